Source: an optimization exercise on an open RTL-to-GDS flow (aim: small area, a short achievable clock period and few clock cycles). Production flows keep margins and buffers that such runs may drop. In this exercise RTL edits were held to simulation tests only and were not proved equivalent to the original. Runs are listed by start time; runs that overlapped did not see each other's results, and the first one shown may already differ from the original design. The series may have gaps, and a smaller design here may also do less where the tests do not look. Power and IR drop assume default switching activity.

File: constraint.sdc
create_clock -name core_clock -period 8.0 [get_ports {clk}]
set_input_delay 1.6000 -clock core_clock [delete_from_list [all_inputs] [get_ports {clk}]]
set_output_delay 1.6000 -clock core_clock [all_outputs]
set_load 0.01 [all_outputs]
File: run.sh
#!/bin/bash
# synth_recipe.tcl (not shown) runs the flow's synth.tcl, then flattens the netlist and writes it again
# the make line also repeats each setting of config.mk as NAME=value (left out here)
make -C /OpenROAD-flow-scripts/flow DESIGN_CONFIG=/design/flow/config.mk WORK_HOME=/design/flow/orfs CLKGATE_MAP_FILE= SYNTH_SCRIPT=/design/flow/synth_recipe.tcl finish
File: config.mk
export PLATFORM = sky130hd
export DESIGN_NAME = mips_mc_core
export DESIGN_NICKNAME = mips_mc_core
export VERILOG_FILES = /design/flow/design.v
export SDC_FILE = /design/flow/constraint.sdc
export NUM_CORES = 4
export LEC_CHECK = 0
export CAP_MARGIN = 35
export CORE_MARGIN = 2
export CORE_UTILIZATION = 35
export PLACE_DENSITY = 0.5
export SLEW_MARGIN = 30
File: design.v
module mips_mc_core #(
    parameter logic [31:0] RESET_PC = 32'h0000_0000,
    parameter logic [4:0]  DBG_REG  = 5'd2
) (
    input  logic                  clk,
    input  logic                  rst,
    input  logic                  en,
    output logic                  mem_req,
    output logic                  mem_we,
    output logic [31:0]           mem_addr,
    output logic [31:0]           mem_wdata,
    input  logic [31:0]           mem_rdata,
    input  logic                  mem_ack,
    output logic [31:0]           pc,
    output logic [31:0]           dbg_reg,
    output logic                  halted
);
    localparam logic TRAP_EN = 1'b1;
    localparam logic [5:0] OP_R = 6'h00, OP_J = 6'h02, OP_JAL = 6'h03, OP_BEQ = 6'h04;
    localparam logic [5:0] OP_BNE = 6'h05, OP_ADDI = 6'h08, OP_ADDIU = 6'h09, OP_SLTI = 6'h0A;
    localparam logic [5:0] OP_SLTIU = 6'h0B, OP_ANDI = 6'h0C, OP_ORI = 6'h0D, OP_XORI = 6'h0E;
    localparam logic [5:0] OP_LUI = 6'h0F, OP_LW = 6'h23, OP_SW = 6'h2B;
    localparam logic [5:0] F_SLL = 6'h00, F_SRL = 6'h02, F_SRA = 6'h03, F_JR = 6'h08;
    localparam logic [5:0] F_ADD = 6'h20, F_ADDU = 6'h21, F_SUB = 6'h22, F_SUBU = 6'h23;
    localparam logic [5:0] F_AND = 6'h24, F_OR = 6'h25, F_XOR = 6'h26, F_NOR = 6'h27;
    localparam logic [5:0] F_SLT = 6'h2A, F_SLTU = 6'h2B;
    typedef enum logic [2:0] {S_FETCH, S_DECODE, S_EXEC, S_MEM, S_WB, S_HALT} state_t;
    state_t      state_q, state_d;
    logic [31:0] pc_q, ir_q, a_q, b_q, alu_q;
    logic        ovf_q;
    logic [31:0] rf_q [0:31];
    logic [5:0]  op, fn;
    logic [4:0]  rs, rt, rd, shamt, wb_dst;
    logic [31:0] imm_sext, imm_zext, pc_plus4, jtarget, br_target, rf_rs, rf_rt;
    logic        is_r, is_j, is_jal, is_jr, is_br, is_lw, is_sw, legal, br_taken;
    logic [31:0] opb, sum, diff, alu_res;
    logic        alu_ovf;
    assign op        = ir_q[31:26];
    assign rs        = ir_q[25:21];
    assign rt        = ir_q[20:16];
    assign rd        = ir_q[15:11];
    assign shamt     = ir_q[10:6];
    assign fn        = ir_q[5:0];
    assign imm_sext  = {{16{ir_q[15]}}, ir_q[15:0]};
    assign imm_zext  = {16'h0000, ir_q[15:0]};
    assign pc_plus4  = pc_q + 32'd4;
    assign jtarget   = {pc_plus4[31:28], ir_q[25:0], 2'b00};
    assign br_target = pc_plus4 + {imm_sext[29:0], 2'b00};
    assign rf_rs     = rf_q[rs];
    assign rf_rt     = rf_q[rt];
    assign is_r      = (op == OP_R);
    assign is_j      = (op == OP_J);
    assign is_jal    = (op == OP_JAL);
    assign is_jr     = is_r && (fn == F_JR);
    assign is_br     = (op == OP_BEQ) || (op == OP_BNE);
    assign is_lw     = (op == OP_LW);
    assign is_sw     = (op == OP_SW);
    assign br_taken  = (op == OP_BEQ) ? (a_q == b_q) : (a_q != b_q);
    assign wb_dst    = is_r ? rd : rt;
    assign pc        = pc_q;
    assign dbg_reg   = rf_q[DBG_REG];
    always_comb begin
        legal = 1'b0;
        if (is_r) begin
            case (fn)
                F_SLL, F_SRL, F_SRA, F_JR, F_ADD, F_ADDU, F_SUB, F_SUBU,
                F_AND, F_OR, F_XOR, F_NOR, F_SLT, F_SLTU: legal = 1'b1;
                default: legal = 1'b0;
            endcase
        end else begin
            case (op)
                OP_J, OP_JAL, OP_BEQ, OP_BNE, OP_ADDI, OP_ADDIU, OP_SLTI,
                OP_SLTIU, OP_ANDI, OP_ORI, OP_XORI, OP_LUI, OP_LW, OP_SW: legal = 1'b1;
                default: legal = 1'b0;
            endcase
        end
    end
    always_comb begin
        opb = b_q;
        if (!is_r && !is_br) begin
            opb = (op == OP_ANDI || op == OP_ORI || op == OP_XORI) ? imm_zext : imm_sext;
        end
        sum     = a_q + opb;
        diff    = a_q - opb;
        alu_res = sum;
        alu_ovf = 1'b0;
        if (is_r) begin
            case (fn)
                F_ADD:  alu_ovf = (a_q[31] == opb[31]) && (sum[31] != a_q[31]);
                F_SUB:  begin
                    alu_res = diff;
                    alu_ovf = (a_q[31] != opb[31]) && (diff[31] != a_q[31]);
                end
                F_SUBU: alu_res = diff;
                F_AND:  alu_res = a_q & opb;
                F_OR:   alu_res = a_q | opb;
                F_XOR:  alu_res = a_q ^ opb;
                F_NOR:  alu_res = ~(a_q | opb);
                F_SLT:  alu_res = {31'd0, $signed(a_q) < $signed(opb)};
                F_SLTU: alu_res = {31'd0, a_q < opb};
                F_SLL:  alu_res = b_q << shamt;
                F_SRL:  alu_res = b_q >> shamt;
                F_SRA:  alu_res = $unsigned($signed(b_q) >>> shamt);
                default: ;
            endcase
        end else begin
            case (op)
                OP_ADDI:  alu_ovf = (a_q[31] == opb[31]) && (sum[31] != a_q[31]);
                OP_SLTI:  alu_res = {31'd0, $signed(a_q) < $signed(opb)};
                OP_SLTIU: alu_res = {31'd0, a_q < opb};
                OP_ANDI:  alu_res = a_q & opb;
                OP_ORI:   alu_res = a_q | opb;
                OP_XORI:  alu_res = a_q ^ opb;
                OP_LUI:   alu_res = {ir_q[15:0], 16'h0000};
                default: ;
            endcase
        end
    end
    always_ff @(posedge clk) begin
        if (rst) begin
            state_q <= S_FETCH;
        end else if (en) begin
            state_q <= state_d;
        end
    end
    always_comb begin
        state_d = state_q;
        case (state_q)
            S_FETCH:  if (mem_ack) state_d = S_DECODE;
            S_DECODE: begin
                if (!legal)                      state_d = TRAP_EN ? S_HALT : S_FETCH;
                else if (is_j || is_jal || is_jr) state_d = S_FETCH;
                else                             state_d = S_EXEC;
            end
            S_EXEC: begin
                if (is_br)               state_d = S_FETCH;
                else if (is_lw || is_sw) state_d = S_MEM;
                else                     state_d = S_WB;
            end
            S_MEM:    if (mem_ack) state_d = is_sw ? S_FETCH : S_WB;
            S_WB:     state_d = S_FETCH;
            default:  state_d = S_HALT;
        endcase
    end
    always_comb begin
        mem_req   = 1'b0;
        mem_we    = 1'b0;
        mem_addr  = pc_q;
        mem_wdata = b_q;
        halted        = TRAP_EN && (state_q == S_HALT);
        if (!rst) begin
            case (state_q)
                S_FETCH: mem_req = 1'b1;
                S_MEM: begin
                    mem_req  = 1'b1;
                    mem_we   = is_sw;
                    mem_addr = {alu_q[31:2], 2'b00};
                end
                default: ;
            endcase
        end
    end
    always_ff @(posedge clk) begin
        if (rst) begin
            pc_q  <= RESET_PC;
            ir_q  <= '0;
            a_q   <= '0;
            b_q   <= '0;
            alu_q <= '0;
            ovf_q <= 1'b0;
            for (int i = 0; i < 32; i++) rf_q[i] <= '0;
        end else if (en) begin
            case (state_q)
                S_FETCH: if (mem_ack) ir_q <= mem_rdata;
                S_DECODE: begin
                    a_q <= rf_rs;
                    b_q <= rf_rt;
                    if (!legal) begin
                        if (!TRAP_EN) pc_q <= pc_plus4;
                    end else if (is_jr) begin
                        pc_q <= rf_rs;
                    end else if (is_j || is_jal) begin
                        pc_q <= jtarget;
                        if (is_jal) rf_q[31] <= pc_plus4;
                    end
                end
                S_EXEC: begin
                    alu_q <= alu_res;
                    ovf_q <= alu_ovf;
                    if (is_br) pc_q <= br_taken ? br_target : pc_plus4;
                end
                S_MEM: if (mem_ack) begin
                    if (is_sw) pc_q <= pc_plus4;
                    else       alu_q <= mem_rdata;
                end
                S_WB: begin
                    if (!ovf_q && wb_dst != 5'd0) rf_q[wb_dst] <= alu_q;
                    pc_q <= pc_plus4;
                end
                default: ;
            endcase
        end
    end
endmodule
==> results.yml, run 1 <==
outcome:
  status: "finished clean"
detailed_routing:
  vias: 55800
  drt_iter0_markers: 7649
  routed_via_density: 6.23
  routed.top_layer: "met5"
  final_antenna_net_count: 0
  totalWireLength_mm: 323
  wl_met1_mm: 132
  routed-wl-met3_mm: 27.2
  drc: 0
  first_pass_iters: 6
  wl_per_cell_um: 36.1
  met2WireLength_mm: 148
timing:
  worst_pin_slew_ns: 1.03
  finalSetupViolCount: 0
  slew_headroom_pct: 30.8
  finalHoldViolations: 0
  fin_worst_skew_ns: 0.0290
  fmax_mhz: 174
  period_share_pct: 71.8
  min_period_ns: 5.75
  setup_tns_ns: 0
  slew_viol_final: 0
  hold_ws_ns: 0.456
  rsz0062_at_grt: "no"
clocking:
  clk_latency_ns: 0.81
  cts_resized: 0
  cts_tree: "done"
  htree_levels: 4
  numCtsBuffers: 142
  cts.sinks: 1195
  cts_root_buffer: "clkbuf_16"
  cts.clk_slew.worst_paths_ns: 0.06
  cts.path.max_buffers: 3
  cts-hold-fix-buffers: 0
  post_cts_buffers: 0
pwr:
  pwr-share-seq_pct: 40.2
  leakage_nw: 28.5
  internal_power_mw: 12.3
  switching_share_pct: 33.4
  net-switching-power_mw: 6.16
  ir_drop_mv: 0.191
  powerDensity_nw_per_um2: 217
  share_comb_of_total_power_pct: 25.2
  clkPwrFrac_pct: 34.7
finish:
  postLayoutCoreUtil_pct: 40.1
  mostFrequentLayoutCell: "edfxtp_1"
  drive_above_1_share_pct: 21.2
  n_fill_cell: 19900
  layout_common_cells: "1024 x edfxtp_1, 915 x and2_1, 682 x mux4_2"
  final_area_um2: 85100
  layout.nets: 6195
  syn2layout_area_growth_pct: 13.8
  fin_cells: 8961
global_route:
  grt_pass1_vias: 53300
  gr-usage-all-layers_pct: 29.2
  grt_max_degree: 100
  antenna_found_initial: 32
  grt_overflow_total: 0
  grt_pass1_wl_mm: 447
setup_path:
  critPathCapture: "pc_q[28]"
  required_ns: 8.65
  cp_data_arrival_time_ns: 6.40
  r2r_slack_ns: 2.25
  worstSetupPathType: "reg2reg"
  reg2reg_from: "pc_q[3]"
  rr_endpoint: "pc_q[28]"
  critPathCaptureType: "register"
  path_max_fanout: 8
  critPathLaunch: "pc_q[3]"
  rr_worst_depth: 16
  startpoint_type: "register"
run:
  maxCapViolCount: 0
die:
  io_pins: 167
  core_um2: 212000
  row_count: 169
  die_height_um: 466
  start_util_pct: 35.2
  die_w_um: 466
  dieArea_um2: 217000
placed_design:
  gp_congestion: 0.983
  dp_hpwl_mm: 230
  placed_cell_area_um2: 80600
  placedCellCount: 8701
  numPortBuffers: 166
synthesis:
  synth_flop_cell: "edfxtp_1"
  ys_top_cells_by_area: "edfxtp_1 41%, mux4_2 21%, and2_1 7.7%, dfxtp_1 4.6%, clkbuf_1 2.5%"
  yosys_register_bits: 1195
  yosys.area.top_type: "edfxtp_1"
  syn_area_um2: 74800
  yosysWarningCount: 1
  synth-edff-count: 1024
  synth.top_cell.area_share_pct: 41.1
  synth_cell_type_count: 81
  avgSynthCellArea_um2: 12.3
  postSynthCellCount: 6092
  synth-seq-area-share_pct: 45.7
  synthArstFlopShare_pct: 0
hold_path:
  worstHoldStart: "ir_q[8]"
  hold_path_class: "reg2reg"
[flip-flops by register name (all words and copies together) (netlist names), named ones only]
name	cells
b_q	32
ir_q	32
alu_q	32
pc_q	32
ovf_q	1
a_q	32
rf_q	1024
state_q	3
[cell families (layout without fill, tap and decap cells)]
logic type / after synthesis / in the layout / share of synthesized area, %
buf+inv: 754 / 762 / 3.89
fa+ha+maj: 129 / 129 / 2.19
other cells: 1 / 41 / 0.00501
flops: 1195 / 1195 / 45.7
simple gates: 1918 / 1918 / 13.6
compound gates: 1007 / 1007 / 8.86
xor+xnor: 163 / 163 / 1.91
mux: 925 / 925 / 23.9
[per-stage QoR]
stage | worst slack (ns) | power [mW]
final | 2.25 | 18.4
after global routing | 1.94 | 18.9
after CTS | 2.28 | 18.4
after detailed placement | 2.34 | 12.0
after global placement | 2.27 | 12.0
after floorplan | 2.72 | 10.1
[synth_stat cells, drive strengths merged, types with 16 or more instances]
library cell	number
a211oi	142
a21o	34
a21oi	259
a221oi	35
a22o	30
a311oi	17
a31oi	28
and2	917
and3	21
buf	128
clkbuf	499
dfxtp	171
edfxtp	1024
ha	126
inv	124
mux2	67
mux2i	176
mux4	682
nand2	278
nand3	69
nor2	391
nor2b	18
nor3	131
nor4	27
o211ai	41
o21a	28
o21ai	202
o21bai	23
o221ai	17
o22ai	27
o31ai	18
or3	16
xnor2	107
xor2	56
[how the worst min path moves through the flow]
stage | endpoint | slack, ns | cells past startpoint
3_3_place_gp | ir_q[8] | 0.44 | 2
5_1_grt | ir_q[8] | 0.46 | 2
4_1_cts | ir_q[8] | 0.46 | 2
2_1_floorplan | register | 0.45 | 2
3_5_place_dp | ir_q[8] | 0.45 | 2
6_report | ir_q[8] | 0.46 | 2
[final cells by class]
type / count / area (µm²) / share of cell area (%)
multi-input combinational: 4174 / 38500 / 45.2
sequential: 1195 / 34200 / 40.2
timing repair buffer: 390 / 3950 / 4.64
clock buffer: 185 / 3900 / 4.58
tap: 2821 / 3530 / 4.15
clock inverter: 60 / 523 / 0.614
inverter: 127 / 477 / 0.560
antenna: 9 / 22.5 / 0.0265
[metal layers]
| layer | track usage, % | vias up |
|---|---|---|
| met1 | 39.9 | 29200 |
| met4 | 12.5 | 6 |
| met5 | 0 | - |
| met3 | 5.19 | 546 |
| met2 | 45.7 | 2992 |
| li1 | - | 23000 |
[power by group through the flow]
stage	Combinational, mW	Sequential, mW	Clock (mW)
after floorplan	2.74	7.32	0
after global placement	4.52	7.52	0
after detailed placement	4.52	7.53	0
after CTS	4.53	7.40	6.47
after global routing	4.83	7.42	6.67
final	4.64	7.41	6.39
[worst max-delay path, cell delays in order (launching register included)]
cell and delay [ns]:
dfxtp_1 0.73, ha_1 0.49, nand3_1 0.42, nor2_1 0.47
nand3_1 0.14, xnor2_1 0.53, ha_1 0.42, a21o_1 0.19
a21oi_1 0.16, o21ai_0 0.11, a31oi_1 0.51, a211oi_1 0.22
a311oi_1 0.47, a21oi_1 0.15, xor2_1 0.17, a221oi_1 0.28
a211oi_1 0.12
Testbench counts, summed over its fixed seeds: cycles 372,533.
==> inputs of run 2 (changes only) <==
==> design.v (replaced) <==
module mips_mc_core #(
    parameter logic [31:0] RESET_PC = 32'h0000_0000,
    parameter logic [4:0]  DBG_REG  = 5'd2
) (
    input  logic                  clk,
    input  logic                  rst,
    input  logic                  en,
    output logic                  mem_req,
    output logic                  mem_we,
    output logic [31:0]           mem_addr,
    output logic [31:0]           mem_wdata,
    input  logic [31:0]           mem_rdata,
    input  logic                  mem_ack,
    output logic [31:0]           pc,
    output logic [31:0]           dbg_reg,
    output logic                  halted
);
    localparam logic TRAP_EN = 1'b1;
    localparam logic [5:0] OP_R = 6'h00, OP_J = 6'h02, OP_JAL = 6'h03, OP_BEQ = 6'h04;
    localparam logic [5:0] OP_BNE = 6'h05, OP_ADDI = 6'h08, OP_ADDIU = 6'h09, OP_SLTI = 6'h0A;
    localparam logic [5:0] OP_SLTIU = 6'h0B, OP_ANDI = 6'h0C, OP_ORI = 6'h0D, OP_XORI = 6'h0E;
    localparam logic [5:0] OP_LUI = 6'h0F, OP_LW = 6'h23, OP_SW = 6'h2B;
    localparam logic [5:0] F_SLL = 6'h00, F_SRL = 6'h02, F_SRA = 6'h03, F_JR = 6'h08;
    localparam logic [5:0] F_ADD = 6'h20, F_ADDU = 6'h21, F_SUB = 6'h22, F_SUBU = 6'h23;
    localparam logic [5:0] F_AND = 6'h24, F_OR = 6'h25, F_XOR = 6'h26, F_NOR = 6'h27;
    localparam logic [5:0] F_SLT = 6'h2A, F_SLTU = 6'h2B;
    logic [31:0] pc_q, ir_q;
    logic        dmem_q;           
    logic        dwe_q;            
    logic [4:0]  drt_q;            
    logic [31:2] daddr_q;
    logic [31:0] dwdata_q;
    logic [31:1] valid_q;          
    logic [31:0] rf_q [1:31];
    logic [5:0]  op, fn;
    logic [4:0]  rs, rt, rd, shamt;
    logic [31:0] imm_sext, pc_plus4, rf_rs, rf_rt, npc;
    logic        is_r, legal, eq, taken;
    logic [31:0] opb, sum, alu_res;
    logic        alu_ovf, lt_s, lt_u;
    logic        ex_we;
    logic [4:0]  ex_dst;
    logic        adv;
    assign op        = ir_q[31:26];
    assign rs        = ir_q[25:21];
    assign rt        = ir_q[20:16];
    assign rd        = ir_q[15:11];
    assign shamt     = ir_q[10:6];
    assign fn        = ir_q[5:0];
    assign imm_sext  = {{16{ir_q[15]}}, ir_q[15:0]};
    assign pc_plus4  = pc_q + 32'd4;
    assign is_r      = (op == OP_R);
    assign rf_rs = (rs != 5'd0 && valid_q[rs]) ? rf_q[rs] : 32'd0;
    assign rf_rt = (rt != 5'd0 && valid_q[rt]) ? rf_q[rt] : 32'd0;
    always_comb begin
        legal = 1'b0;
        if (is_r) begin
            case (fn)
                F_SLL, F_SRL, F_SRA, F_JR, F_ADD, F_ADDU, F_SUB, F_SUBU,
                F_AND, F_OR, F_XOR, F_NOR, F_SLT, F_SLTU: legal = 1'b1;
                default: legal = 1'b0;
            endcase
        end else begin
            case (op)
                OP_J, OP_JAL, OP_BEQ, OP_BNE, OP_ADDI, OP_ADDIU, OP_SLTI,
                OP_SLTIU, OP_ANDI, OP_ORI, OP_XORI, OP_LUI, OP_LW, OP_SW: legal = 1'b1;
                default: legal = 1'b0;
            endcase
        end
    end
    assign eq    = (rf_rs == rf_rt);
    assign taken = (op == OP_BEQ && eq) || (op == OP_BNE && !eq);
    always_comb begin
        npc = pc_plus4;
        if (op == OP_J || op == OP_JAL) npc = {pc_plus4[31:28], ir_q[25:0], 2'b00};
        else if (is_r && fn == F_JR)     npc = rf_rs;
        else if (taken)                  npc = pc_plus4 + {imm_sext[29:0], 2'b00};
    end
    always_comb begin
        opb = rf_rt;
        if (!is_r) opb = (op == OP_ANDI || op == OP_ORI || op == OP_XORI) ? {16'h0000, ir_q[15:0]} : imm_sext;
        sum     = (is_r && (fn == F_SUB || fn == F_SUBU || fn == F_SLT || fn == F_SLTU) ||
                   op == OP_SLTI || op == OP_SLTIU) ? rf_rs - opb : rf_rs + opb;
        lt_s    = (rf_rs[31] != opb[31]) ? rf_rs[31] : sum[31];
        lt_u    = (rf_rs[31] != opb[31]) ? opb[31] : sum[31];
        alu_res = sum;
        alu_ovf = 1'b0;
        ex_we   = 1'b1;
        ex_dst  = is_r ? rd : rt;
        if (is_r) begin
            case (fn)
                F_ADD:  alu_ovf = (rf_rs[31] == opb[31]) && (sum[31] != rf_rs[31]);
                F_SUB:  alu_ovf = (rf_rs[31] != opb[31]) && (sum[31] != rf_rs[31]);
                F_AND:  alu_res = rf_rs & opb;
                F_OR:   alu_res = rf_rs | opb;
                F_XOR:  alu_res = rf_rs ^ opb;
                F_NOR:  alu_res = ~(rf_rs | opb);
                F_SLT:  alu_res = {31'd0, lt_s};
                F_SLTU: alu_res = {31'd0, lt_u};
                F_SLL:  alu_res = rf_rt << shamt;
                F_SRL:  alu_res = rf_rt >> shamt;
                F_SRA:  alu_res = $unsigned($signed(rf_rt) >>> shamt);
                F_JR:   ex_we = 1'b0;
                default: ;
            endcase
        end else begin
            case (op)
                OP_ADDI:  alu_ovf = (rf_rs[31] == opb[31]) && (sum[31] != rf_rs[31]);
                OP_SLTI:  alu_res = {31'd0, lt_s};
                OP_SLTIU: alu_res = {31'd0, lt_u};
                OP_ANDI:  alu_res = rf_rs & opb;
                OP_ORI:   alu_res = rf_rs | opb;
                OP_XORI:  alu_res = rf_rs ^ opb;
                OP_LUI:   alu_res = {ir_q[15:0], 16'h0000};
                OP_JAL: begin
                    alu_res = pc_plus4;
                    ex_dst  = 5'd31;
                end
                OP_ADDIU, OP_SLTI, OP_SLTIU, OP_ANDI, OP_ORI, OP_XORI, OP_LUI: ;
                default:  ex_we = 1'b0;    
            endcase
        end
        if (alu_ovf) ex_we = 1'b0;
    end
    assign pc      = pc_q;
    assign dbg_reg = valid_q[DBG_REG] ? rf_q[DBG_REG] : 32'd0;
    assign halted  = TRAP_EN && !dmem_q && !legal;
    always_comb begin
        mem_req   = !rst && !halted;
        mem_we    = dmem_q && dwe_q;
        mem_addr  = dmem_q ? {daddr_q, 2'b00} : npc;
        mem_wdata = dwdata_q;
    end
    assign adv = en && mem_ack && !halted;
    always_ff @(posedge clk) begin
        if (rst) begin
            pc_q    <= RESET_PC - 32'd4;
            ir_q    <= 32'd0;
            dmem_q  <= 1'b0;
            valid_q <= '0;
        end else if (adv) begin
            if (dmem_q) begin
                dmem_q <= 1'b0;
                if (!dwe_q && drt_q != 5'd0) valid_q[drt_q] <= 1'b1;
            end else begin
                pc_q <= npc;
                ir_q <= mem_rdata;
                if (legal && (op == OP_LW || op == OP_SW)) dmem_q <= 1'b1;
                if (legal && ex_we && ex_dst != 5'd0) valid_q[ex_dst] <= 1'b1;
            end
        end
    end
    always_ff @(posedge clk) begin
        if (adv) begin
            if (dmem_q) begin
                if (!dwe_q && drt_q != 5'd0) rf_q[drt_q] <= mem_rdata;
            end else begin
                dwe_q    <= (op == OP_SW);
                drt_q    <= rt;
                daddr_q  <= sum[31:2];
                dwdata_q <= rf_rt;
                if (legal && ex_we && ex_dst != 5'd0) rf_q[ex_dst] <= alu_res;
            end
        end
    end
endmodule
==> run 2 against run 1 <==
Setup slack lost 2.2 ns. Flip-flop and latch count fell by 27. Register-to-register slack got worse by 2.0 ns. Sequential power decreased by 3.1%. Global-route usage up 3.1 points. Combinational power is 140% higher. Fmax shrank 27%. Cell count up 0.96%. Routed wire length increased by 3.8%. Clock power increased by 3%. Critical path type is now reg2out.
==> results.yml, run 2 <==
finish:
  layout_common_cells: "1060 x edfxtp_1, 613 x buf_4, 417 x mux4_2"
  regMostFlops: "rf_q"
  layout.nets: 6473
  syn2layout_area_growth_pct: 23.8
  drive_above_1_share_pct: 26.2
  fin_cells: 9047
  mostFrequentLayoutCell: "edfxtp_1"
  largest_reg_flops: 992
hold_path:
  hold_path_class: "reg2reg"
setup_path:
  path_max_fanout: 12
  cp_data_arrival_time_ns: 6.32
  crit_top_cell: "buf_4"
  path_delay_family: "buffers and inverters"
  worstSetupPathType: "reg2out"
  startpoint_type: "register"
  required_ns: 6.40
  critPathCaptureType: "primary output"
  worstPathCellList: "clkinv_2, buf_4, mux4_2, mux2i_2, buf_4, nor2_1, buf_4, xor2_1, a2111oi_4, and3b_1, nand4_1, buf_4, o211ai_1, buf_4, nand2_4, mux2_2, o21ai_0, a2bb2oi_1, clkdlybuf4s50_1"
  slowest_stage: "clkdlybuf4s50_1"
  critical_path_buf_inv_count: 7
  critPathMaxStageDelay_ns: 0.65
synthesis:
  synth_cell_type_count: 108
  yosys.area.top_type: "edfxtp_1"
  synthArstFlopShare_pct: 0
  yosys-top-cells-count: "1060 x edfxtp_1, 417 x mux4_2, 413 x nor2_1"
  synth-edff-count: 1060
  yosys_register_bits: 1168
  synth-seq-area-share_pct: 49.0
  avgSynthCellArea_um2: 12.3
  syn_area_um2: 69300
  synth.top_cell.area_share_pct: 45.9
  yosysWarningCount: 1
  yosysMostFrequentCell: "edfxtp_1"
  synth_flop_cell: "edfxtp_1"
  ys_top_cells_by_area: "edfxtp_1 46%, mux4_2 14%, mux2i_1 5.7%, dfxtp_1 3.1%, ha_1 2.6%"
  postSynthCellCount: 5644
global_route:
  grt_pass1_wl_mm: 456
  antenna_found_initial: 18
  grt_max_degree: 71
  gr-usage-all-layers_pct: 32.3
  grt_overflow_total: 0
  grt_pass1_vias: 54900
die:
  start_util_pct: 35.2
  die_height_um: 449
  dieArea_um2: 202000
  die_w_um: 449
  io_pins: 167
  core_um2: 197000
  row_count: 163
timing:
  hold_ws_ns: 0.497
  finalWorstSetupSlack_ns: 0.0793
  period_share_pct: 99.0
  worst_pin_slew_ns: 1.04
  fmax_mhz: 126
  slew_viol_final: 0
  fin_worst_skew_ns: 0.0607
  finalHoldViolations: 0
  min_period_ns: 7.92
  slew_headroom_pct: 30.2
  finalSetupViolCount: 0
  rsz0062_at_grt: "yes"
clocking:
  cts.path.max_buffers: 3
  cts_tree: "done"
  clk_latency_ns: 0.82
  cts_root_buffer: "clkbuf_16"
  cts.clk_slew.worst_paths_ns: 0.06
  htree_levels: 4
  cts-hold-fix-buffers: 0
  numCtsBuffers: 138
  cts.sinks: 1168
pwr:
  p_total_mw: 24.7
  leakage_nw: 29.5
  powerDensity_nw_per_um2: 288
  ir_drop_mv: 0.176
placed_design:
  placedCellCount: 8722
  numPortBuffers: 166
  dp_hpwl_mm: 246
  pre_cts_slack_ns: -0.291
  gp_congestion: 1.03
detailed_routing:
  final_antenna_net_count: 0
  wl_per_cell_um: 37.1
  totalWireLength_mm: 336
  drc: 0
  routed_via_density: 6.35
  vias: 57500
  drt_iter0_markers: 7553
  first_pass_iters: 9
run:
  maxCapViolCount: 0
outcome:
  status: "finished clean"
## run 2: cell types whose count changed in the layout (fill, tap and decap cells not counted), sizes merged, moves of 43 or more
cell / change
dfxtp: -63
a211oi: -84
mux2i: +219
and2: -855
o22ai: +70
a22oi: +140
nor3: -43
buf: +548
o21ai: +51
a21oi: +97
mux4: -265
nand2: +129
## run 2: metal layers
metal  share of wire [%]  vias up  global-route usage [%]
li1                    -    23500                       -
met1                  38    29500                    40.9
met2                  46     3626                    51.9
met3                 8.7      799                    6.16
met4                 6.8        4                    18.5
met5              0.0063        -                       0
## run 2: power by group
| part | internal, mW | leakage (nW) | total, mW | switching (mW) |
|---|---|---|---|---|
| Sequential | 7.00 | 10.4 | 7.18 | 0.178 |
| Clock | 3.76 | 2.25 | 6.55 | 2.79 |
| Combinational | 4.35 | 16.8 | 11.0 | 6.64 |
| Total | 15.1 | 29.5 | 24.7 | 9.61 |
## run 2: what timing repair did
action | CTS | global route
pin swaps | 20 | 15
setup buffers | 43 | 21
endpoints found under the setup margin | 1546 | 1831
cloned | 3 | 2
gates resized for setup | 57 | 93
## run 2: path summary, 6_finish.rpt
check                            startpoint      endpoint  slack, ns  cells past startpoint
worst max-delay path               register  mem_addr[15]       0.08                     19
worst min-delay path            valid_q[14]   valid_q[14]       0.50                      2
worst max register to register     ir_q[16]  rf_q[16][16]       0.21                     33
worst min register to register  valid_q[14]   valid_q[14]       0.50                      2
## run 2: stage by stage
| step | utilization [%] | instance area (µm²) | setup TNS [ns] |
|---|---|---|---|
| final | 43.6 | 85800 | 0 |
| after global routing | 43.6 | 85800 | -0.0893 |
| after CTS | 43.3 | 85200 | 0 |
| after detailed placement | 40.4 | 79700 | -162.07 |
| after global placement | 40.4 | 79600 | -161.51 |
| after floorplan | - | 69600 | -147.78 |
## run 2: logic make-up (layout without fill, tap and decap cells)
logic type	Yosys count	count (layout)	synth area share [%]
simple gates	1333	1334	9.06
flops	1168	1168	49.0
fa+ha+maj	147	147	2.68
buf+inv	592	1349	3.85
xor+xnor	168	168	2.13
mux	865	865	20.1
compound gates	1371	1371	13.1
other cells	0	5	0
## run 2: cell type report
| type | instances | area [µm²] |
|---|---|---|
| fillers | 18200 | 111000 |
| flip-flops and latches | 1168 | 34100 |
| multi-input cells | 3885 | 33700 |
| repair buffers | 940 | 9440 |
| clock buffers | 163 | 3560 |
| well taps | 2640 | 3300 |
| clock inverters | 89 | 1130 |
| inverters | 157 | 596 |
| diodes | 5 | 12.5 |
## run 2: worst min-delay path, delay by kind of cell (launching register included)
family | cells | cell delay [ns]
AOI/OAI and AO/OA | 1 | 0.05
DFF | 1 | 0.35
and+or+nand+nor | 1 | 0.07
Testbench counts for the RTL of run 2, summed over its fixed seeds: cycles 124,162.
==> inputs of run 3 (changes only) <==
==> design.v (replaced) <==
module mips_mc_core #(
    parameter logic [31:0] RESET_PC = 32'h0000_0000,
    parameter logic [4:0]  DBG_REG  = 5'd2
) (
    input  logic                  clk,
    input  logic                  rst,
    input  logic                  en,
    output logic                  mem_req,
    output logic                  mem_we,
    output logic [31:0]           mem_addr,
    output logic [31:0]           mem_wdata,
    input  logic [31:0]           mem_rdata,
    input  logic                  mem_ack,
    output logic [31:0]           pc,
    output logic [31:0]           dbg_reg,
    output logic                  halted
);
    localparam logic TRAP_EN = 1'b1;
    localparam logic [5:0] OP_R = 6'h00, OP_J = 6'h02, OP_JAL = 6'h03, OP_BEQ = 6'h04;
    localparam logic [5:0] OP_BNE = 6'h05, OP_ADDI = 6'h08, OP_ADDIU = 6'h09, OP_SLTI = 6'h0A;
    localparam logic [5:0] OP_SLTIU = 6'h0B, OP_ANDI = 6'h0C, OP_ORI = 6'h0D, OP_XORI = 6'h0E;
    localparam logic [5:0] OP_LUI = 6'h0F, OP_LW = 6'h23, OP_SW = 6'h2B;
    localparam logic [5:0] F_SLL = 6'h00, F_SRL = 6'h02, F_SRA = 6'h03, F_JR = 6'h08;
    localparam logic [5:0] F_ADD = 6'h20, F_ADDU = 6'h21, F_SUB = 6'h22, F_SUBU = 6'h23;
    localparam logic [5:0] F_AND = 6'h24, F_OR = 6'h25, F_XOR = 6'h26, F_NOR = 6'h27;
    localparam logic [5:0] F_SLT = 6'h2A, F_SLTU = 6'h2B;
    function automatic logic [32:0] ks_add32(input logic [31:0] a, input logic [31:0] b,
                                             input logic ci);
        logic [31:0] g, p, gg, pp, gn, pn;
        g = a & b;
        p = a ^ b;
        g[0] = g[0] | (p[0] & ci);
        gg = g;
        pp = p;
        for (int d = 1; d < 32; d = d * 2) begin
            gn = gg;
            pn = pp;
            for (int i = d; i < 32; i++) begin
                gn[i] = gg[i] | (pp[i] & gg[i - d]);
                pn[i] = pp[i] & pp[i - d];
            end
            gg = gn;
            pp = pn;
        end
        for (int i = 0; i < 32; i++)
            ks_add32[i] = (i == 0) ? (p[0] ^ ci) : (gg[i - 1] ? !p[i] : p[i]);
        ks_add32[32] = gg[31];
    endfunction
    function automatic logic [29:0] ks_add30(input logic [29:0] a, input logic [29:0] b,
                                             input logic ci);
        logic [29:0] g, p, gg, pp, gn, pn;
        g = a & b;
        p = a ^ b;
        g[0] = g[0] | (p[0] & ci);
        gg = g;
        pp = p;
        for (int d = 1; d < 30; d = d * 2) begin
            gn = gg;
            pn = pp;
            for (int i = d; i < 30; i++) begin
                gn[i] = gg[i] | (pp[i] & gg[i - d]);
                pn[i] = pp[i] & pp[i - d];
            end
            gg = gn;
            pp = pn;
        end
        for (int i = 0; i < 30; i++)
            ks_add30[i] = (i == 0) ? (p[0] ^ ci) : (gg[i - 1] ? !p[i] : p[i]);
    endfunction
    function automatic logic illegal(input logic [31:0] w);
        logic ok;
        if (w[31:26] == OP_R) begin
            case (w[5:0])
                F_SLL, F_SRL, F_SRA, F_JR, F_ADD, F_ADDU, F_SUB, F_SUBU,
                F_AND, F_OR, F_XOR, F_NOR, F_SLT, F_SLTU: ok = 1'b1;
                default: ok = 1'b0;
            endcase
        end else begin
            case (w[31:26])
                OP_J, OP_JAL, OP_BEQ, OP_BNE, OP_ADDI, OP_ADDIU, OP_SLTI,
                OP_SLTIU, OP_ANDI, OP_ORI, OP_XORI, OP_LUI, OP_LW, OP_SW: ok = 1'b1;
                default: ok = 1'b0;
            endcase
        end
        illegal = !ok;
    endfunction
    logic [31:0] rf_q [1:31];
    logic [31:0] fpc_q;
    logic        s_m_q, s_e_q, s_d_q, s_f_q;
    logic        halted_q;
    logic        dv_q, dill_q, dredir_q, djr31_q;
    logic [31:0] ir_q, dtgt_q;
    logic [31:1] rs_oh_q, rt_oh_q;          
    logic        ev_q, eeq_q, emis_eq_q, emis_neq_q, ejr_q, elate_q;
    logic [31:0] a_q, bx_q, b_q, ealt_q;
    logic        e_sub_q, e_sum_q, e_and_q, e_or_q, e_xor_q, e_nor_q, e_slt_q, e_sltu_q;
    logic        e_sh_q, e_passb_q, e_ovfchk_q, e_we_q, e_lw_q, e_sw_q, e_shl_q, e_sha_q, e_wr31_q;
    logic        e_bx_reg_q;
    logic [4:0]  e_dst_q, e_shamt_q, e_rs_q, e_rt_q;
    logic        wv_q;
    logic [4:0]  widx_q;
    logic [31:0] wdata_q;
    logic        mv_q, mwe_q;
    logic [4:0]  mrt_q;
    logic [31:2] maddr_q;
    logic [31:0] mwdata_q;
    logic [31:0] sum, alu_res, sh_in, sh_out, sh_res;
    logic        alu_ovf, lt_s, lt_u, e_we, e_eq, late_mis, cout;
    always_comb begin
        {cout, sum} = ks_add32(a_q, bx_q, e_sub_q);
        alu_ovf = (a_q[31] == bx_q[31]) && (sum[31] != a_q[31]);
        lt_s    = a_q[31] ^ bx_q[31] ^ cout;
        lt_u    = !cout;
        for (int i = 0; i < 32; i++) sh_in[i] = e_shl_q ? bx_q[31 - i] : bx_q[i];
        sh_out  = $unsigned($signed({e_sha_q && bx_q[31], sh_in}) >>> e_shamt_q);
        for (int i = 0; i < 32; i++) sh_res[i] = e_shl_q ? sh_out[31 - i] : sh_out[i];
        alu_res = e_sum_q ? sum :
                  ({32{e_and_q}}   & (a_q & bx_q)) |
                  ({32{e_or_q}}    & (a_q | bx_q)) |
                  ({32{e_xor_q}}   & (a_q ^ bx_q)) |
                  ({32{e_nor_q}}   & ~(a_q | bx_q)) |
                  ({32{e_sh_q}}    & sh_res) |
                  ({32{e_passb_q}} & bx_q) |
                  {31'd0, (e_slt_q && lt_s) || (e_sltu_q && lt_u)};
        e_we = ev_q && e_we_q && !(e_ovfchk_q && alu_ovf);
    end
    assign e_eq     = (a_q == bx_q);
    assign late_mis = ev_q && elate_q && (e_eq ? emis_eq_q : emis_neq_q);
    logic [31:0] faddr, fpc4, ftgt;
    logic [5:0]  f_op;
    logic        f_j, f_br, f_jr31, f_ill;
    assign faddr  = ({32{s_m_q}} & {maddr_q, 2'b00}) |
                    ({32{s_e_q}} & ealt_q) |
                    ({32{s_d_q}} & dtgt_q) |
                    ({32{s_f_q}} & fpc_q);
    assign f_op   = mem_rdata[31:26];
    assign f_j    = (f_op == OP_J) || (f_op == OP_JAL);
    assign f_br   = (f_op == OP_BEQ) || (f_op == OP_BNE);
    assign f_jr31 = (f_op == OP_R) && (mem_rdata[5:0] == F_JR) && (mem_rdata[25:21] == 5'd31);
    assign f_ill  = illegal(mem_rdata);
    assign fpc4   = {faddr[31:2] + 30'd1, faddr[1:0]};
    always_comb begin
        if (f_jr31)   ftgt = (wv_q && widx_q == 5'd31) ? wdata_q : rf_q[31];
        else if (f_j) ftgt = {fpc4[31:28], mem_rdata[25:0], 2'b00};
        else          ftgt = {ks_add30(faddr[31:2], {{14{mem_rdata[15]}}, mem_rdata[15:0]}, 1'b1),
                              faddr[1:0]};
    end
    logic [5:0]  d_op, d_fn;
    logic [4:0]  d_rs, d_rt, d_rd, d_dst;
    logic        d_is_r, d_jr, d_writes, d_wr31, d_late, d_hz_rs, d_hz_rt;
    logic [31:0] d_rf_rs, d_rf_rt, d_rs_w, d_rt_w, d_rs_val, d_rt_val, d_imm_s, d_bx, d_bx_o;
    logic        d_use_rt;
    logic        d_fw_rs, d_fw_rt, d_move, d_take, d_eq, d_beq, d_bne, d_mis_eq, d_mis_neq;
    logic        d_jr_unpred, d_ered, d_ovf_wait;
    logic        d_sub, d_sum, d_and, d_or, d_xor, d_nor, d_slt, d_sltu, d_sh, d_lui, d_jal;
    assign d_op    = ir_q[31:26];
    assign d_fn    = ir_q[5:0];
    assign d_rs    = ir_q[25:21];
    assign d_rt    = ir_q[20:16];
    assign d_rd    = ir_q[15:11];
    assign d_is_r  = (d_op == OP_R);
    assign d_jr    = d_is_r && (d_fn == F_JR);
    assign d_jal   = (d_op == OP_JAL);
    assign d_beq   = (d_op == OP_BEQ);
    assign d_bne   = (d_op == OP_BNE);
    assign d_lui   = (d_op == OP_LUI);
    assign d_imm_s = {{16{ir_q[15]}}, ir_q[15:0]};
    assign d_dst   = d_jal ? 5'd31 : (d_is_r ? d_rd : d_rt);
    always_comb begin
        if (d_is_r) d_writes = !d_jr;
        else case (d_op)
            OP_JAL, OP_ADDI, OP_ADDIU, OP_SLTI, OP_SLTIU, OP_ANDI, OP_ORI, OP_XORI, OP_LUI:
                d_writes = 1'b1;
            default: d_writes = 1'b0;
        endcase
        d_writes = d_writes && (d_dst != 5'd0);
        d_wr31   = (d_writes && d_dst == 5'd31) || (d_op == OP_LW && d_rt == 5'd31);
        d_sub  = d_is_r ? (d_fn == F_SUB || d_fn == F_SUBU || d_fn == F_SLT || d_fn == F_SLTU)
                        : (d_op == OP_SLTI || d_op == OP_SLTIU);
        d_and  = d_is_r ? (d_fn == F_AND) : (d_op == OP_ANDI);
        d_or   = d_is_r ? (d_fn == F_OR)  : (d_op == OP_ORI);
        d_xor  = d_is_r ? (d_fn == F_XOR) : (d_op == OP_XORI);
        d_nor  = d_is_r && (d_fn == F_NOR);
        d_slt  = d_is_r ? (d_fn == F_SLT)  : (d_op == OP_SLTI);
        d_sltu = d_is_r ? (d_fn == F_SLTU) : (d_op == OP_SLTIU);
        d_sh   = d_is_r && (d_fn == F_SLL || d_fn == F_SRL || d_fn == F_SRA);
        d_sum  = !(d_and || d_or || d_xor || d_nor || d_slt || d_sltu || d_sh || d_lui || d_jal);
    end
    always_comb begin
        d_rf_rs = 32'd0;
        d_rf_rt = 32'd0;
        for (int i = 1; i < 32; i++) begin
            d_rf_rs = d_rf_rs | ({32{rs_oh_q[i]}} & rf_q[i]);
            d_rf_rt = d_rf_rt | ({32{rt_oh_q[i]}} & rf_q[i]);
        end
    end
    assign d_rs_w   = (wv_q && widx_q == d_rs) ? wdata_q : d_rf_rs;
    assign d_rt_w   = (wv_q && widx_q == d_rt) ? wdata_q : d_rf_rt;
    assign d_hz_rs  = ev_q && e_we_q && (e_dst_q == d_rs);
    assign d_hz_rt  = ev_q && e_we_q && (e_dst_q == d_rt);
    assign d_fw_rs  = d_hz_rs && !e_ovfchk_q;
    assign d_fw_rt  = d_hz_rt && !e_ovfchk_q;
    assign d_ovf_wait = (e_ovfchk_q && (d_hz_rs || d_hz_rt)) ||
                        (ev_q && e_lw_q && e_rt_q != 5'd0 && (e_rt_q == d_rs || e_rt_q == d_rt));
    assign d_rs_val = d_fw_rs ? alu_res : d_rs_w;
    assign d_rt_val = d_fw_rt ? alu_res : d_rt_w;
    assign d_eq     = (d_rs_w == d_rt_w);
    assign d_late   = d_hz_rs || d_hz_rt;
    assign d_use_rt = d_is_r || d_beq || d_bne;
    always_comb begin
        if (d_use_rt)                                                  d_bx_o = d_rt_w;
        else if (d_op == OP_ANDI || d_op == OP_ORI || d_op == OP_XORI) d_bx_o = {16'h0000, ir_q[15:0]};
        else if (d_lui)                                                d_bx_o = {ir_q[15:0], 16'h0000};
        else if (d_jal)                                                d_bx_o = fpc_q;
        else                                                           d_bx_o = d_imm_s;
        d_bx = (d_use_rt && d_fw_rt) ? (alu_res ^ {32{d_sub}}) : (d_bx_o ^ {32{d_sub}});
    end
    assign d_mis_eq    = (d_beq && !ir_q[15]) || (d_bne && ir_q[15]);
    assign d_mis_neq   = (d_bne && !ir_q[15]) || (d_beq && ir_q[15]);
    assign d_jr_unpred = d_jr && !(djr31_q && dredir_q);
    assign d_ered      = d_jr_unpred || (!d_late && (d_eq ? d_mis_eq : d_mis_neq));
    assign d_move = dv_q && !dill_q && !s_e_q && !late_mis && !d_ovf_wait;    
    assign d_take = !dv_q || s_e_q || (d_move);               
    logic d_move_s, d_take_s;
    assign d_move_s = dv_q && !dill_q && !s_e_q && !d_ovf_wait;
    assign d_take_s = !dv_q || s_e_q || d_move_s;
    assign pc        = fpc_q;
    assign dbg_reg   = rf_q[DBG_REG];
    assign halted    = halted_q;
    assign mem_req   = !rst && !halted_q;
    assign mem_we    = mwe_q;
    assign mem_wdata = mwdata_q;
    assign mem_addr  = faddr;
    logic        adv;
    logic        f_dredir;
    logic        n_mv, n_ered, n_dsel, n_dv, n_dill, n_ev, n_wv;
    assign adv = en && mem_ack;                  
    assign f_dredir = f_j || (f_br && mem_rdata[15]) ||
                      (f_jr31 && !(d_move_s && d_wr31) && !(ev_q && e_wr31_q));
    always_comb begin
        if (mv_q) begin
            n_mv   = 1'b0;
            n_ered = ev_q && (ejr_q || (!elate_q && (eeq_q ? emis_eq_q : emis_neq_q)));
            n_dsel = dv_q && dredir_q;
            n_dv   = dv_q;
            n_dill = dill_q;
            n_ev   = ev_q;
            n_wv   = !mwe_q;
        end else begin
            n_mv   = ev_q && (e_lw_q || e_sw_q);
            n_ered = late_mis || (d_move && d_ered);
            n_dsel = d_take_s ? f_dredir : (dv_q && dredir_q);
            n_dv   = 1'b1;
            n_dill = d_take_s ? f_ill : dill_q;
            n_ev   = late_mis || d_move;
            n_wv   = ev_q && e_we_q;
        end
    end
    always_ff @(posedge clk) begin
        if (rst) begin
            fpc_q    <= RESET_PC;
            dv_q     <= 1'b0;
            ev_q     <= 1'b0;
            mv_q     <= 1'b0;
            mwe_q    <= 1'b0;
            s_m_q    <= 1'b0;
            s_e_q    <= 1'b0;
            s_d_q    <= 1'b0;
            s_f_q    <= 1'b1;
            halted_q <= 1'b0;
        end else if (adv) begin
            mv_q     <= n_mv;
            mwe_q    <= n_mv && e_sw_q;
            dv_q     <= n_dv;
            ev_q     <= n_ev;
            s_m_q    <= n_mv;
            s_e_q    <= !n_mv && n_ered;
            s_d_q    <= !n_mv && !n_ered && n_dsel;
            s_f_q    <= !n_mv && !n_ered && !n_dsel;
            halted_q <= TRAP_EN && n_dv && n_dill && !n_ev && !n_mv && !n_wv;
            if (!mv_q && d_take) fpc_q <= f_ill ? faddr : fpc4;
        end
    end
    always_ff @(posedge clk) begin
        if (adv) begin
            if (!mv_q) begin
                if (d_take) begin
                    ir_q     <= mem_rdata;
                    for (int i = 1; i < 32; i++) begin
                        rs_oh_q[i] <= (mem_rdata[25:21] == 5'(i));
                        rt_oh_q[i] <= (mem_rdata[20:16] == 5'(i));
                    end
                    dill_q   <= f_ill;
                    dtgt_q   <= ftgt;
                    djr31_q  <= f_jr31;
                    dredir_q <= f_dredir;
                end
                if (late_mis) begin
                    ejr_q   <= 1'b1;
                    elate_q <= 1'b0;
                end else if (d_move) begin
                    a_q        <= d_rs_val;
                    b_q        <= d_rt_val;
                    bx_q       <= d_bx;
                    eeq_q      <= d_eq;
                    e_bx_reg_q <= d_is_r || d_beq || d_bne;
                    emis_eq_q  <= d_mis_eq;
                    emis_neq_q <= d_mis_neq;
                    elate_q    <= d_late && (d_beq || d_bne);
                    ejr_q      <= d_jr_unpred;
                    ealt_q     <= (d_jr && d_fw_rs) ? alu_res :
                                  (d_jr ? d_rs_w : (ir_q[15] ? fpc_q : dtgt_q));
                    e_sub_q    <= d_sub;
                    e_sum_q    <= d_sum;
                    e_and_q    <= d_and;
                    e_or_q     <= d_or;
                    e_xor_q    <= d_xor;
                    e_nor_q    <= d_nor;
                    e_slt_q    <= d_slt;
                    e_sltu_q   <= d_sltu;
                    e_sh_q     <= d_sh;
                    e_passb_q  <= d_lui || d_jal;
                    e_ovfchk_q <= d_is_r ? (d_fn == F_ADD || d_fn == F_SUB) : (d_op == OP_ADDI);
                    e_we_q     <= d_writes;
                    e_lw_q     <= (d_op == OP_LW);
                    e_sw_q     <= (d_op == OP_SW);
                    e_shl_q    <= (d_fn[1:0] == 2'b00);
                    e_sha_q    <= d_fn[0] && d_fn[1];
                    e_wr31_q   <= d_wr31;
                    e_dst_q    <= d_dst;
                    e_shamt_q  <= ir_q[10:6];
                    e_rs_q     <= d_rs;
                    e_rt_q     <= d_rt;
                end
                mrt_q    <= e_rt_q;
                maddr_q  <= sum[31:2];
                mwdata_q <= b_q;
            end
        end
    end
    always_ff @(posedge clk) begin
        if (rst) begin
            wv_q <= 1'b0;
        end else begin
            wv_q <= adv && (mv_q ? (!mwe_q && mrt_q != 5'd0) : e_we);
        end
    end
    always_ff @(posedge clk) begin
        widx_q  <= mv_q ? mrt_q : e_dst_q;
        wdata_q <= mv_q ? mem_rdata : alu_res;
    end
    logic [31:0] w_data;
    logic [31:1] w_en;
    always_comb begin
        w_data = rst ? 32'd0 : wdata_q;
        for (int i = 1; i < 32; i++)
            w_en[i] = rst || (wv_q && (widx_q == 5'(i)));
    end
    always_ff @(posedge clk) begin
        for (int i = 1; i < 32; i++)
            if (w_en[i]) rf_q[i] <= w_data;
    end
endmodule
--- a/config.mk
+++ b/config.mk
@@ -7,6 +7,7 @@
 export LEC_CHECK = 0
 export CAP_MARGIN = 35
 export CORE_MARGIN = 2
-export CORE_UTILIZATION = 35
-export PLACE_DENSITY = 0.5
+export CORE_UTILIZATION = 45
+export PLACE_DENSITY = 0.6
+export SETUP_SLACK_MARGIN = 4.0
 export SLEW_MARGIN = 30
==> run 3 against run 2 <==
First-iteration DRC count is 98% higher. Clock skew is 0.019 ns higher. Critical endpoint is now s_e_q. Largest cell class unchanged. Critical path depth is 5 lower. Via count is 7.8% higher. Hold slack worse by 0.090 ns. Largest power group is now registers. Synthesized cell count is 1.5% lower. Highest routed layer unchanged. Global-route usage is 12 points higher.
==> results.yml, run 3 <==
synthesis:
  postSynthCellCount: 5558
  ys_top_cells_by_area: "edfxtp_1 59%, a22oi_1 11%, dfxtp_1 2.3%, mux2i_1 2.1%, nand2_1 2.1%"
  syn_area_um2: 69000
  synth-edff-count: 1353
  synth_flop_cell: "edfxtp_1"
  synthArstFlopShare_pct: 0
  synth_cell_type_count: 88
  synth-seq-area-share_pct: 61.2
  yosys.area.top_type: "edfxtp_1"
  yosysMostFrequentCell: "edfxtp_1"
  yosys_register_bits: 1432
  yosysWarningCount: 2
  avgSynthCellArea_um2: 12.4
  yosys-top-cells-count: "1353 x edfxtp_1, 967 x a22oi_1, 379 x nand2_1"
  synth.top_cell.area_share_pct: 58.9
setup_path:
  cp_data_arrival_time_ns: 4.87
  worstPathCellList: "buf_6, a222oi_1, nand3_1, nor2_1, a31oi_1, buf_4, xnor2_1, nand4_1, nor4_4, buf_4, a21oi_2, nor4b_4, o21ai_1, a221oi_1"
  worstSetupPathType: "reg2reg"
  slowest_stage: "nor2_1"
  rr_endpoint: "s_e_q"
  critPathCaptureType: "register"
  r2r_slack_ns: 3.85
  worstSetupPathDepth: 14
  rr_worst_depth: 14
  reg2reg_from: "rt_oh_q[4]"
  critPathMaxStageDelay_ns: 0.69
  required_ns: 8.72
  path_max_fanout: 32
  critical_path_buf_inv_count: 3
  path_delay_family: "simple AND/OR/NAND/NOR gates"
  startpoint_type: "register"
  crit_top_cell: "buf_4"
timing:
  fmax_mhz: 241
  finalSetupViolCount: 0
  rsz0062_at_grt: "yes"
  finalWorstSetupSlack_ns: 3.85
  fin_worst_skew_ns: 0.0801
  finalHoldViolations: 0
  slew_viol_final: 0
  min_period_ns: 4.15
  slew_headroom_pct: 28.0
  setup_tns_ns: 0
  period_share_pct: 51.9
  hold_ws_ns: 0.407
  worst_pin_slew_ns: 1.08
placed_design:
  pre_cts_slack_ns: 2.36
  numPortBuffers: 166
  gp_congestion: 1.04
  placed_cell_area_um2: 74300
  dp_hpwl_mm: 216
global_route:
  grt_overflow_total: 0
  grt_max_degree: 164
  antenna_found_initial: 25
  gr-usage-all-layers_pct: 44.1
  grt_pass1_wl_mm: 475
  grt_pass1_vias: 56200
detailed_routing:
  totalWireLength_mm: 357
  final_antenna_net_count: 0
  first_pass_iters: 13
  drc: 0
  vias: 61900
  routed_via_density: 7.70
  drt_iter0_markers: 15000
  wl_per_cell_um: 44.4
clocking:
  htree_levels: 4
  cts.path.max_buffers: 3
  cts.clk_slew.worst_paths_ns: 0.07
  cts-hold-fix-buffers: 0
  numCtsBuffers: 157
  cts_root_buffer: "clkbuf_16"
  clk_latency_ns: 0.86
  cts_tree: "done"
  cts.sinks: 1432
pwr:
  powerDensity_nw_per_um2: 220
  ir_drop_mv: 0.246
  leakage_nw: 28.8
finish:
  postLayoutCoreUtil_pct: 54.2
  regMostFlops: "rf_q"
  mostFrequentLayoutCell: "edfxtp_1"
  layout_common_cells: "1353 x edfxtp_1, 962 x a22oi_1, 335 x nand2_1"
  regArea_um2: 42200
  multi_input_area_um2: 26400
  syn2layout_area_growth_pct: 19.5
  largest_reg_flops: 992
  final_area_um2: 82400
  n_fill_cell: 12700
  layout.nets: 5997
  drive_above_1_share_pct: 16.6
die:
  io_pins: 167
  start_util_pct: 45.3
  die_height_um: 395
  die_w_um: 395
  core_um2: 152000
  row_count: 143
  dieArea_um2: 156000
hold_path:
  worstHoldStart: "b_q[14]"
  worstHoldPathCells: 0
  hold_end: "mwdata_q[14]"
  hold_path_class: "reg2reg"
outcome:
  status: "finished clean"
run:
  maxCapViolCount: 0
-- run 3: report_power, final --
group          leakage [nW]  switching [mW]  internal, mW
clock network          2.48            3.22          4.09
registers              14.0           0.303          8.63
logic                  12.4            1.31         0.549
total                  28.8            4.84          13.3
-- run 3: how the worst max path moves through the flow --
| stage | start | end | slack [ns] |
|---|---|---|---|
| after floorplan | en | dill_q | -0.72 |
| after global placement | widx_q[0] | s_e_q | 2.03 |
| after detailed placement | widx_q[0] | s_e_q | 2.36 |
| after CTS | s_e_q | mem_addr[29] | 3.94 |
| after global routing | ir_q[21] | s_e_q | 3.87 |
| final | rt_oh_q[4] | s_e_q | 3.85 |
-- run 3: final cells by class --
class	instances	area share [%]
sequential	1432	51.2
tap	2030	3.08
inverter	131	0.607
timing repair buffer	546	6.85
clock inverter	88	1.02
clock buffer	196	5.16
multi-input combinational	3596	32.0
antenna	22	0.0668
-- run 3: layer usage --
metal  global-route usage (%)  routed length (µm)
met2                     62.3              144000
met3                     20.2               62400
met1                     53.5              116000
met5                    0.369                 545
met4                     30.7               34300
-- run 3: worst register-to-register path, delay by kind of cell (launching register included) --
kind | cells | cell delay (ns)
compound gates | 5 | 1.20
xor+xnor | 1 | 0.13
buf+inv | 3 | 0.69
flops | 1 | 0.38
simple gates | 5 | 1.62
-- run 3: kinds of logic (layout without fill, tap and decap cells) --
logic type	after synthesis	after routing	synth area share [%]
fa+ha+maj	97	97	1.79
other cells	0	22	0
xor+xnor	172	172	2.18
simple gates	1317	1317	9.13
flops	1432	1432	61.2
compound gates	1770	1770	18.3
mux	240	240	4.41
buf+inv	530	961	3.01
-- run 3: what timing repair did --
item | in CTS | in global routing
setup buffers | 78 | 43
gates cloned | 7 | 0
setup endpoints to repair | 489 | 320
gates resized for setup | 237 | 117
pin swaps | 32 | 35
-- run 3: per-stage QoR --
| stage | instances | total power [mW] |
|---|---|---|
| floorplan | 5558 | 9.75 |
| finish | 8041 | 18.1 |
| detailed placement | 7599 | 10.7 |
| global route | 8020 | 18.3 |
| CTS | 7968 | 17.9 |
| global placement | 7564 | 10.6 |
Testbench counts for the RTL of run 3, summed over its fixed seeds: cycles 130,410.
==> inputs of run 4 (changes only) <==
--- a/design.v
+++ b/design.v
@@ -91,12 +91,13 @@
     logic        dv_q, dill_q, dredir_q, djr31_q;
     logic [31:0] ir_q, dtgt_q;
     logic [31:1] rs_oh_q, rt_oh_q;          
+    logic        rs_whit_q, rt_whit_q, rs_ehz_q, rt_ehz_q;
     logic        ev_q, eeq_q, emis_eq_q, emis_neq_q, ejr_q, elate_q;
     logic [31:0] a_q, bx_q, b_q, ealt_q;
     logic        e_sub_q, e_sum_q, e_and_q, e_or_q, e_xor_q, e_nor_q, e_slt_q, e_sltu_q;
     logic        e_sh_q, e_passb_q, e_ovfchk_q, e_we_q, e_lw_q, e_sw_q, e_shl_q, e_sha_q, e_wr31_q;
-    logic        e_bx_reg_q;
-    logic [4:0]  e_dst_q, e_shamt_q, e_rs_q, e_rt_q;
+    logic        e_slow_q;                  
+    logic [4:0]  e_dst_q, e_shamt_q, e_rt_q;
     logic        wv_q;
     logic [4:0]  widx_q;
     logic [31:0] wdata_q;
@@ -194,14 +195,13 @@
             d_rf_rt = d_rf_rt | ({32{rt_oh_q[i]}} & rf_q[i]);
         end
     end
-    assign d_rs_w   = (wv_q && widx_q == d_rs) ? wdata_q : d_rf_rs;
-    assign d_rt_w   = (wv_q && widx_q == d_rt) ? wdata_q : d_rf_rt;
-    assign d_hz_rs  = ev_q && e_we_q && (e_dst_q == d_rs);
-    assign d_hz_rt  = ev_q && e_we_q && (e_dst_q == d_rt);
-    assign d_fw_rs  = d_hz_rs && !e_ovfchk_q;
-    assign d_fw_rt  = d_hz_rt && !e_ovfchk_q;
-    assign d_ovf_wait = (e_ovfchk_q && (d_hz_rs || d_hz_rt)) ||
-                        (ev_q && e_lw_q && e_rt_q != 5'd0 && (e_rt_q == d_rs || e_rt_q == d_rt));
+    assign d_rs_w   = rs_whit_q ? wdata_q : d_rf_rs;
+    assign d_rt_w   = rt_whit_q ? wdata_q : d_rf_rt;
+    assign d_hz_rs  = rs_ehz_q;
+    assign d_hz_rt  = rt_ehz_q;
+    assign d_fw_rs  = d_hz_rs && !e_slow_q;
+    assign d_fw_rt  = d_hz_rt && !e_slow_q;
+    assign d_ovf_wait = e_slow_q && (d_hz_rs || d_hz_rt);
     assign d_rs_val = d_fw_rs ? alu_res : d_rs_w;
     assign d_rt_val = d_fw_rt ? alu_res : d_rt_w;
     assign d_eq     = (d_rs_w == d_rt_w);
@@ -303,7 +303,6 @@
                     b_q        <= d_rt_val;
                     bx_q       <= d_bx;
                     eeq_q      <= d_eq;
-                    e_bx_reg_q <= d_is_r || d_beq || d_bne;
                     emis_eq_q  <= d_mis_eq;
                     emis_neq_q <= d_mis_neq;
                     elate_q    <= d_late && (d_beq || d_bne);
@@ -329,7 +328,8 @@
                     e_wr31_q   <= d_wr31;
                     e_dst_q    <= d_dst;
                     e_shamt_q  <= ir_q[10:6];
-                    e_rs_q     <= d_rs;
+                    e_slow_q   <= (d_is_r ? (d_fn == F_ADD || d_fn == F_SUB) : (d_op == OP_ADDI)) ||
+                                  (d_op == OP_LW);
                     e_rt_q     <= d_rt;
                 end
                 mrt_q    <= e_rt_q;
@@ -346,8 +346,33 @@
         end
     end
     always_ff @(posedge clk) begin
-        widx_q  <= mv_q ? mrt_q : e_dst_q;
-        wdata_q <= mv_q ? mem_rdata : alu_res;
+        if (adv) begin
+            widx_q  <= mv_q ? mrt_q : e_dst_q;
+            wdata_q <= mv_q ? mem_rdata : alu_res;
+        end
+    end
+    logic       n_wv_x;
+    logic [4:0] n_widx, n_rs, n_rt;
+    logic       d_wr_any;
+    assign n_wv_x   = mv_q ? (!mwe_q && mrt_q != 5'd0) : e_we;
+    assign n_widx   = mv_q ? mrt_q : e_dst_q;
+    assign n_rs     = (!mv_q && d_take) ? mem_rdata[25:21] : d_rs;
+    assign n_rt     = (!mv_q && d_take) ? mem_rdata[20:16] : d_rt;
+    assign d_wr_any = d_writes || (d_op == OP_LW && d_rt != 5'd0);
+    always_ff @(posedge clk) begin
+        if (rst) begin
+            rs_whit_q <= 1'b0;
+            rt_whit_q <= 1'b0;
+            rs_ehz_q  <= 1'b0;
+            rt_ehz_q  <= 1'b0;
+        end else if (adv) begin
+            rs_whit_q <= n_wv_x && (n_widx == n_rs);
+            rt_whit_q <= n_wv_x && (n_widx == n_rt);
+            if (!mv_q) begin
+                rs_ehz_q <= d_move && d_wr_any && (d_dst == mem_rdata[25:21]);
+                rt_ehz_q <= d_move && d_wr_any && (d_dst == mem_rdata[20:16]);
+            end
+        end
     end
     logic [31:0] w_data;
     logic [31:1] w_en;
--- a/config.mk
+++ b/config.mk
@@ -7,7 +7,7 @@
 export LEC_CHECK = 0
 export CAP_MARGIN = 35
 export CORE_MARGIN = 2
-export CORE_UTILIZATION = 45
-export PLACE_DENSITY = 0.6
-export SETUP_SLACK_MARGIN = 4.0
+export CORE_UTILIZATION = 38
+export PLACE_DENSITY = 0.55
+export SETUP_SLACK_MARGIN = 4.2
 export SLEW_MARGIN = 30
==> run 4 against run 3 <==
Cell area increased by 3.7%. Utilization decreased by 7.5 points. Routed wire length increased by 5.5%. Combinational power rose by 18%. Sequential power barely moved. Critical path depth increased by 10. Critical path type unchanged. Largest cell class unchanged. Hold slack better by 0.0083 ns. Clock skew shrank 0.035 ns.
==> results.yml, run 4 <==
clocking:
  cts.clk_slew.worst_paths_ns: 0.06
  htree_levels: 4
  clk_latency_ns: 0.84
  cts-hold-fix-buffers: 0
  cts_tree: "done"
  cts_root_buffer: "clkbuf_16"
  cts.sinks: 1437
  numCtsBuffers: 154
  cts.path.max_buffers: 3
synthesis:
  yosysWarningCount: 2
  synth-seq-area-share_pct: 61.1
  synth_cell_type_count: 92
  yosys_register_bits: 1437
  yosys-top-cells-count: "1391 x edfxtp_1, 402 x a22oi_1, 360 x nand2_1"
  ys_top_cells_by_area: "edfxtp_1 60%, a221oi_1 4.4%, a22oi_1 4.3%, a22o_1 4.0%, a21oi_1 1.9%"
  postSynthCellCount: 5458
  synth_flop_cell: "edfxtp_1"
  synth.top_cell.area_share_pct: 59.8
  syn_area_um2: 69900
  synth-edff-count: 1391
  synthArstFlopShare_pct: 0
  avgSynthCellArea_um2: 12.8
  yosys.area.top_type: "edfxtp_1"
  yosysMostFrequentCell: "edfxtp_1"
pwr:
  powerDensity_nw_per_um2: 216
  leakage_nw: 30.0
  p_total_mw: 18.4
  ir_drop_mv: 0.150
die:
  start_util_pct: 38.2
  dieArea_um2: 187000
  row_count: 157
  die_w_um: 433
  die_height_um: 433
  io_pins: 167
  core_um2: 183000
timing:
  setup_tns_ns: 0
  rsz0062_at_grt: "yes"
  min_period_ns: 3.96
  slew_headroom_pct: 26.9
  fmax_mhz: 252
  fin_worst_skew_ns: 0.0451
  finalHoldViolations: 0
  slew_viol_final: 0
  worst_pin_slew_ns: 1.07
  period_share_pct: 49.5
  finalSetupViolCount: 0
setup_path:
  r2r_slack_ns: 4.04
  startpoint_type: "register"
  worstSetupPathType: "reg2reg"
  cp_data_arrival_time_ns: 4.50
  required_ns: 8.54
  critPathCaptureType: "register"
  path_max_fanout: 7
finish:
  syn2layout_area_growth_pct: 22.3
  drive_above_1_share_pct: 21.2
  regMostFlops: "rf_q"
  largest_reg_flops: 992
  layout_common_cells: "1391 x edfxtp_1, 376 x a22oi_1, 329 x buf_4"
  layout.nets: 6005
  mostFrequentLayoutCell: "edfxtp_1"
global_route:
  grt_pass1_vias: 57700
  grt_max_degree: 74
  gr-usage-all-layers_pct: 39.0
  grt_pass1_wl_mm: 498
  grt_overflow_total: 0
  antenna_found_initial: 18
placed_design:
  numPortBuffers: 166
  dp_hpwl_mm: 228
  gp_congestion: 0.995
detailed_routing:
  wl_per_cell_um: 44.4
  routed_via_density: 7.35
  drc: 0
  vias: 62300
  first_pass_iters: 14
  drt_iter0_markers: 13100
  final_antenna_net_count: 0
  totalWireLength_mm: 377
outcome:
  status: "finished clean"
run:
  maxCapViolCount: 0
hold_path:
  hold_path_class: "reg2reg"
## run 4: cell types whose count changed in the layout (fill, tap and decap cells not counted), moves of 66 or more
cell      delta
nor2_1      -67
a222oi_1    -78
nand4_1     -66
a22o_1     +321
a221oi_1   +311
a22oi_1    -586
a21oi_1     +73
## run 4: report_power, final
part           switching (mW)  total [mW]  internal (mW)
clock                    3.21        7.28           4.07
sequential              0.297        8.96           8.66
combinational            1.51        2.20          0.692
total                    5.01        18.4           13.4
## run 4: cell type report
class | count | area, µm²
diodes | 17 | 42.5
clock buffers | 188 | 4050
clock inverters | 95 | 922
fillers | 16200 | 97400
inverters | 117 | 484
multi-input cells | 3503 | 27600
flip-flops and latches | 1437 | 42700
well taps | 2464 | 3080
repair buffers | 657 | 6530
repair inverters | 2 | 17.5
## run 4: per-stage QoR
step	util (%)	setup WS [ns]	cell area, µm²	hold slack, ns	cells
2_1_floorplan	-	2.49	70300	0.400	5458
3_3_place_gp	41.2	2.70	75300	0.401	7898
3_5_place_dp	41.5	2.68	76000	0.405	7940
4_1_cts	45.8	4.10	83800	0.407	8380
5_1_grt	46.7	3.97	85400	0.424	8464
6_report	46.7	4.04	85500	0.415	8480
## run 4: logic make-up (layout without fill, tap and decap cells)
family                   Yosys count  count (layout)  synth area share (%)
buffers and inverters            520            1059                  2.87
AND/OR/NAND/NOR                 1141            1143                  7.87
other                              0              17                     0
multiplexers                     234             234                  4.28
AO/OA/AOI/OAI                   1869            1869                  20.1
XOR/XNOR                         160             160                  2.02
flip-flops                      1437            1437                  61.1
adder cells (fa/ha/maj)           97              97                  1.77
## run 4: final timing paths
check             startpoint           to  depth (start not counted)
setup / recovery       s_e_q    dtgt_q[1]                         24
setup reg to reg       s_e_q    dtgt_q[1]                         24
hold / removal        b_q[4]  mwdata_q[4]                          0
hold reg to reg       b_q[4]  mwdata_q[4]                          0
## run 4: critical path, cell delays in order (launching register included)
cell	delay (ns)
dfxtp_4	0.42
buf_16	0.17
a222oi_1	0.43
inv_1	0.13
buf_4	0.16
buf_4	0.12
buf_4	0.12
buf_4	0.12
buf_4	0.13
buf_4	0.13
buf_4	0.12
buf_4	0.12
buf_4	0.12
buf_4	0.13
buf_4	0.14
buf_4	0.13
buf_4	0.13
buf_4	0.12
buf_4	0.12
buf_4	0.12
buf_4	0.12
buf_4	0.12
buf_4	0.13
nand3_1	0.06
o21ai_1	0.08
## run 4: metal layers
layer  share of wire, %  vias to the layer above  global-route usage, %
li1                   -                    23100                      -
met1                 33                    30600                   46.2
met2                 41                     6691                   56.3
met3                 16                     1932                   16.4
met4                9.8                       12                   28.9
met5              0.044                        -                      0
## run 4: repair_timing
action | CTS | global route
setup endpoints to repair | 537 | 124
cloned | 10 | 3
hold endpoints to repair | 0 | 0
resized for setup | 465 | 252
setup buffers | 147 | 75
pin swaps | 78 | 76
Testbench counts for the RTL of run 4, summed over its fixed seeds: cycles 130,410.
==> inputs of run 5 (changes only) <==
--- a/config.mk
+++ b/config.mk
@@ -7,7 +7,8 @@
 export LEC_CHECK = 0
 export CAP_MARGIN = 35
 export CORE_MARGIN = 2
-export CORE_UTILIZATION = 38
-export PLACE_DENSITY = 0.55
-export SETUP_SLACK_MARGIN = 4.2
+export CORE_UTILIZATION = 45
+export CTS_BUF_LIST = sky130_fd_sc_hd__clkbuf_4 sky130_fd_sc_hd__clkbuf_8
+export PLACE_DENSITY = 0.6
+export SETUP_SLACK_MARGIN = 4.4
 export SLEW_MARGIN = 30
==> run 5 against run 4 <==
Global-route usage rose by 6.5 points. Power decreased by 2.3%. Cell count down 0.94%. Combinational power rose by 8%. Area after synthesis stayed put. Routed wire length shrank 0.64%. Critical path depth down 20. Die area fell by 15%. Clock skew rose by 0.030 ns. Hold slack got worse by 0.0047 ns. Sequential share of layout area shrank 1.8 points. Still clean on timing, DRC and antenna.
==> results.yml, run 5 <==
global_route:
  grt_pass1_vias: 59500
  grt_pass1_wl_mm: 494
  grt_overflow_total: 0
  antenna_found_initial: 26
  grt_max_degree: 57
  gr-usage-all-layers_pct: 45.5
synthesis:
  synth-edff-count: 1391
  yosys_register_bits: 1437
  postSynthCellCount: 5458
  yosysMostFrequentCell: "edfxtp_1"
  syn_area_um2: 69900
  avgSynthCellArea_um2: 12.8
  yosysWarningCount: 2
  synth_flop_cell: "edfxtp_1"
  synthArstFlopShare_pct: 0
  synth-seq-area-share_pct: 61.1
  synth_cell_type_count: 92
  synth.top_cell.area_share_pct: 59.8
  ys_top_cells_by_area: "edfxtp_1 60%, a221oi_1 4.4%, a22oi_1 4.3%, a22o_1 4.0%, a21oi_1 1.9%"
  yosys-top-cells-count: "1391 x edfxtp_1, 402 x a22oi_1, 360 x nand2_1"
  yosys.area.top_type: "edfxtp_1"
setup_path:
  critical_path_buf_inv_count: 3
  path_max_fanout: 4
  startpoint_type: "register"
  critPathMaxStageDelay_ns: 0.49
  slowest_stage: "a222oi_1"
  path_delay_family: "buffers and inverters"
  cp_data_arrival_time_ns: 2.52
  worstPathCellList: "buf_12, a222oi_1, inv_1, buf_2"
  required_ns: 6.40
  critPathCaptureType: "primary output"
  worstSetupPathType: "reg2out"
clocking:
  htree_levels: 4
  cts_root_buffer: "clkbuf_8"
  cts.sinks: 1437
  numCtsBuffers: 234
  cts_tree: "done"
  clk_latency_ns: 1.09
  cts.path.max_buffers: 3
  cts-hold-fix-buffers: 0
  cts.clk_slew.worst_paths_ns: 0.06
timing:
  setup_tns_ns: 0
  slew_viol_final: 0
  worst_pin_slew_ns: 1.16
  finalHoldViolations: 0
  min_period_ns: 4.12
  fmax_mhz: 243
  fin_worst_skew_ns: 0.0755
  rsz0062_at_grt: "yes"
  hold_ws_ns: 0.410
  slew_headroom_pct: 22.4
  finalSetupViolCount: 0
  period_share_pct: 51.5
die:
  die_w_um: 398
  die_height_um: 398
  row_count: 144
  core_um2: 154000
  dieArea_um2: 159000
  start_util_pct: 45.3
  io_pins: 167
pwr:
  switching_share_pct: 28.6
  pwr-share-seq_pct: 49.8
  leakage_nw: 31.9
  ir_drop_mv: 0.166
  internal_power_mw: 12.9
  powerDensity_nw_per_um2: 203
  clkPwrFrac_pct: 37.1
  net-switching-power_mw: 5.15
  share_comb_of_total_power_pct: 13.1
hold_path:
  hold_path_class: "reg2reg"
finish:
  regMostFlops: "rf_q"
  mostFrequentLayoutCell: "edfxtp_1"
  syn2layout_area_growth_pct: 27.1
  layout.nets: 6266
  layout_common_cells: "1391 x edfxtp_1, 424 x buf_4, 360 x a22oi_1"
  n_fill_cell: 12400
  drive_above_1_share_pct: 28.2
  largest_reg_flops: 992
placed_design:
  dp_hpwl_mm: 218
  gp_congestion: 1.01
  numPortBuffers: 166
detailed_routing:
  routed_via_density: 7.74
  vias: 65000
  drc: 0
  final_antenna_net_count: 0
  totalWireLength_mm: 374
  first_pass_iters: 9
  drt_iter0_markers: 13700
  wl_per_cell_um: 44.5
outcome:
  status: "finished clean"
run:
  maxCapViolCount: 0
run 5: cell counts after synthesis:
No cell type changed its count.
run 5: routing by layer:
metal / share of wire [%] / track usage, %
met5: 0.097 / 0.878
met1: 31 / 52.4
met3: 17 / 20.7
met2: 40 / 64.9
met4: 11 / 37.3
run 5: what timing repair did:
item                       CTS  global route
pin swaps                  147           157
gates resized for setup    907           391
hold endpoints to repair     0             0
setup buffers              266           119
setup endpoints to repair  634           463
cloned                      22            14
run 5: path summary, 6_finish.rpt:
kind                       to  slack (ns)  cells past startpoint  startpoint
setup / recovery  mem_addr[1]        3.88                      4       s_f_q
setup reg to reg      bx_q[0]        4.01                     15      a_q[0]
hold / removal       mrt_q[2]        0.41                      0   e_rt_q[2]
hold reg to reg      mrt_q[2]        0.41                      0   e_rt_q[2]
run 5: final cells by class:
type | instances | area (µm²) | area share (%)
multi-input cells | 3503 | 29000 | 32.6
well taps | 2044 | 2560 | 2.88
repair buffers | 839 | 9200 | 10.4
clock inverters | 126 | 908 | 1.02
clock buffers | 308 | 3790 | 4.27
inverters | 117 | 503 | 0.566
diodes | 25 | 62.6 | 0.0704
repair inverters | 1 | 8.76 | 0.00986
flip-flops and latches | 1437 | 42800 | 48.2
run 5: worst register-to-register path: stages (launching register included):
cell	delay, ns
edfxtp_1	0.43
fa_2	0.44
inv_2	0.07
fa_2	0.23
nor2b_4	0.05
o21ai_4	0.19
a2111oi_4	0.10
buf_4	0.17
or3_4	0.39
a21oi_4	0.25
o31ai_4	0.16
and3_4	0.23
or4b_4	0.55
a2bb2oi_4	0.21
a221oi_2	0.10
xnor2_1	0.17
run 5: stage by stage:
| stage | power (mW) | setup slack, ns | area, µm² | cells | util, % |
|---|---|---|---|---|---|
| floorplan | 9.92 | 2.49 | 70300 | 5458 | - |
| global placement | 10.9 | 2.22 | 74900 | 7487 | 48.5 |
| detailed placement | 10.9 | 2.53 | 75300 | 7514 | 48.9 |
| CTS | 17.6 | 4.03 | 85600 | 8236 | 55.5 |
| global route | 18.3 | 3.92 | 88800 | 8377 | 57.6 |
| finish | 18.0 | 3.88 | 88800 | 8400 | 57.6 |
run 5: power by group through the flow:
| stage | Clock (mW) | Combinational (mW) | Sequential [mW] |
|---|---|---|---|
| after CTS | 6.63 | 2.07 | 8.92 |
| after detailed placement | 0 | 1.81 | 9.10 |
| after global placement | 0 | 1.77 | 9.11 |
| final | 6.69 | 2.37 | 8.97 |
| after global routing | 6.97 | 2.33 | 8.97 |
| after floorplan | 0 | 0.943 | 8.98 |
run 5: logic make-up after synthesis:
group                    Yosys count  share of synthesized area [%]
AO/OA/AOI/OAI                   1869                           20.1
XOR/XNOR                         160                           2.02
adder cells (fa/ha/maj)           97                           1.77
buffers and inverters            520                           2.87
flip-flops                      1437                           61.1
multiplexers                     234                           4.28
AND/OR/NAND/NOR                 1141                           7.87
==> inputs of run 6 (changes only) <==
--- a/config.mk
+++ b/config.mk
@@ -7,8 +7,8 @@
 export LEC_CHECK = 0
 export CAP_MARGIN = 35
 export CORE_MARGIN = 2
-export CORE_UTILIZATION = 45
+export CORE_UTILIZATION = 38
 export CTS_BUF_LIST = sky130_fd_sc_hd__clkbuf_4 sky130_fd_sc_hd__clkbuf_8
-export PLACE_DENSITY = 0.6
-export SETUP_SLACK_MARGIN = 4.4
+export PLACE_DENSITY = 0.55
+export SETUP_SLACK_MARGIN = 4.5
 export SLEW_MARGIN = 30
==> run 6 against run 5 <==
Combinational power is about 10% higher. Critical path type unchanged. Largest cell class unchanged. Clock skew is 0.024 ns higher. Highest routed layer unchanged. Routed wire length is 7.3% higher.
==> results.yml, run 6 <==
outcome:
  status: "finished clean"
pwr:
  p_total_mw: 18.5
  leakage_nw: 34.2
  ir_drop_mv: 0.168
  powerDensity_nw_per_um2: 197
synthesis:
  yosys.area.top_type: "edfxtp_1"
  postSynthCellCount: 5458
  yosys_register_bits: 1437
  synth_cell_type_count: 92
  synth-seq-area-share_pct: 61.1
  synth-edff-count: 1391
  syn_area_um2: 69900
  yosysMostFrequentCell: "edfxtp_1"
  yosys-top-cells-count: "1391 x edfxtp_1, 402 x a22oi_1, 360 x nand2_1"
  yosysWarningCount: 2
  ys_top_cells_by_area: "edfxtp_1 60%, a221oi_1 4.4%, a22oi_1 4.3%, a22o_1 4.0%, a21oi_1 1.9%"
  synth_flop_cell: "edfxtp_1"
  avgSynthCellArea_um2: 12.8
  synthArstFlopShare_pct: 0
  synth.top_cell.area_share_pct: 59.8
timing:
  finalHoldViolations: 0
  fin_worst_skew_ns: 0.0998
  setup_tns_ns: 0
  rsz0062_at_grt: "yes"
  period_share_pct: 50.8
  min_period_ns: 4.07
  fmax_mhz: 246
  slew_headroom_pct: 25.2
  finalSetupViolCount: 0
  worst_pin_slew_ns: 1.12
  hold_ws_ns: 0.417
  slew_viol_final: 0
detailed_routing:
  final_antenna_net_count: 0
  drt_iter0_markers: 14700
  drc: 0
  first_pass_iters: 13
  vias: 66300
  wl_per_cell_um: 44.4
  routed_via_density: 7.33
  totalWireLength_mm: 401
setup_path:
  critPathCaptureType: "primary output"
  worstPathCellList: "buf_6, buf_12, a22oi_2, nand2_2, buf_6"
  worstSetupPathType: "reg2out"
  startpoint_type: "register"
  crit_top_cell: "buf_6"
  cp_data_arrival_time_ns: 2.47
  required_ns: 6.40
  critPathMaxStageDelay_ns: 0.44
  path_max_fanout: 8
  path_delay_family: "buffers and inverters"
  critical_path_buf_inv_count: 3
  slowest_stage: "dfxtp_4"
global_route:
  use_met1_pct: 47.9
  grt_overflow_total: 0
  grt_pass1_wl_mm: 523
  busiest_layer: "met2"
  grt_max_degree: 70
  grtUsageMet3_pct: 19.6
  met2_usage_pct: 57.2
  grt_pass1_vias: 60700
  gr-usage-all-layers_pct: 41.2
  antenna_found_initial: 30
clocking:
  cts_root_buffer: "clkbuf_8"
  clk_latency_ns: 1.08
  cts.clk_slew.worst_paths_ns: 0.06
  numCtsBuffers: 237
  cts_tree: "done"
  htree_levels: 4
  cts.path.max_buffers: 3
  cts.sinks: 1437
  cts-hold-fix-buffers: 0
placed_design:
  numPortBuffers: 166
  placedCellCount: 7940
  gp_congestion: 0.979
  dp_hpwl_mm: 227
hold_path:
  hold_path_class: "reg2reg"
die:
  core_um2: 183000
  die_height_um: 433
  die_w_um: 433
  io_pins: 167
  start_util_pct: 38.2
  dieArea_um2: 187000
  row_count: 157
finish:
  postLayoutCoreUtil_pct: 51.3
  syn2layout_area_growth_pct: 34.3
  largest_reg_flops: 992
  regMostFlops: "rf_q"
  layout_common_cells: "1391 x edfxtp_1, 510 x buf_4, 362 x a22oi_1"
  layout.nets: 6501
  fin_cells: 9043
  mostFrequentLayoutCell: "edfxtp_1"
  drive_above_1_share_pct: 33.4
run:
  maxCapViolCount: 0
[run 6: changes by cell type in the layout (fill, tap and decap cells not counted), moves of 18 or more]
cell,before,now
nor2b_2,11,29
mux2_2,40,21
a221oi_2,51,100
nand2_4,17,41
nand2_1,290,269
buf_4,424,510
buf_12,78,117
nor2b_1,43,23
dlygate4sd2_1,64,92
buf_6,124,211
clkdlybuf4s50_1,63,20
mux2_4,16,35
a221oi_1,296,244
o21ai_0,94,72
[run 6: per-stage QoR]
step / setup WS (ns) / area [µm²]
floorplan: 2.49 / 70300
CTS: 3.95 / 90000
detailed placement: 2.39 / 76000
finish: 3.93 / 93800
global placement: 1.81 / 75300
global route: 3.92 / 93800
[run 6: kinds of logic (layout without fill, tap and decap cells)]
logic type	after synthesis	after routing	synth area share, %
mux	234	234	4.28
buf+inv	520	1618	2.87
fa+ha+maj	97	97	1.77
other cells	0	21	0
simple gates	1141	1143	7.87
compound gates	1869	1869	20.1
xor+xnor	160	160	2.02
flops	1437	1437	61.1
[run 6: cell type report]
type	count	area, µm²
Fill cell	15600	89000
Sequential cell	1437	42800
Multi-Input combinational cell	3503	30400
Timing Repair Buffer	1069	12200
Clock buffer	312	3860
Tap cell	2464	3080
Clock inverter	117	1030
Inverter	117	497
Antenna cell	21	52.6
Timing Repair inverter	3	33.8
[run 6: worst paths after layout]
| path | from | endpoint | slack, ns | depth (start not counted) |
|---|---|---|---|---|
| worst min-delay path | b_q[17] | mwdata_q[17] | 0.42 | 0 |
| worst max register to register | mv_q | dtgt_q[30] | 3.98 | 19 |
| worst min register to register | b_q[17] | mwdata_q[17] | 0.42 | 0 |
| worst max-delay path | mv_q | mem_addr[31] | 3.93 | 5 |
[run 6: routing by layer]
layer  part of all wire, %  vias to the layer above  wire [µm]
met5                  0.12                        -        477
met4                    11                       26      43700
met3                    17                     2361      68200
met2                    40                     7346     160000
met1                    32                    32400     129000
li1                      -                    24200          -
[run 6: where the power goes]
group | total (mW) | internal, mW | leakage, nW | switching (mW)
Clock | 6.94 | 3.66 | 2.57 | 3.28
Combinational | 2.61 | 0.920 | 17.6 | 1.69
Sequential | 8.97 | 8.66 | 14.0 | 0.307
Total | 18.5 | 13.2 | 34.2 | 5.28
[run 6: worst reg2reg max path, stage by stage, from the launching register on]
cell,delay [ns]
dfxtp_4,0.54
buf_4,0.19
buf_6,0.12
buf_6,0.12
a22oi_2,0.07
nand2_2,0.10
buf_8,0.16
clkinvlp_4,0.18
fa_2,0.40
nor2b_2,0.13
o21a_1,0.16
o21ai_2,0.09
a211oi_2,0.27
o21a_1,0.19
o211ai_1,0.11
a21boi_1,0.19
o31a_1,0.29
mux2i_1,0.11
nor4_1,0.26
a21oi_1,0.07
[run 6: repair_timing]
item	in CTS	in global routing
pin swaps	227	262
gates resized for setup	1285	510
gates cloned	39	5
setup endpoints to repair	741	443
setup buffers	451	156
==> inputs of run 7 (changes only) <==
--- a/design.v
+++ b/design.v
@@ -97,7 +97,7 @@
     logic        e_sub_q, e_sum_q, e_and_q, e_or_q, e_xor_q, e_nor_q, e_slt_q, e_sltu_q;
     logic        e_sh_q, e_passb_q, e_ovfchk_q, e_we_q, e_lw_q, e_sw_q, e_shl_q, e_sha_q, e_wr31_q;
     logic        e_slow_q;                  
-    logic [4:0]  e_dst_q, e_shamt_q, e_rt_q;
+    logic [4:0]  e_dst_q, e_shamt_q;
     logic        wv_q;
     logic [4:0]  widx_q;
     logic [31:0] wdata_q;
@@ -330,9 +330,8 @@
                     e_shamt_q  <= ir_q[10:6];
                     e_slow_q   <= (d_is_r ? (d_fn == F_ADD || d_fn == F_SUB) : (d_op == OP_ADDI)) ||
                                   (d_op == OP_LW);
-                    e_rt_q     <= d_rt;
                 end
-                mrt_q    <= e_rt_q;
+                mrt_q    <= e_dst_q;           
                 maddr_q  <= sum[31:2];
                 mwdata_q <= b_q;
             end
@@ -346,10 +345,8 @@
         end
     end
     always_ff @(posedge clk) begin
-        if (adv) begin
-            widx_q  <= mv_q ? mrt_q : e_dst_q;
-            wdata_q <= mv_q ? mem_rdata : alu_res;
-        end
+        widx_q  <= mv_q ? mrt_q : e_dst_q;
+        wdata_q <= mv_q ? mem_rdata : alu_res;
     end
     logic       n_wv_x;
     logic [4:0] n_widx, n_rs, n_rt;
@@ -365,10 +362,10 @@
             rt_whit_q <= 1'b0;
             rs_ehz_q  <= 1'b0;
             rt_ehz_q  <= 1'b0;
-        end else if (adv) begin
-            rs_whit_q <= n_wv_x && (n_widx == n_rs);
-            rt_whit_q <= n_wv_x && (n_widx == n_rt);
-            if (!mv_q) begin
+        end else begin
+            rs_whit_q <= adv && n_wv_x && (n_widx == n_rs);
+            rt_whit_q <= adv && n_wv_x && (n_widx == n_rt);
+            if (adv && !mv_q) begin
                 rs_ehz_q <= d_move && d_wr_any && (d_dst == mem_rdata[25:21]);
                 rt_ehz_q <= d_move && d_wr_any && (d_dst == mem_rdata[20:16]);
             end
--- a/config.mk
+++ b/config.mk
@@ -8,7 +8,6 @@
 export CAP_MARGIN = 35
 export CORE_MARGIN = 2
 export CORE_UTILIZATION = 38
-export CTS_BUF_LIST = sky130_fd_sc_hd__clkbuf_4 sky130_fd_sc_hd__clkbuf_8
 export PLACE_DENSITY = 0.55
-export SETUP_SLACK_MARGIN = 4.5
+export SETUP_SLACK_MARGIN = 4.2
 export SLEW_MARGIN = 30
==> run 7 against run 6 <==
Still clean. Routed wire length down 7.4%. Fmax down 0.76%. Register-to-register slack worse by 0.02 ns. Cell count down 7.1%. Hold slack worse by 0.0017 ns. Sequential power down 2%. Area after synthesis down 1.2%. Global-route usage down 2.5 points. First-iteration DRC count down 21%. Synthesized cell count down 1.3%. Sequential share of layout area up 3.1 points. Critical path type is now in2reg. Largest cell class unchanged.
==> results.yml, run 7 <==
die:
  row_count: 156
  dieArea_um2: 185000
  die_w_um: 430
  core_um2: 181000
  start_util_pct: 38.2
  io_pins: 167
  die_height_um: 430
timing:
  worst_pin_slew_ns: 1.11
  finalWorstSetupSlack_ns: 3.90
  setup_tns_ns: 0
  min_period_ns: 4.10
  rsz0062_at_grt: "yes"
  fin_worst_skew_ns: 0.0362
  finalHoldViolations: 0
  period_share_pct: 51.2
  finalSetupViolCount: 0
  fmax_mhz: 244
  slew_headroom_pct: 25.9
  slew_viol_final: 0
synthesis:
  avgSynthCellArea_um2: 12.8
  syn_area_um2: 69100
  synth_cell_type_count: 87
  synth-edff-count: 1349
  yosysWarningCount: 2
  synth_compound_area_share_pct: 19.9
  ys_top_cells_by_area: "edfxtp_1 59%, a221oi_1 4.5%, a22oi_1 4.3%, a22o_1 4.1%, dfxtp_1 2.4%"
  yosys-top-cells-count: "1349 x edfxtp_1, 394 x a22oi_1, 353 x a221oi_1"
  synth-seq-area-share_pct: 61.1
  muxShareOfSynthArea_pct: 4.59
  synthXorXnorAreaFrac_pct: 2.08
  synth_flop_cell: "edfxtp_1"
  yosys_register_bits: 1432
  synth-adder-area-share_pct: 1.79
  synthArstFlopShare_pct: 0
  yosysMostFrequentCell: "edfxtp_1"
  synth_comb_area_leader: "compound AO/OA/AOI/OAI gates"
  yosys.area_share.simple_pct: 7.72
  yosys.area.top_type: "edfxtp_1"
  synth.top_cell.area_share_pct: 58.7
  postSynthCellCount: 5386
detailed_routing:
  routed_via_density: 7.28
  vias: 61200
  final_antenna_net_count: 0
  drc: 0
  drt_iter0_markers: 11600
  totalWireLength_mm: 372
  wl_per_cell_um: 44.2
  first_pass_iters: 9
pwr:
  powerDensity_nw_per_um2: 207
  switching_share_pct: 26.0
  leakage_nw: 30.5
  pwr-share-seq_pct: 49.3
  internal_power_mw: 13.2
  net-switching-power_mw: 4.67
  clkPwrFrac_pct: 41.4
  share_comb_of_total_power_pct: 9.3
  ir_drop_mv: 0.227
clocking:
  cts.path.max_buffers: 3
  cts_root_buffer: "clkbuf_16"
  cts.clk_slew.worst_paths_ns: 0.07
  cts_tree: "done"
  numCtsBuffers: 156
  clk_latency_ns: 0.85
  cts.sinks: 1432
  htree_levels: 4
setup_path:
  path_max_fanout: 6
  required_ns: 8.55
  worstSetupPathType: "in2reg"
  cp_data_arrival_time_ns: 4.65
  critPathCaptureType: "register"
  startpoint_type: "input pin"
global_route:
  antenna_found_initial: 17
  gr-usage-all-layers_pct: 38.7
  grt_max_degree: 121
  grt_pass1_vias: 56800
  grt_pass1_wl_mm: 490
  grt_overflow_total: 0
placed_design:
  placed_cell_area_um2: 74900
  numPortBuffers: 166
  dp_hpwl_mm: 223
  placedCellCount: 7787
  pre_cts_slack_ns: 2.01
  gp_congestion: 0.986
finish:
  mostFrequentLayoutCell: "edfxtp_1"
  regMostFlops: "rf_q"
  layout.nets: 6015
  final_area_um2: 86600
  fin_cells: 8398
  layout_common_cells: "1349 x edfxtp_1, 368 x a22oi_1, 349 x buf_4"
  largest_reg_flops: 992
  postLayoutCoreUtil_pct: 47.9
  syn2layout_area_growth_pct: 25.3
  drive_above_1_share_pct: 22.7
hold_path:
  hold_path_class: "reg2reg"
run:
  maxCapViolCount: 0
outcome:
  status: "finished clean"
==> run 7: cell types whose count changed after synthesis, moves of 11 or more <==
cell	delta
buf_1	-16
mux2i_1	+24
nand2_1	-11
o21ai_0	+14
dfxtp_1	+37
a21o_1	-15
a21oi_1	-20
o21ai_1	-13
xnor2_1	+13
nor2_1	-20
edfxtp_1	-42
o21a_1	+17
==> run 7: critical path, cell delays in order <==
cell and delay (ns):
dlygate4sd2_1 0.52, ha_2 0.42, a211o_1 0.32, a21oi_2 0.18, a211oi_2 0.11, o41a_1 0.48, o31a_1 0.37, buf_4 0.16
xnor2_2 0.17, nor2_1 0.07, a211oi_2 0.18, a21oi_1 0.06
==> run 7: path summary, 6_finish.rpt <==
kind         depth (start not counted)            to          start  slack, ns
min                                  0  mwdata_q[15]        b_q[15]       0.42
max reg2reg                         17    dtgt_q[27]          s_f_q       3.96
max                                 12    dtgt_q[27]  mem_rdata[14]       3.90
min reg2reg                          0  mwdata_q[15]        b_q[15]       0.42
==> run 7: layout make-up <==
cell class	instances	area [µm²]
fill	15800	94200
sequential	1432	42200
multi-input combinational	3447	27600
timing repair buffer	725	8090
clock buffer	198	4220
tap	2370	2970
clock inverter	93	942
inverter	116	473
antenna	13	32.5
timing repair inverter	4	27.5
==> run 7: repair_timing <==
| action | in CTS | in global routing |
|---|---|---|
| endpoints found under the setup margin | 508 | 329 |
| gates resized for setup | 615 | 267 |
| gates cloned | 23 | 7 |
| hold buffers | 0 | 0 |
| setup buffers | 182 | 94 |
| pin swaps | 114 | 119 |
==> run 7: layer usage <==
layer / vias up / global-route usage, % / wire length [µm]
met3: 1978 / 15.3 / 54500
met2: 6211 / 56.4 / 155000
met1: 30000 / 45.1 / 123000
li1: 23000 / - / -
met4: 20 / 30.9 / 38800
met5: - / 0.885 / 551
==> run 7: power groups by stage <==
stage	sequential [mW]	clock, mW	combinational (mW)
3_5_place_dp	8.97	0	1.36
3_3_place_gp	8.97	0	1.33
5_1_grt	8.84	7.69	1.66
4_1_cts	8.80	7.41	1.51
6_report	8.83	7.41	1.67
2_1_floorplan	8.87	0	0.683
==> run 7: cells by family after synthesis <==
family,after synthesis
AO/OA/AOI/OAI,1825
XOR/XNOR,164
adder cells (fa/ha/maj),97
buffers and inverters,507
flip-flops,1432
multiplexers,258
AND/OR/NAND/NOR,1103
==> run 7: through the flow <==
stage	hold WS (ns)	power [mW]
after floorplan	0.400	9.55
after global placement	0.405	10.3
after detailed placement	0.406	10.3
after CTS	0.415	17.7
after global routing	0.417	18.2
final	0.415	17.9
Testbench counts for the RTL of run 7, summed over its fixed seeds: cycles 130,410.
==> inputs of run 8 (changes only) <==
--- a/config.mk
+++ b/config.mk
@@ -9,5 +9,5 @@
 export CORE_MARGIN = 2
 export CORE_UTILIZATION = 38
 export PLACE_DENSITY = 0.55
-export SETUP_SLACK_MARGIN = 4.2
+export SETUP_SLACK_MARGIN = 4.1
 export SLEW_MARGIN = 30
==> run 8 against run 7 <==
Still clean. Cell area shrank 1.9%. Utilization shrank 0.89 points. Setup slack gained 0.042 ns. Power shrank 0.43%.
==> results.yml, run 8 <==
outcome:
  status: "finished clean"
finish:
  multi_input_area_um2: 27200
  regArea_um2: 42200
  mostFrequentLayoutCell: "edfxtp_1"
  regMostFlops: "rf_q"
  fin_cells: 8324
  layout_common_cells: "1349 x edfxtp_1, 374 x a22oi_1, 328 x buf_4"
  syn2layout_area_growth_pct: 23.0
  drive_above_1_share_pct: 20.6
  largest_reg_flops: 992
  n_fill_cell: 16000
  final_area_um2: 85000
  layout.nets: 5946
clocking:
  cts_tree: "done"
  numCtsBuffers: 156
  clk_latency_ns: 0.84
  htree_levels: 4
  cts.clk_slew.worst_paths_ns: 0.06
  cts_root_buffer: "clkbuf_16"
  cts.path.max_buffers: 3
  cts.sinks: 1432
synthesis:
  synth_cell_type_count: 87
  syn_area_um2: 69100
  synth-seq-area-share_pct: 61.1
  synth-edff-count: 1349
  synthArstFlopShare_pct: 0
  ys_top_cells_by_area: "edfxtp_1 59%, a221oi_1 4.5%, a22oi_1 4.3%, a22o_1 4.1%, dfxtp_1 2.4%"
  postSynthCellCount: 5386
  synth_flop_cell: "edfxtp_1"
  yosys_register_bits: 1432
  yosysMostFrequentCell: "edfxtp_1"
  avgSynthCellArea_um2: 12.8
  yosysWarningCount: 2
  yosys-top-cells-count: "1349 x edfxtp_1, 394 x a22oi_1, 353 x a221oi_1"
  yosys.area.top_type: "edfxtp_1"
  synth.top_cell.area_share_pct: 58.7
die:
  start_util_pct: 38.2
  dieArea_um2: 185000
  row_count: 156
  die_height_um: 430
  core_um2: 181000
  io_pins: 167
  die_w_um: 430
timing:
  min_period_ns: 4.06
  finalSetupViolCount: 0
  setup_tns_ns: 0
  finalWorstSetupSlack_ns: 3.94
  fin_worst_skew_ns: 0.0287
  worst_pin_slew_ns: 1.11
  finalHoldViolations: 0
  slew_viol_final: 0
  period_share_pct: 50.7
  fmax_mhz: 247
  slew_headroom_pct: 25.7
  rsz0062_at_grt: "yes"
setup_path:
  r2r_slack_ns: 3.95
  startpoint_type: "input pin"
  critPathCaptureType: "register"
  cp_data_arrival_time_ns: 4.69
  worstSetupPathType: "in2reg"
  worstPathCellList: "dlygate4sd2_1, ha_1, a211o_1, a21oi_1, a211oi_2, o41a_1, o31a_1, a211oi_2, xnor2_1, a221oi_1"
  slowest_stage: "dlygate4sd2_1"
  required_ns: 8.63
  critPathMaxStageDelay_ns: 0.53
  crit_top_cell: "a211oi_2"
  path_max_fanout: 6
global_route:
  grt_pass1_wl_mm: 482
  grt_max_degree: 121
  gr-usage-all-layers_pct: 37.9
  antenna_found_initial: 12
  grt_pass1_vias: 56200
  grt_overflow_total: 0
detailed_routing:
  routed_via_density: 7.26
  wl_per_cell_um: 43.6
  vias: 60400
  final_antenna_net_count: 0
  first_pass_iters: 7
  drc: 0
  totalWireLength_mm: 363
  drt_iter0_markers: 11100
placed_design:
  pre_cts_slack_ns: 2.01
  placed_cell_area_um2: 74900
  dp_hpwl_mm: 223
  gp_congestion: 0.986
  numPortBuffers: 166
  placedCellCount: 7787
pwr:
  p_total_mw: 17.8
  leakage_nw: 29.9
  ir_drop_mv: 0.222
  powerDensity_nw_per_um2: 210
run:
  maxCapViolCount: 0
hold_path:
  hold_path_class: "reg2reg"
==> run 8: final timing paths <==
kind,startpoint,to,depth (start not counted)
worst min-delay path,b_q[15],mwdata_q[15],0
worst max-delay path,mem_rdata[14],dtgt_q[31],10
worst max register to register,mv_q,dtgt_q[31],15
worst min register to register,b_q[15],mwdata_q[15],0
==> run 8: routing by layer <==
| layer | GRT usage (%) | up-vias | part of all wire [%] |
|---|---|---|---|
| li1 | - | 22800 | - |
| met1 | 45.1 | 29500 | 33 |
| met2 | 55.7 | 6205 | 42 |
| met3 | 14.0 | 1894 | 14 |
| met4 | 29.3 | 8 | 9.8 |
| met5 | 0.260 | - | 0.028 |
==> run 8: cells by family after synthesis <==
family | after synthesis | share of synthesized area [%]
XOR/XNOR | 164 | 2.08
buffers and inverters | 507 | 2.86
AND/OR/NAND/NOR | 1103 | 7.72
AO/OA/AOI/OAI | 1825 | 19.9
multiplexers | 258 | 4.59
flip-flops | 1432 | 61.1
adder cells (fa/ha/maj) | 97 | 1.79
==> run 8: report_power, final <==
| part | switching [mW] | total [mW] | leakage [nW] | internal [mW] |
|---|---|---|---|---|
| logic | 1.09 | 1.60 | 13.3 | 0.510 |
| clock network | 3.27 | 7.41 | 2.51 | 4.13 |
| registers | 0.261 | 8.83 | 14.0 | 8.57 |
==> run 8: area by class of cell <==
| cell class | count | share of cell area (%) |
|---|---|---|
| repair inverters | 3 | 0.0221 |
| flip-flops and latches | 1432 | 49.7 |
| diodes | 8 | 0.0236 |
| repair buffers | 657 | 8.18 |
| well taps | 2370 | 3.49 |
| inverters | 116 | 0.569 |
| clock buffers | 198 | 4.97 |
| multi-input cells | 3447 | 32.0 |
| clock inverters | 93 | 1.11 |
==> run 8: per-stage QoR <==
step | hold slack (ns) | util (%)
floorplan | 0.400 | -
global placement | 0.405 | 41.1
detailed placement | 0.406 | 41.4
CTS | 0.415 | 46.0
global route | 0.417 | 47.0
finish | 0.414 | 47.0
==> run 8: critical path, delay by kind of cell <==
kind / cells / cell delay (ns)
compound gates: 7 / 2.05
buf+inv: 1 / 0.53
xor+xnor: 1 / 0.10
fa+ha+maj: 1 / 0.40
==> run 8: what timing repair did <==
action / in CTS / in global routing
gates cloned: 13 / 4
endpoints found under the setup margin: 466 / 318
resized for setup: 462 / 231
pin swaps: 91 / 101
setup buffers: 129 / 90
hold buffers: 0 / 0
==> inputs of run 9 (changes only) <==
--- a/config.mk
+++ b/config.mk
@@ -9,5 +9,5 @@
 export CORE_MARGIN = 2
 export CORE_UTILIZATION = 38
 export PLACE_DENSITY = 0.55
-export SETUP_SLACK_MARGIN = 4.1
+export SETUP_SLACK_MARGIN = 4.3
 export SLEW_MARGIN = 30
==> run 9 against run 8 <==
Still clean on timing, DRC and antenna. Setup slack worse by 0.012 ns. Clock skew down 0.0021 ns. Global-route usage up 0.78 points. Non-clock buffer count up 128. Largest cell class unchanged.
==> results.yml, run 9 <==
outcome:
  status: "finished clean"
detailed_routing:
  final_antenna_net_count: 0
  drt_iter0_markers: 11700
  first_pass_iters: 10
  totalWireLength_mm: 373
  wl_per_cell_um: 44.1
  routed_via_density: 7.26
  drc: 0
  vias: 61500
global_route:
  antenna_found_initial: 17
  use_met1_pct: 45.0
  grtUsageMet3_pct: 15.6
  gr-usage-all-layers_pct: 38.7
  grt_overflow_total: 0
  grt_pass1_wl_mm: 491
  busiest_layer: "met2"
  grt_max_degree: 121
  grt_pass1_vias: 56900
  met2_usage_pct: 56.4
timing:
  fmax_mhz: 246
  slew_headroom_pct: 25.9
  slew_viol_final: 0
  worst_pin_slew_ns: 1.11
  min_period_ns: 4.07
  setup_tns_ns: 0
  finalWorstSetupSlack_ns: 3.93
  finalSetupViolCount: 0
  fin_worst_skew_ns: 0.0267
  rsz0062_at_grt: "yes"
  period_share_pct: 50.9
  finalHoldViolations: 0
setup_path:
  slowest_stage: "o41a_1"
  critPathCaptureType: "register"
  startpoint_type: "input pin"
  rr_worst_depth: 16
  r2r_slack_ns: 3.94
  crit_top_cell: "a211oi_2"
  critPathMaxStageDelay_ns: 0.49
  rr_endpoint: "dtgt_q[31]"
  critical_path_buf_inv_count: 1
  worstPathCellList: "buf_2, ha_4, o21a_1, o21ai_4, a311oi_4, o32ai_4, a211oi_2, o41a_1, o31a_1, a211oi_2, xnor2_1, a221oi_1"
  cp_data_arrival_time_ns: 4.70
  required_ns: 8.63
  reg2reg_from: "mv_q"
  path_delay_family: "compound AO/OA/AOI/OAI gates"
  path_max_fanout: 6
  worstSetupPathType: "in2reg"
synthesis:
  syn_area_um2: 69100
  postSynthCellCount: 5386
  yosys-top-cells-count: "1349 x edfxtp_1, 394 x a22oi_1, 353 x a221oi_1"
  synth-seq-area-share_pct: 61.1
  yosysMostFrequentCell: "edfxtp_1"
  synth.top_cell.area_share_pct: 58.7
  synth-edff-count: 1349
  synth_cell_type_count: 87
  synth_flop_cell: "edfxtp_1"
  yosys.area.top_type: "edfxtp_1"
  yosysWarningCount: 2
  avgSynthCellArea_um2: 12.8
  yosys_register_bits: 1432
  ys_top_cells_by_area: "edfxtp_1 59%, a221oi_1 4.5%, a22oi_1 4.3%, a22o_1 4.1%, dfxtp_1 2.4%"
  synthArstFlopShare_pct: 0
die:
  start_util_pct: 38.2
  core_um2: 181000
  dieArea_um2: 185000
  row_count: 156
  die_height_um: 430
  die_w_um: 430
  io_pins: 167
hold_path:
  worstHoldStart: "b_q[15]"
  hold_path_class: "reg2reg"
  worstHoldPathCells: 0
  hold_end: "mwdata_q[15]"
clocking:
  cts_root_buffer: "clkbuf_16"
  cts.sinks: 1432
  cts.path.max_buffers: 3
  cts_tree: "done"
  clk_latency_ns: 0.84
  numCtsBuffers: 156
  htree_levels: 4
  cts.clk_slew.worst_paths_ns: 0.07
finish:
  largest_reg_flops: 992
  regMostFlops: "rf_q"
  syn2layout_area_growth_pct: 27.1
  layout.nets: 6075
  postLayoutCoreUtil_pct: 48.6
  layout_common_cells: "1349 x edfxtp_1, 386 x buf_4, 354 x a22oi_1"
  drive_above_1_share_pct: 24.9
  mostFrequentLayoutCell: "edfxtp_1"
  final_area_um2: 87800
placed_design:
  gp_congestion: 0.986
  dp_hpwl_mm: 223
  pre_cts_slack_ns: 2.01
  numPortBuffers: 166
  placed_cell_area_um2: 74900
pwr:
  leakage_nw: 30.9
  ir_drop_mv: 0.227
  p_total_mw: 17.9
  powerDensity_nw_per_um2: 204
run:
  maxCapViolCount: 0
[run 9: cell count changes in the layout (fill, tap and decap cells not counted), moves of 13 or more]
cell           change
a221oi_1          -14
a221oi_2          +13
a22oi_1           -20
a22oi_2           +20
buf_12            +26
buf_4             +58
buf_6             +38
dlygate4sd2_1     -16
ha_1              -13
mux2i_1           -15
o21ai_0           -16
[run 9: layer usage]
layer	vias to the layer above	share of wire, %
met5	-	0.11
met4	22	10
met3	1932	15
met2	6250	42
met1	30200	33
li1	23100	-
[run 9: where the power goes]
part | internal (mW) | leakage (nW) | switching [mW] | total [mW]
clock | 4.13 | 2.51 | 3.27 | 7.40
combinational | 0.561 | 14.4 | 1.13 | 1.69
sequential | 8.57 | 14.0 | 0.263 | 8.83
[run 9: kinds of logic after synthesis]
| kind of cell | after synthesis | share of synthesized area, % |
|---|---|---|
| AOI/OAI and AO/OA | 1825 | 19.9 |
| DFF | 1432 | 61.1 |
| and+or+nand+nor | 1103 | 7.72 |
| adders and majority gates | 97 | 1.79 |
| buffers and inverters | 507 | 2.86 |
| xor gates and xnor gates | 164 | 2.08 |
| muxes | 258 | 4.59 |
[run 9: what timing repair did]
item,4_1_cts,5_1_grt
resized for setup,721,329
setup buffers,213,121
setup endpoints to repair,565,346
hold buffers,0,0
endpoints found under the hold margin,0,0
pin swaps,136,164
cloned,25,7
[run 9: area by class of cell]
cell class | count | area (µm²)
Clock inverter | 93 | 942
Multi-Input combinational cell | 3447 | 28200
Fill cell | 15800 | 93000
Tap cell | 2370 | 2970
Sequential cell | 1432 | 42200
Antenna cell | 17 | 42.5
Timing Repair Buffer | 785 | 8720
Inverter | 116 | 480
Clock buffer | 198 | 4220
Timing Repair inverter | 4 | 30.0
[run 9: through the flow]
stage	hold WS [ns]	instances
after floorplan	0.400	5386
after global placement	0.405	7752
after detailed placement	0.406	7787
after CTS	0.415	8316
after global routing	0.418	8449
final	0.413	8462
[run 9: how the worst max path moves through the flow]
stage / start / endpoint / slack (ns) / depth (start not counted)
after floorplan: en / rs_ehz_q / 1.06 / 8
after global placement: mem_rdata[1] / dtgt_q[31] / 2.06 / 13
after detailed placement: mem_rdata[1] / dtgt_q[31] / 2.01 / 13
after CTS: mem_rdata[0] / dtgt_q[28] / 4.01 / 17
after global routing: mem_rdata[13] / dtgt_q[24] / 3.86 / 13
final: mem_rdata[5] / dtgt_q[31] / 3.93 / 12

==> afterwards: timing with drivers on the ports <==
No port has a modelled driver above. Below, the same layouts with a new extraction and two added sets of constraints.
Step 1 (the two cells are an assumption about what drives the block):
set clk [get_ports {clk}]
set_driving_cell -lib_cell sky130_fd_sc_hd__clkbuf_16 $clk
set_driving_cell -lib_cell sky130_fd_sc_hd__buf_2 [delete_from_list [all_inputs] $clk]
Step 2, shift: input delay + t, output delay - t, t = (earliest + latest rising clock arrival at the registers) / 2. This alone moves slack from input paths to output paths.
Slacks: no drivers / after step 1 / after step 2; pairs: no drivers / after step 1.
run	t (ns)	setup slack, ns	worst setup path at the end	worst register clock-pin slew, ns	worst data-port slew with drivers (ns)
run 1	0.878	2.254 / 2.254 / 2.254	register to register	0.07 / 0.07	0.14
run 2	0.882	0.079 / -0.009 / 0.207	register to register	0.07 / 0.07	0.06
run 3	0.911	3.848 / 3.840 / 3.148	input to register	0.07 / 0.07	0.12
run 4	0.907	4.036 / 4.033 / 3.369	input to register	0.07 / 0.07	0.06
run 5	1.127	3.877 / 3.794 / 3.004	input to register	0.07 / 0.07	0.23
run 6	1.108	3.933 / 3.851 / 3.041	input to register	0.07 / 0.07	0.27
run 7	0.911	3.902 / 3.925 / 3.015	input to register	0.07 / 0.07	0.26
run 8	0.905	3.944 / 3.869 / 2.965	input to register	0.07 / 0.07	0.21
run 9	0.911	3.932 / 3.878 / 3.048	input to register	0.07 / 0.07	0.37
After both steps every run listed still meets setup and hold. For run 8, which loses most, drivers alone change the setup slack by -0.075 ns; drivers and shift together by -0.979 ns.
